Background: an optimization exercise with open tools, aiming at small area. Do not read the settings as production practice.
The RTL was checked by simulation tests, not by an equivalence proof against the original design.
The runs stand in the order in which they began. Some may have run side by side, so a run need not build on the results above it, and the first need not be the original design.
Some runs may be left out. An edit can pass the tests and still lose a function that they never use. The clock port is modelled as an ideal driver; clocking choices that lean on that would not hold on a real chip.

<file path="flow/run.sh">
#!/bin/bash
# synth_recipe.tcl (not shown) runs the flow's synth.tcl, then flattens the netlist and writes it again
# the make line also repeats each setting of config.mk as NAME=value (left out here)
make -C /OpenROAD-flow-scripts/flow DESIGN_CONFIG=/design/flow/config.mk WORK_HOME=/design/flow/orfs CLKGATE_MAP_FILE= SYNTH_SCRIPT=/design/flow/synth_recipe.tcl finish
</file>
<file path="flow/constraint.sdc">
create_clock -name core_clock -period 10.0 [get_ports {clock_50}]
set_input_delay 2.0000 -clock core_clock [delete_from_list [all_inputs] [get_ports {clock_50}]]
set_output_delay 2.0000 -clock core_clock [all_outputs]
set_load 0.01 [all_outputs]
</file>
<file path="flow/design.v">
package us_regs_pkg;
	localparam logic [6-1:0] REG_CTRL = 'h00;  
	localparam logic [6-1:0] REG_STATUS = 'h04;  
	localparam logic [6-1:0] REG_SPI_NBITS = 'h08;
	localparam logic [6-1:0] REG_SPI_TX0 = 'h0C;  
	localparam logic [6-1:0] REG_SPI_TX1 = 'h10;  
	localparam logic [6-1:0] REG_SPI_TX2 = 'h14;  
	localparam logic [6-1:0] REG_SPI_RX0 = 'h18;  
	localparam logic [6-1:0] REG_SPI_RX1 = 'h1C;
	localparam logic [6-1:0] REG_SPI_RX2 = 'h20;
	localparam logic [6-1:0] REG_INIT_DELAY = 'h24;
	localparam logic [6-1:0] REG_SAMPLES = 'h28;
	localparam logic [6-1:0] REG_TX_LEN = 'h2C;
	localparam logic [6-1:0] REG_MUX = 'h30;
	typedef struct packed {
		logic [25:0] reserved;
		logic bf_reset;  
		logic txrx_sw_off;  
		logic txrx_spi_en;  
		logic pulser_en;  
		logic acq_go;  
		logic spi_go;  
	} ctrl_fields_t;
	typedef union packed {
		logic [32-1:0] raw;  
		ctrl_fields_t f;  
	} ctrl_reg_u;
	localparam int STAT_SPI_DONE = 0;
	localparam int STAT_ACQ_DONE = 1;
	localparam logic [1:0] RESP_OKAY = 2'b00;
	localparam logic [1:0] RESP_SLVERR = 2'b10;
endpackage
package us_seq_pkg;
	typedef enum logic [1:0] {
		SPI_IDLE,  
		SPI_SHIFT,  
		SPI_DONE  
	} spi_state_e;
	typedef enum logic [2:0] {
		ACQ_IDLE,
		ACQ_TX,  
		ACQ_DELAY,  
		ACQ_WINDOW,  
		ACQ_DONE
	} acq_state_e;
endpackage
`timescale 1ns/1ps
module delayed_pulser #(
	parameter int DELAY = 10  
) (
	input logic clock_50,
	input logic rst_n,
	input logic level,
	output logic pulse
);
	localparam int CW = $clog2(DELAY + 1);
	logic level_q;  
	logic busy;  
	logic [CW-1:0] cnt;
	logic rise;
	assign rise = level && !level_q;
	always_ff @(posedge clock_50) begin
		if (!rst_n) begin
			level_q <= 1'b0;
			busy <= 1'b0;
			cnt <= '0;
			pulse <= 1'b0;
		end else begin
			level_q <= level;
			pulse <= 1'b0;  
			if (busy) begin
				if (cnt == '0) begin
					busy <= 1'b0;
					pulse <= 1'b1;
				end else begin
					cnt <= cnt - 1'b1;
				end
			end else if (rise) begin  
				busy <= 1'b1;
				cnt <= CW'(DELAY - 1);
			end
		end
	end
endmodule
`timescale 1ns/1ps
module lm96570_spi (
	input logic clock_50,
	input logic rst_n,
	input logic cmd_start,  
	input logic [8-1:0] cmd_num_bits,  
	input logic [70-1:0] cmd_tx_data,  
	output logic [70-1:0] cmd_rx_data,  
	output logic cmd_done,  
	output logic cs_n,
	output logic sck,
	output logic sdo,
	input logic sdi
);
	localparam int DW = 70;
	localparam int HALF = 12;
	localparam int DIV_W = $clog2(HALF + 1);
	us_seq_pkg::spi_state_e state;
	logic [DIV_W-1:0] div_cnt;  
	logic div_tick;
	logic phase;  
	logic [8-1:0] bits_left;
	logic [DW-1:0] tx_sh;  
	logic [DW-1:0] rx_sh;  
	logic [DW-1:0] tx_aligned;
	logic start_ok;
	assign tx_aligned = cmd_tx_data << (DW - cmd_num_bits);  
	assign div_tick = (div_cnt == DIV_W'(HALF - 1));
	assign start_ok = cmd_start && (state != us_seq_pkg::SPI_SHIFT);  
	assign cmd_done = (state == us_seq_pkg::SPI_DONE);
	always_ff @(posedge clock_50) begin
		if (!rst_n) begin
			state <= us_seq_pkg::SPI_IDLE;
			cs_n <= 1'b1;
			sck <= 1'b0;
			sdo <= 1'b0;
			div_cnt <= '0;
			phase <= 1'b0;
			bits_left <= '0;
			cmd_rx_data <= '0;
		end else if (start_ok) begin
			state <= us_seq_pkg::SPI_SHIFT;
			cs_n <= 1'b0;
			sck <= 1'b0;
			sdo <= tx_aligned[DW-1];  
			div_cnt <= '0;
			phase <= 1'b0;
			bits_left <= cmd_num_bits;
		end else if (state == us_seq_pkg::SPI_SHIFT) begin
			div_cnt <= div_tick ? '0 : div_cnt + 1'b1;
			if (div_tick && !phase) begin
				if (bits_left == '0) begin  
					state <= us_seq_pkg::SPI_DONE;
					cs_n <= 1'b1;
					sdo <= 1'b0;
					cmd_rx_data <= rx_sh;
				end else begin
					sck <= 1'b1;  
					phase <= 1'b1;
				end
			end else if (div_tick) begin
				sck <= 1'b0;  
				phase <= 1'b0;
				bits_left <= bits_left - 1'b1;
				sdo <= tx_sh[DW-2];
			end
		end
	end
	always_ff @(posedge clock_50) begin
		if (start_ok) begin
			tx_sh <= tx_aligned;
			rx_sh <= '0;  
		end else if (state == us_seq_pkg::SPI_SHIFT && div_tick) begin
			if (!phase && bits_left != '0) begin
				rx_sh <= {rx_sh[DW-2:0], sdi};
			end
			if (phase) begin
				tx_sh <= {tx_sh[DW-2:0], 1'b0};
			end
		end
	end
endmodule
`timescale 1ns/1ps
module pulse_echo_fsm (
	input logic clock_50,
	input logic rst_n,
	input logic cfg_start,  
	input logic [32-1:0] cfg_init_delay,  
	input logic [32-1:0] cfg_samples,  
	input logic [32-1:0] cfg_tx_len,  
	output logic cfg_done,
	output logic tx_en,
	output logic fifo_en
);
	localparam int TW = 32;
	us_seq_pkg::acq_state_e state;
	logic [TW-1:0] cnt;  
	logic [TW-1:0] dly_q;  
	logic [TW-1:0] smp_q;
	logic last;  
	logic start_ok;
	assign last = (cnt == TW'(1));
	assign start_ok = cfg_start &&
		(state == us_seq_pkg::ACQ_IDLE || state == us_seq_pkg::ACQ_DONE);
	assign tx_en = (state == us_seq_pkg::ACQ_TX);
	assign fifo_en = (state == us_seq_pkg::ACQ_WINDOW);
	assign cfg_done = (state == us_seq_pkg::ACQ_DONE);  
	always_ff @(posedge clock_50) begin
		if (start_ok) begin
			dly_q <= cfg_init_delay;
			smp_q <= cfg_samples;
		end
	end
	always_ff @(posedge clock_50) begin
		if (!rst_n) begin
			state <= us_seq_pkg::ACQ_IDLE;
			cnt <= '0;
		end else if (start_ok) begin
			if (cfg_tx_len != '0) begin
				state <= us_seq_pkg::ACQ_TX;
				cnt <= cfg_tx_len;
			end else if (cfg_init_delay != '0) begin
				state <= us_seq_pkg::ACQ_DELAY;
				cnt <= cfg_init_delay;
			end else if (cfg_samples != '0) begin
				state <= us_seq_pkg::ACQ_WINDOW;
				cnt <= cfg_samples;
			end else begin
				state <= us_seq_pkg::ACQ_DONE;
			end
		end else begin
			case (state)
				us_seq_pkg::ACQ_TX: begin
					if (!last) begin
						cnt <= cnt - 1'b1;
					end else if (dly_q != '0) begin
						state <= us_seq_pkg::ACQ_DELAY;
						cnt <= dly_q;
					end else if (smp_q != '0) begin
						state <= us_seq_pkg::ACQ_WINDOW;
						cnt <= smp_q;
					end else begin
						state <= us_seq_pkg::ACQ_DONE;
					end
				end
				us_seq_pkg::ACQ_DELAY: begin
					if (!last) begin
						cnt <= cnt - 1'b1;
					end else if (smp_q != '0) begin
						state <= us_seq_pkg::ACQ_WINDOW;
						cnt <= smp_q;
					end else begin
						state <= us_seq_pkg::ACQ_DONE;
					end
				end
				us_seq_pkg::ACQ_WINDOW: begin
					if (!last) begin
						cnt <= cnt - 1'b1;
					end else begin
						state <= us_seq_pkg::ACQ_DONE;
					end
				end
				default: ;  
			endcase
		end
	end
endmodule
`timescale 1ns/1ps
module us_axil_regs (
	input logic clock_50,
	input logic rst_n,
	input logic [6-1:0] s_awaddr,
	input logic s_awvalid,
	output logic s_awready,
	input logic [32-1:0] s_wdata,
	input logic [32/8-1:0] s_wstrb,  
	input logic s_wvalid,
	output logic s_wready,
	output logic [1:0] s_bresp,
	output logic s_bvalid,
	input logic s_bready,
	input logic [6-1:0] s_araddr,
	input logic s_arvalid,
	output logic s_arready,
	output logic [32-1:0] s_rdata,
	output logic [1:0] s_rresp,
	output logic s_rvalid,
	input logic s_rready,
	output logic spi_start,
	output logic [8-1:0] spi_num_bits,
	output logic [70-1:0] spi_tx_data,
	input logic [70-1:0] spi_rx_data,
	input logic spi_done,
	output logic acq_start,
	output logic [32-1:0] acq_init_delay,
	output logic [32-1:0] acq_samples,
	output logic [32-1:0] acq_tx_len,
	input logic acq_done,
	output logic pulser_en,
	output logic txrx_spi_en,
	output logic txrx_sw_off,
	output logic bf_reset,
	output logic [11-1:0] mux_cnt
);
	localparam int DW = 32;
	localparam int SW = 70;
	localparam int TW = 32;
	localparam int BW = 8;
	localparam int MW = 11;
	us_regs_pkg::ctrl_reg_u ctrl_q;  
	logic [BW-1:0] nbits_q;
	logic [SW-1:0] tx_q;  
	logic [TW-1:0] init_delay_q;
	logic [TW-1:0] samples_q;
	logic [TW-1:0] tx_len_q;
	logic [MW-1:0] mux_q;
	logic wr_fire;  
	logic rd_fire;
	logic wr_err;
	logic rd_err;
	logic [DW-1:0] rd_word;
	logic [DW-1:0] status;
	assign wr_fire = s_awvalid && s_wvalid && !s_bvalid;  
	assign rd_fire = s_arvalid && !s_rvalid && !wr_fire;  
	assign s_awready = wr_fire;
	assign s_wready = wr_fire;
	assign s_arready = rd_fire;
	always_comb begin
		status = '0;
		status[us_regs_pkg::STAT_SPI_DONE] = spi_done;
		status[us_regs_pkg::STAT_ACQ_DONE] = acq_done;
	end
	always_comb begin
		case (s_awaddr)
			us_regs_pkg::REG_CTRL, us_regs_pkg::REG_SPI_NBITS,
			us_regs_pkg::REG_SPI_TX0, us_regs_pkg::REG_SPI_TX1,
			us_regs_pkg::REG_SPI_TX2, us_regs_pkg::REG_INIT_DELAY,
			us_regs_pkg::REG_SAMPLES, us_regs_pkg::REG_TX_LEN,
			us_regs_pkg::REG_MUX: wr_err = 1'b0;
			default: wr_err = 1'b1;
		endcase
	end
	always_comb begin
		rd_word = '0;
		rd_err = 1'b0;
		case (s_araddr)
			us_regs_pkg::REG_CTRL: rd_word = ctrl_q.raw;
			us_regs_pkg::REG_STATUS: rd_word = status;
			us_regs_pkg::REG_SPI_NBITS: rd_word = DW'(nbits_q);
			us_regs_pkg::REG_SPI_TX0: rd_word = tx_q[DW-1:0];
			us_regs_pkg::REG_SPI_TX1: rd_word = tx_q[2*DW-1:DW];
			us_regs_pkg::REG_SPI_TX2: rd_word = DW'(tx_q[SW-1:2*DW]);
			us_regs_pkg::REG_SPI_RX0: rd_word = spi_rx_data[DW-1:0];
			us_regs_pkg::REG_SPI_RX1: rd_word = spi_rx_data[2*DW-1:DW];
			us_regs_pkg::REG_SPI_RX2: rd_word = DW'(spi_rx_data[SW-1:2*DW]);
			us_regs_pkg::REG_INIT_DELAY: rd_word = DW'(init_delay_q);
			us_regs_pkg::REG_SAMPLES: rd_word = DW'(samples_q);
			us_regs_pkg::REG_TX_LEN: rd_word = DW'(tx_len_q);
			us_regs_pkg::REG_MUX: rd_word = DW'(mux_q);
			default: rd_err = 1'b1;  
		endcase
	end
	always_ff @(posedge clock_50) begin
		if (!rst_n) begin
			ctrl_q.raw <= '0;
			nbits_q <= '0;
			tx_q <= '0;
			init_delay_q <= '0;
			samples_q <= '0;
			tx_len_q <= '0;
			mux_q <= '0;
			s_bvalid <= 1'b0;
			s_rvalid <= 1'b0;
		end else begin
			if (wr_fire) begin
				s_bvalid <= 1'b1;
				case (s_awaddr)
					us_regs_pkg::REG_CTRL: ctrl_q.raw <= s_wdata;
					us_regs_pkg::REG_SPI_NBITS: nbits_q <= s_wdata[BW-1:0];
					us_regs_pkg::REG_SPI_TX0: tx_q[DW-1:0] <= s_wdata;
					us_regs_pkg::REG_SPI_TX1: tx_q[2*DW-1:DW] <= s_wdata;
					us_regs_pkg::REG_SPI_TX2: tx_q[SW-1:2*DW] <= s_wdata[SW-2*DW-1:0];
					us_regs_pkg::REG_INIT_DELAY: init_delay_q <= TW'(s_wdata);
					us_regs_pkg::REG_SAMPLES: samples_q <= TW'(s_wdata);
					us_regs_pkg::REG_TX_LEN: tx_len_q <= TW'(s_wdata);
					us_regs_pkg::REG_MUX: mux_q <= s_wdata[MW-1:0];
					default: ;  
				endcase
			end else if (s_bvalid && s_bready) begin
				s_bvalid <= 1'b0;
			end
			if (rd_fire) begin
				s_rvalid <= 1'b1;
			end else if (s_rvalid && s_rready) begin
				s_rvalid <= 1'b0;
			end
		end
	end
	always_ff @(posedge clock_50) begin
		if (wr_fire) begin
			s_bresp <= wr_err ? us_regs_pkg::RESP_SLVERR : us_regs_pkg::RESP_OKAY;
		end
		if (rd_fire) begin
			s_rdata <= rd_word;
			s_rresp <= rd_err ? us_regs_pkg::RESP_SLVERR : us_regs_pkg::RESP_OKAY;
		end
	end
	delayed_pulser #(.DELAY(10)) u_spi_start (
		.clock_50 (clock_50),
		.rst_n (rst_n),
		.level (ctrl_q.f.spi_go),
		.pulse (spi_start)
	);
	delayed_pulser #(.DELAY(10)) u_acq_start (
		.clock_50 (clock_50),
		.rst_n (rst_n),
		.level (ctrl_q.f.acq_go),
		.pulse (acq_start)
	);
	assign spi_num_bits = nbits_q;
	assign spi_tx_data = tx_q;
	assign acq_init_delay = init_delay_q;
	assign acq_samples = samples_q;
	assign acq_tx_len = tx_len_q;
	assign pulser_en = ctrl_q.f.pulser_en;
	assign txrx_spi_en = ctrl_q.f.txrx_spi_en;
	assign txrx_sw_off = ctrl_q.f.txrx_sw_off;
	assign bf_reset = ctrl_q.f.bf_reset;
	assign mux_cnt = mux_q;
endmodule
`timescale 1ns/1ps
module us_frontend_top (
	input logic clock_50,
	input logic rst_n,
	input logic [6-1:0] s_awaddr,
	input logic s_awvalid,
	output logic s_awready,
	input logic [32-1:0] s_wdata,
	input logic [32/8-1:0] s_wstrb,
	input logic s_wvalid,
	output logic s_wready,
	output logic [1:0] s_bresp,
	output logic s_bvalid,
	input logic s_bready,
	input logic [6-1:0] s_araddr,
	input logic s_arvalid,
	output logic s_arready,
	output logic [32-1:0] s_rdata,
	output logic [1:0] s_rresp,
	output logic s_rvalid,
	input logic s_rready,
	output logic bf_spi_cs_n,
	output logic bf_spi_sck,
	output logic bf_spi_sdo,
	input logic bf_spi_sdi,
	output logic bf_tx_en,
	output logic bf_reset,
	output logic pulser_en,
	output logic txrx_spi_en,  
	output logic txrx_sw_off,
	output logic [11-1:0] mux_cnt,
	output logic fifo_en  
);
	logic spi_start;
	logic [8-1:0] spi_num_bits;
	logic [70-1:0] spi_tx_data;
	logic [70-1:0] spi_rx_data;
	logic spi_done;
	logic acq_start;
	logic [32-1:0] acq_init_delay;
	logic [32-1:0] acq_samples;
	logic [32-1:0] acq_tx_len;
	logic acq_done;
	us_axil_regs u_regs (
		.clock_50 (clock_50),
		.rst_n (rst_n),
		.s_awaddr (s_awaddr),
		.s_awvalid (s_awvalid),
		.s_awready (s_awready),
		.s_wdata (s_wdata),
		.s_wstrb (s_wstrb),
		.s_wvalid (s_wvalid),
		.s_wready (s_wready),
		.s_bresp (s_bresp),
		.s_bvalid (s_bvalid),
		.s_bready (s_bready),
		.s_araddr (s_araddr),
		.s_arvalid (s_arvalid),
		.s_arready (s_arready),
		.s_rdata (s_rdata),
		.s_rresp (s_rresp),
		.s_rvalid (s_rvalid),
		.s_rready (s_rready),
		.spi_start (spi_start),
		.spi_num_bits (spi_num_bits),
		.spi_tx_data (spi_tx_data),
		.spi_rx_data (spi_rx_data),
		.spi_done (spi_done),
		.acq_start (acq_start),
		.acq_init_delay (acq_init_delay),
		.acq_samples (acq_samples),
		.acq_tx_len (acq_tx_len),
		.acq_done (acq_done),
		.pulser_en (pulser_en),
		.txrx_spi_en (txrx_spi_en),
		.txrx_sw_off (txrx_sw_off),
		.bf_reset (bf_reset),
		.mux_cnt (mux_cnt)
	);
	lm96570_spi u_spi (
		.clock_50 (clock_50),
		.rst_n (rst_n),
		.cmd_start (spi_start),
		.cmd_num_bits (spi_num_bits),
		.cmd_tx_data (spi_tx_data),
		.cmd_rx_data (spi_rx_data),
		.cmd_done (spi_done),
		.cs_n (bf_spi_cs_n),
		.sck (bf_spi_sck),
		.sdo (bf_spi_sdo),
		.sdi (bf_spi_sdi)
	);
	pulse_echo_fsm u_seq (
		.clock_50 (clock_50),
		.rst_n (rst_n),
		.cfg_start (acq_start),
		.cfg_init_delay (acq_init_delay),
		.cfg_samples (acq_samples),
		.cfg_tx_len (acq_tx_len),
		.cfg_done (acq_done),
		.tx_en (bf_tx_en),
		.fifo_en (fifo_en)
	);
endmodule
</file>
<file path="flow/config.mk">
export PLATFORM = sky130hd
export DESIGN_NAME = us_frontend_top
export DESIGN_NICKNAME = us_frontend_top
export VERILOG_FILES = /design/flow/design.v
export SDC_FILE = /design/flow/constraint.sdc
export NUM_CORES = 4
export LEC_CHECK = 0
export CAP_MARGIN = 20
export CORE_MARGIN = 2
export CORE_UTILIZATION = 40
export SLEW_MARGIN = 20
</file>
==> flow_summary_export.csv, run 1 <==
group,metric,value,unit
synth,synthCells,3397,
setup_path,crit_fanout,34,
synth,synth_seq_cells,592,
route,wl_per_cell,24.9,µm
route,drc_errors,0,
place,place_congestion,0.989,
synth,synth_top_area_frac,0.289,
sta,slew_headroom,0.207,
floorplan,num_rows,99,
sta,worst_pin_slew,1.18,ns
synth,ys_seq_area_frac,0.460,
setup_path,crit_path_end_kind,"output pin",
sta,hold_viol_final,0,
synth,yosysWarnings,4,
synth,synth_area,29400,µm²
hold_path,hp-class,"reg2reg",
floorplan,num_io_pins,117,
floorplan,die_w,275,µm
synth,async_flop_share,0,
sta,fin_skew,0.0250,ns
clocking,cts_hold_buf,0,
clocking,cts.sinks,592,
setup_path,worstPathArrival,4.13,ns
synth,synth.avg_cell_area,8.66,µm²
route,vias,26984,
clocking,root_buffer,"clkbuf_16",
synth,synth_ff_type,"dfxtp_1",
global_route,grt_max_degree,152,
clocking,clk_pin_slew_worst_paths,0.05,ns
synth,synth-edff-count,167,
global_route,grt_pass1_vias,24572,
synth,ys_types,89,
sta,tns,0,ns
clocking,cts.path.max_buffers,3,
floorplan,die_y,275,µm
synth,yosys-top-cells-area,"dfxtp_1 (29%), edfxtp_1 (17%), nand2_1 (11%)",
global_route,use_met1,0.394,
clocking,htreeDepth,3,
status,status,"timing/DRC/antenna clean",
sta,finalCritPeriodShare,0.613,
floorplan,core,73000,µm²
run,maxCapViolations,0,
global_route,grt.met3_usage,0.0675,
place,hpwl,73700,µm
global_route,grt-ovfl-total,0,
clocking,clk_latency,0.62,ns
clocking,cts_buffers,67,
route,route.antenna.remaining_nets,0,
sta,rsz0062_at_grt,"false",
sta,finalCriticalPeriod,6.13,ns
route,drt-initial-drc-count,3347,
finish,nets,3415,
setup_path,crit_type,"in2out",
finish,drive_gt1_frac,0.0893,
floorplan,start_util,0.403,
route,first_pass_iters,6,
clocking,post_cts_buffers,0,
floorplan,die_area,75800,µm²
global_route,top_usage_layer,"met2",
setup_path,crit_path_start_kind,"input port",
route,drt_wl_total,108000,µm
sta,fmax,0.163,GHz
global_route,gr-usage-met2,0.403,
route,viasPerCell,6.19,
clocking,cts-resized-gates,0,
clocking,tritoncts,"built",
global_route,grt_use_total,0.279,
setup_path,required,8.00,ns
sta,finalSetupViolCount,0,
sta,drv_slew,0,
global_route,grt_pass1_wl,160000,µm
place,port_buffers,110,
global_route,antenna_found_initial,1,
finish,synthToLayoutAreaGrowth,13.5,%
finish,antennaDiodeCount,0,
finish,fillers,6992,
synth,synth_area_leader_cell,"dfxtp_1",
[per-layer routing]
layer / up-vias / share of wire
met2: 1423 / 0.42
met3: 245 / 0.10
met4: 0 / 0.048
li1: 12260 / -
met1: 13056 / 0.43
met5: - / 0
[state kept, by name (all words and copies together) (netlist names), 8 cells and up]
name	cells
u_regs.mux_q	11
u_regs.tx_len_q	32
u_spi.bits_left	8
u_spi.cmd_rx_data	70
u_regs.ctrl_q	32
u_seq.cnt	32
u_spi.rx_sh	70
u_spi.tx_sh	69
u_regs.init_delay_q	32
u_seq.smp_q	32
u_regs.nbits_q	8
u_seq.dly_q	32
u_regs.tx_q	70
u_regs.s_rdata	32
u_regs.samples_q	32
[cell type report]
cell class	instances	area, µm²	area share
repair buffers	165	1510	0.0452
flip-flops and latches	592	13500	0.405
inverters	36	143	0.00427
clock buffers	94	1850	0.0554
clock inverters	29	404	0.0121
multi-input cells	2487	14800	0.442
well taps	959	1200	0.0359
[per-stage QoR]
| stage | cell area [µm²] | util | std cells | worst slack [ns] | hold WS (ns) |
|---|---|---|---|---|---|
| finish | 33400 | 0.458 | 4362 | 3.87 | 0.454 |
| global route | 33400 | 0.458 | 4362 | 3.74 | 0.469 |
| CTS | 33400 | 0.458 | 4362 | 3.85 | 0.454 |
| detailed placement | 31100 | 0.427 | 4239 | 3.85 | 0.446 |
| global placement | 31100 | 0.427 | 4238 | 3.87 | 0.439 |
| floorplan | 29400 | - | 3398 | 3.07 | 0.432 |
[synth_stat cells (all sizes together) (5+ instances only)]
library cell / number
nand2: 859
a21oi: 437
dfxtp: 425
clkbuf: 248
edfxtp: 167
nor2: 135
a22oi: 122
o21ai: 100
mux2i: 83
nor4: 64
nand3: 57
mux4: 54
a211oi: 52
nor3: 50
nand4: 43
buf: 35
inv: 35
a21o: 34
a22o: 34
o211ai: 34
a221oi: 28
mux2: 28
a211o: 25
xnor2: 20
and3: 19
a31oi: 17
nand2b: 13
or3: 13
a222oi: 12
xor2: 12
ha: 10
o31ai: 10
nand3b: 8
o22ai: 8
or4: 8
a221o: 7
a32oi: 7
nor2b: 7
o221ai: 6
and2: 5
nor3b: 5
or2: 5
[cells in the final DEF (no fill, tap or decap), drive strengths merged, types with 25 or more instances in the layout]
cell type	instances
nand3	57
clkdlybuf4s50	110
nand4	43
clkbuf	94
o211ai	34
inv	40
dfxtp	425
mux2	28
a22oi	122
nor2	135
a211oi	52
a221oi	28
nor4	64
a21oi	437
mux4	54
nor3	50
a21o	34
a211o	25
nand2	859
mux2i	83
edfxtp	167
a22o	34
buf	55
o21ai	100
[cells by family after synthesis]
kind of cell,after synthesis,synth area share
simple gates,1303,0.191
compound gates,975,0.210
flops,592,0.460
buf+inv,319,0.0446
mux,165,0.0803
xor+xnor,32,0.00952
fa+ha+maj,10,0.00425
other cells,1,0.000127
[worst max-delay path: stages]
cell	delay (ns)
clkdlybuf4s50_1	0.40
nand2_1	0.07
nor2_1	0.05
buf_4	0.18
nor3b_2	0.20
buf_4	0.54
clkdlybuf4s50_1	0.66
[worst paths after layout]
check                           depth (start not counted)                   end  slack, ns                 start
worst max-delay path                                    7             s_arready       3.87             s_awvalid
worst min-delay path                                    2  u_spi.cmd_rx_data[9]       0.45  u_spi.cmd_rx_data[9]
worst max register to register                          7       u_spi.tx_sh[20]       5.97     u_regs.nbits_q[0]
worst min register to register                          2  u_spi.cmd_rx_data[9]       0.45  u_spi.cmd_rx_data[9]
Power of run 1 is not shown: the default activity estimate is doubtful for this run.
==> run 2, diff against run 1 <==
==> flow/design.v (replaced) <==
package us_regs_pkg;
	localparam logic [6-1:0] REG_CTRL = 'h00;  
	localparam logic [6-1:0] REG_STATUS = 'h04;  
	localparam logic [6-1:0] REG_SPI_NBITS = 'h08;
	localparam logic [6-1:0] REG_SPI_TX0 = 'h0C;  
	localparam logic [6-1:0] REG_SPI_TX1 = 'h10;  
	localparam logic [6-1:0] REG_SPI_TX2 = 'h14;  
	localparam logic [6-1:0] REG_SPI_RX0 = 'h18;  
	localparam logic [6-1:0] REG_SPI_RX1 = 'h1C;
	localparam logic [6-1:0] REG_SPI_RX2 = 'h20;
	localparam logic [6-1:0] REG_INIT_DELAY = 'h24;
	localparam logic [6-1:0] REG_SAMPLES = 'h28;
	localparam logic [6-1:0] REG_TX_LEN = 'h2C;
	localparam logic [6-1:0] REG_MUX = 'h30;
	typedef struct packed {
		logic [25:0] reserved;
		logic bf_reset;  
		logic txrx_sw_off;  
		logic txrx_spi_en;  
		logic pulser_en;  
		logic acq_go;  
		logic spi_go;  
	} ctrl_fields_t;
	typedef union packed {
		logic [32-1:0] raw;  
		ctrl_fields_t f;  
	} ctrl_reg_u;
	localparam int STAT_SPI_DONE = 0;
	localparam int STAT_ACQ_DONE = 1;
	localparam logic [1:0] RESP_OKAY = 2'b00;
	localparam logic [1:0] RESP_SLVERR = 2'b10;
endpackage
package us_seq_pkg;
	typedef enum logic [1:0] {
		SPI_IDLE,  
		SPI_SHIFT,  
		SPI_DONE  
	} spi_state_e;
	typedef enum logic [2:0] {
		ACQ_IDLE,
		ACQ_TX,  
		ACQ_DELAY,  
		ACQ_WINDOW,  
		ACQ_DONE
	} acq_state_e;
endpackage
`timescale 1ns/1ps
module delayed_pulser #(
	parameter int DELAY = 10
) (
	input logic clock_50,
	input logic rst_n,
	input logic level,
	output logic pulse
);
	localparam int CW = $clog2(DELAY + 2);
	logic level_q;
	logic [CW-1:0] cnt;
	assign pulse = (cnt == CW'(1));
	always_ff @(posedge clock_50) begin
		if (!rst_n) begin
			level_q <= 1'b0;
			cnt <= '0;
		end else begin
			level_q <= level;
			if (cnt > CW'(1)) begin
				cnt <= cnt - 1'b1;
			end else if (level && !level_q) begin
				cnt <= CW'(DELAY + 1);
			end else begin
				cnt <= '0;
			end
		end
	end
endmodule
`timescale 1ns/1ps
module lm96570_spi (
	input logic clock_50,
	input logic rst_n,
	input logic cmd_start,
	input logic [8-1:0] cmd_num_bits,
	input logic [70-1:0] cmd_tx_data,
	output logic [70-1:0] cmd_rx_data,
	output logic cmd_rx_valid,  
	output logic cmd_done,
	output logic cs_n,
	output logic sck,
	output logic sdo,
	input logic sdi
);
	localparam int DW = 70;
	localparam int HALF = 12;
	localparam int DIV_W = $clog2(HALF);
	localparam int BW = 8;
	logic busy;
	logic phase;  
	logic [DIV_W-1:0] div_cnt;
	logic [BW-1:0] bits_left;
	logic samp;
	logic [DW-1:0] sh;
	logic [DW-1:0] hit;  
	logic [DW-1:0] load_mask;
	logic start_ok, tick, fall, fin;
	assign start_ok = cmd_start && !busy;
	assign tick = (div_cnt == DIV_W'(HALF - 1));
	assign fall = busy && tick && phase;
	assign fin = busy && tick && !phase && (bits_left == '0);
	assign cs_n = !busy;
	assign sck = phase;
	always_comb begin
		for (int i = 0; i < DW; i++) begin
			hit[i] = (bits_left == BW'(i + 1));
			load_mask[i] = (cmd_num_bits > BW'(i)) && (cmd_num_bits <= BW'(DW));
		end
	end
	assign sdo = busy && |(sh & hit);
	always_ff @(posedge clock_50) begin
		if (!rst_n) begin
			busy <= 1'b0;
			cmd_done <= 1'b0;
			phase <= 1'b0;
			cmd_rx_valid <= 1'b0;
		end else if (start_ok) begin
			busy <= 1'b1;
			cmd_done <= 1'b0;
			phase <= 1'b0;
		end else if (busy && tick) begin
			if (phase) begin
				phase <= 1'b0;
			end else if (bits_left == '0) begin
				busy <= 1'b0;
				cmd_done <= 1'b1;
				cmd_rx_valid <= 1'b1;
			end else begin
				phase <= 1'b1;
			end
		end
	end
	always_ff @(posedge clock_50) begin
		if (start_ok) begin
			div_cnt <= '0;
			bits_left <= cmd_num_bits;
		end else begin
			div_cnt <= tick ? '0 : div_cnt + 1'b1;
			if (fall) begin
				bits_left <= bits_left - 1'b1;
			end
		end
		if (busy && tick && !phase) begin
			samp <= sdi;
		end
	end
	always_ff @(posedge clock_50) begin
		for (int i = 0; i < DW; i++) begin
			if (start_ok) begin
				sh[i] <= cmd_tx_data[i] && load_mask[i];
			end else if (fall && hit[i]) begin
				sh[i] <= samp;
			end
		end
	end
	always_ff @(posedge clock_50) begin
		if (fin) begin
			cmd_rx_data <= sh;
		end
	end
endmodule
`timescale 1ns/1ps
module pulse_echo_fsm (
	input logic clock_50,
	input logic rst_n,
	input logic cfg_start,  
	input logic [32-1:0] cfg_init_delay,  
	input logic [32-1:0] cfg_samples,  
	input logic [32-1:0] cfg_tx_len,  
	output logic cfg_done,
	output logic tx_en,
	output logic fifo_en
);
	localparam int TW = 32;
	logic st_tx, st_dly, st_win, st_done;  
	logic [TW-1:0] cnt;  
	logic [TW-1:0] dly_q;  
	logic [TW-1:0] smp_q;
	logic dly_nz, smp_nz;  
	logic tx_nz_in, dly_nz_in, smp_nz_in;
	logic last;
	logic start_ok;
	logic to_dly, to_win;
	assign tx_nz_in = |cfg_tx_len;
	assign dly_nz_in = |cfg_init_delay;
	assign smp_nz_in = |cfg_samples;
	assign last = (cnt == TW'(1));
	assign start_ok = cfg_start && !st_tx && !st_dly && !st_win;
	assign tx_en = st_tx;
	assign fifo_en = st_win;
	assign cfg_done = st_done;
	assign to_dly = st_tx && last && dly_nz;
	assign to_win = (st_tx && last && !dly_nz && smp_nz) || (st_dly && last && smp_nz);
	always_ff @(posedge clock_50) begin
		if (start_ok) begin
			dly_q <= cfg_init_delay;
			smp_q <= cfg_samples;
			dly_nz <= dly_nz_in;
			smp_nz <= smp_nz_in;
		end
	end
	always_ff @(posedge clock_50) begin
		if (start_ok) begin
			cnt <= tx_nz_in ? cfg_tx_len : (dly_nz_in ? cfg_init_delay : cfg_samples);
		end else if (last) begin
			cnt <= to_dly ? dly_q : smp_q;
		end else begin
			cnt <= cnt - 1'b1;
		end
	end
	always_ff @(posedge clock_50) begin
		if (!rst_n) begin
			st_tx <= 1'b0;
			st_dly <= 1'b0;
			st_win <= 1'b0;
			st_done <= 1'b0;
		end else if (start_ok) begin
			st_tx <= tx_nz_in;
			st_dly <= !tx_nz_in && dly_nz_in;
			st_win <= !tx_nz_in && !dly_nz_in && smp_nz_in;
			st_done <= !tx_nz_in && !dly_nz_in && !smp_nz_in;
		end else if (last && (st_tx || st_dly || st_win)) begin
			st_tx <= 1'b0;
			st_dly <= to_dly;
			st_win <= to_win;
			st_done <= !to_dly && !to_win;
		end
	end
endmodule
`timescale 1ns/1ps
module us_axil_regs (
	input logic clock_50,
	input logic rst_n,
	input logic [6-1:0] s_awaddr,
	input logic s_awvalid,
	output logic s_awready,
	input logic [32-1:0] s_wdata,
	input logic [32/8-1:0] s_wstrb,  
	input logic s_wvalid,
	output logic s_wready,
	output logic [1:0] s_bresp,
	output logic s_bvalid,
	input logic s_bready,
	input logic [6-1:0] s_araddr,
	input logic s_arvalid,
	output logic s_arready,
	output logic [32-1:0] s_rdata,
	output logic [1:0] s_rresp,
	output logic s_rvalid,
	input logic s_rready,
	output logic spi_start,
	output logic [8-1:0] spi_num_bits,
	output logic [70-1:0] spi_tx_data,
	input logic [70-1:0] spi_rx_data,
	input logic spi_rx_valid,
	input logic spi_done,
	output logic acq_start,
	output logic [32-1:0] acq_init_delay,
	output logic [32-1:0] acq_samples,
	output logic [32-1:0] acq_tx_len,
	input logic acq_done,
	output logic pulser_en,
	output logic txrx_spi_en,
	output logic txrx_sw_off,
	output logic bf_reset,
	output logic [11-1:0] mux_cnt
);
	localparam int DW = 32;
	localparam int SW = 70;
	localparam int TW = 32;
	localparam int BW = 8;
	localparam int MW = 11;
	logic [DW-1:0] ctrl_q;
	logic [BW-1:0] nbits_q;
	logic [SW-1:0] tx_q;
	logic [TW-1:0] init_delay_q;
	logic [TW-1:0] samples_q;
	logic [TW-1:0] tx_len_q;
	logic [MW-1:0] mux_q;
	logic wr_fire;
	logic rd_fire;
	logic [DW-1:0] wd;  
	logic [12:0] wsel;  
	logic [12:0] rsel;  
	logic wr_ok;
	logic rd_ok;
	logic [DW-1:0] rd_word;
	assign wr_fire = s_awvalid && s_wvalid && !s_bvalid;
	assign rd_fire = s_arvalid && !s_rvalid && !wr_fire;
	assign s_awready = wr_fire;
	assign s_wready = wr_fire;
	assign s_arready = rd_fire;
	always_comb begin
		for (int k = 0; k < 13; k++) begin
			wsel[k] = (s_awaddr == 6'(4 * k));
			rsel[k] = (s_araddr == 6'(4 * k));
		end
	end
	assign wr_ok = wsel[0] | wsel[2] | wsel[3] | wsel[4] | wsel[5] | wsel[9] | wsel[10] |
		wsel[11] | wsel[12];
	assign rd_ok = |rsel;
	assign wd = s_wdata & {DW{rst_n}};
	always_ff @(posedge clock_50) begin
		if ((wr_fire && wsel[0]) || !rst_n) ctrl_q <= wd;
		if ((wr_fire && wsel[2]) || !rst_n) nbits_q <= wd[BW-1:0];
		if ((wr_fire && wsel[3]) || !rst_n) tx_q[DW-1:0] <= wd;
		if ((wr_fire && wsel[4]) || !rst_n) tx_q[2*DW-1:DW] <= wd;
		if ((wr_fire && wsel[5]) || !rst_n) tx_q[SW-1:2*DW] <= wd[SW-2*DW-1:0];
		if ((wr_fire && wsel[9]) || !rst_n) init_delay_q <= wd;
		if ((wr_fire && wsel[10]) || !rst_n) samples_q <= wd;
		if ((wr_fire && wsel[11]) || !rst_n) tx_len_q <= wd;
		if ((wr_fire && wsel[12]) || !rst_n) mux_q <= wd[MW-1:0];
	end
	always_ff @(posedge clock_50) begin
		if (!rst_n) begin
			s_bvalid <= 1'b0;
			s_rvalid <= 1'b0;
		end else begin
			if (wr_fire) begin
				s_bvalid <= 1'b1;
			end else if (s_bready) begin
				s_bvalid <= 1'b0;
			end
			if (rd_fire) begin
				s_rvalid <= 1'b1;
			end else if (s_rready) begin
				s_rvalid <= 1'b0;
			end
		end
	end
	always_comb begin
		logic rxs0, rxs1, rxs2;
		rxs0 = rsel[6] && spi_rx_valid;
		rxs1 = rsel[7] && spi_rx_valid;
		rxs2 = rsel[8] && spi_rx_valid;
		rd_word = ({DW{rsel[0]}} & ctrl_q) |
			({DW{rsel[1]}} & DW'({acq_done, spi_done})) |
			({DW{rsel[2]}} & DW'(nbits_q)) |
			({DW{rsel[3]}} & tx_q[DW-1:0]) |
			({DW{rsel[4]}} & tx_q[2*DW-1:DW]) |
			({DW{rsel[5]}} & DW'(tx_q[SW-1:2*DW])) |
			({DW{rxs0}} & spi_rx_data[DW-1:0]) |
			({DW{rxs1}} & spi_rx_data[2*DW-1:DW]) |
			({DW{rxs2}} & DW'(spi_rx_data[SW-1:2*DW])) |
			({DW{rsel[9]}} & init_delay_q) |
			({DW{rsel[10]}} & samples_q) |
			({DW{rsel[11]}} & tx_len_q) |
			({DW{rsel[12]}} & DW'(mux_q));
	end
	always_ff @(posedge clock_50) begin
		if (!s_bvalid) begin
			s_bresp[1] <= !wr_ok;
		end
		if (!s_rvalid) begin
			s_rdata <= rd_word;
			s_rresp[1] <= !rd_ok;
		end
	end
	assign s_bresp[0] = 1'b0;
	assign s_rresp[0] = 1'b0;
	delayed_pulser #(.DELAY(10)) u_spi_start (
		.clock_50 (clock_50),
		.rst_n (rst_n),
		.level (ctrl_q[0]),
		.pulse (spi_start)
	);
	delayed_pulser #(.DELAY(10)) u_acq_start (
		.clock_50 (clock_50),
		.rst_n (rst_n),
		.level (ctrl_q[1]),
		.pulse (acq_start)
	);
	assign spi_num_bits = nbits_q;
	assign spi_tx_data = tx_q;
	assign acq_init_delay = init_delay_q;
	assign acq_samples = samples_q;
	assign acq_tx_len = tx_len_q;
	assign pulser_en = ctrl_q[2];
	assign txrx_spi_en = ctrl_q[3];
	assign txrx_sw_off = ctrl_q[4];
	assign bf_reset = ctrl_q[5];
	assign mux_cnt = mux_q;
endmodule
`timescale 1ns/1ps
module us_frontend_top (
	input logic clock_50,
	input logic rst_n,
	input logic [6-1:0] s_awaddr,
	input logic s_awvalid,
	output logic s_awready,
	input logic [32-1:0] s_wdata,
	input logic [32/8-1:0] s_wstrb,
	input logic s_wvalid,
	output logic s_wready,
	output logic [1:0] s_bresp,
	output logic s_bvalid,
	input logic s_bready,
	input logic [6-1:0] s_araddr,
	input logic s_arvalid,
	output logic s_arready,
	output logic [32-1:0] s_rdata,
	output logic [1:0] s_rresp,
	output logic s_rvalid,
	input logic s_rready,
	output logic bf_spi_cs_n,
	output logic bf_spi_sck,
	output logic bf_spi_sdo,
	input logic bf_spi_sdi,
	output logic bf_tx_en,
	output logic bf_reset,
	output logic pulser_en,
	output logic txrx_spi_en,  
	output logic txrx_sw_off,
	output logic [11-1:0] mux_cnt,
	output logic fifo_en  
);
	logic spi_start;
	logic [8-1:0] spi_num_bits;
	logic [70-1:0] spi_tx_data;
	logic [70-1:0] spi_rx_data;
	logic spi_done;
	logic spi_rx_valid;
	logic acq_start;
	logic [32-1:0] acq_init_delay;
	logic [32-1:0] acq_samples;
	logic [32-1:0] acq_tx_len;
	logic acq_done;
	us_axil_regs u_regs (
		.clock_50 (clock_50),
		.rst_n (rst_n),
		.s_awaddr (s_awaddr),
		.s_awvalid (s_awvalid),
		.s_awready (s_awready),
		.s_wdata (s_wdata),
		.s_wstrb (s_wstrb),
		.s_wvalid (s_wvalid),
		.s_wready (s_wready),
		.s_bresp (s_bresp),
		.s_bvalid (s_bvalid),
		.s_bready (s_bready),
		.s_araddr (s_araddr),
		.s_arvalid (s_arvalid),
		.s_arready (s_arready),
		.s_rdata (s_rdata),
		.s_rresp (s_rresp),
		.s_rvalid (s_rvalid),
		.s_rready (s_rready),
		.spi_start (spi_start),
		.spi_num_bits (spi_num_bits),
		.spi_tx_data (spi_tx_data),
		.spi_rx_data (spi_rx_data),
		.spi_done (spi_done),
		.spi_rx_valid (spi_rx_valid),
		.acq_start (acq_start),
		.acq_init_delay (acq_init_delay),
		.acq_samples (acq_samples),
		.acq_tx_len (acq_tx_len),
		.acq_done (acq_done),
		.pulser_en (pulser_en),
		.txrx_spi_en (txrx_spi_en),
		.txrx_sw_off (txrx_sw_off),
		.bf_reset (bf_reset),
		.mux_cnt (mux_cnt)
	);
	lm96570_spi u_spi (
		.clock_50 (clock_50),
		.rst_n (rst_n),
		.cmd_start (spi_start),
		.cmd_num_bits (spi_num_bits),
		.cmd_tx_data (spi_tx_data),
		.cmd_rx_data (spi_rx_data),
		.cmd_rx_valid (spi_rx_valid),
		.cmd_done (spi_done),
		.cs_n (bf_spi_cs_n),
		.sck (bf_spi_sck),
		.sdo (bf_spi_sdo),
		.sdi (bf_spi_sdi)
	);
	pulse_echo_fsm u_seq (
		.clock_50 (clock_50),
		.rst_n (rst_n),
		.cfg_start (acq_start),
		.cfg_init_delay (acq_init_delay),
		.cfg_samples (acq_samples),
		.cfg_tx_len (acq_tx_len),
		.cfg_done (acq_done),
		.tx_en (bf_tx_en),
		.fifo_en (fifo_en)
	);
endmodule
==> run 2 against run 1 <==
Net effect: still clean on timing, DRC and antenna; via count is 35% lower; critical path depth increased by 2; worst setup slack better by 0.22 ns; worst hold slack better by 0.0053 ns; sequential share of layout area grew 15 points; cell area is 18% lower; global-route usage down 3.7 points; synthesized area shrank 20%; count of clock-buffer cells in the layout down 26; critical path type is now reg2out; largest cell class is now sequential cells.
==> flow_summary_export.csv, run 2 <==
group,metric,value,unit
finish,fin_area,27300,µm²
setup_path,cp_slowest_stage_delay,0.63,ns
sta,drv_slew,0,
sta,rsz0062_at_grt,"false",
global_route,grt_use_total,0.242,
synth,ys_types,75,
global_route,antenna_found_initial,3,
finish,fillers,5265,
hold_path,hp-class,"reg2reg",
global_route,grt_pass1_vias,16916,
route,drc_errors,0,
route,top_layer,"met4",
floorplan,num_io_pins,117,
setup_path,reg2regPathDepth,6,
sta,tns,0,ns
place,postPlaceCellArea,25500,µm²
synth,synth_seq_cells,522,
synth,synth_most_common_cell,"edfxtp_1",
sta,fmax,0.169,GHz
sta,worst_pin_slew,1.04,ns
setup_path,required,8.00,ns
route,wl_per_cell,25.5,µm
route,drt-initial-drc-count,2105,
clocking,root_buffer,"clkbuf_16",
route,route.antenna.remaining_nets,0,
sta,finalCriticalPeriod,5.91,ns
synth,synth_top_area_frac,0.593,
synth,synthAdderAreaFrac,0.00637,
synth,synth-edff-count,466,
floorplan,die_area,60900,µm²
run,maxCapViolations,0,
synth,ys_seq_area_frac,0.641,
setup_path,crit_path_end_kind,"output pin",
sta,finalSetupViolCount,0,
synth,synthCells,2022,
synth,synth_comb_area_leader,"compound AO/OA/AOI/OAI gates",
global_route,grt_pass1_wl,110000,µm
sta,hold_viol_final,0,
clocking,cts.path.max_buffers,3,
route,wl_met2,34200,µm
finish,final_util,0.466,
hold_path,hold_end,"u_spi.cmd_rx_data[58]",
route,first_pass_iters,9,
synth,yosys-top-cells-area,"edfxtp_1 (59%), dfxtp_1 (4.8%), a21oi_1 (3.3%)",
clocking,cts-resized-gates,0,
synth,async_flop_share,0,
setup_path,reg2reg_to,"u_spi.cmd_rx_data[28]",
clocking,tritoncts,"built",
status,status,"timing/DRC/antenna clean",
synth,synth_mux_area_frac,0.0213,
finish,layout_common_cells,"edfxtp_1 (466), nand2_1 (181), a21oi_1 (157), nor2_1 (149), o21ai_0 (137)",
route,wl_met1,30900,µm
clocking,cts_hold_buf,0,
hold_path,hold_depth,0,
synth,synth_compound_area_frac,0.155,
clocking,post_cts_buffers,0,
setup_path,reg2reg_from,"u_spi.bits_left[0]",
setup_path,r2r_slack,6.48,ns
place,port_buffers,110,
place,place_congestion,0.952,
synth,synth_area,23600,µm²
global_route,grt-ovfl-total,0,
setup_path,cp_top_family,"simple AND/OR/NAND/NOR gates",
sta,fin_skew,0.0153,ns
sta,finalCritPeriodShare,0.591,
route,met3_length,6290,µm
finish,nets,2156,
synth,yosysWarnings,6,
finish,drive_gt1_frac,0.0979,
clocking,cts.sinks,522,
clocking,cts_buffers,56,
synth,synth_area_leader_cell,"edfxtp_1",
floorplan,die_w,247,µm
route,vias,17463,
route,drt_wl_total,74200,µm
finish,layout_commonest_cell,"edfxtp_1",
setup_path,critical_path_buf_inv_count,2,
synth,yosys.area_share.simple,0.136,
finish,seq_area,15100,µm²
synth,synth.avg_cell_area,11.7,µm²
clocking,htreeDepth,2,
synth,synth_ff_type,"edfxtp_1",
setup_path,crit_path_top_delay_cell,"ha_1",
floorplan,die_y,247,µm
floorplan,num_rows,89,
floorplan,start_util,0.402,
clocking,clk_pin_slew_worst_paths,0.07,ns
clocking,clk_latency,0.61,ns
setup_path,path_cells,"inv_1, ha_1, and3b_1, nor3b_1, a31oi_1, o32ai_1, nor4_1, a41oi_1, clkdlybuf4s50_1",
finish,multi_input_area,7900,µm²
synth,synth_common_cells,"edfxtp_1 (466), nand2_1 (182), a21oi_1 (157)",
route,viasPerCell,6.01,
finish,synthToLayoutAreaGrowth,15.9,%
setup_path,worstPathArrival,3.91,ns
setup_path,crit_type,"reg2out",
synth,synth_xor_area_frac,0.0100,
setup_path,crit_fanout,13,
finish,largestRegisters,"u_regs.tx_q (70), u_spi.cmd_rx_data (70), u_spi.sh (70)",
place,hpwl,51300,µm
setup_path,crit_path_start_kind,"register",
global_route,grt_max_degree,75,
sta,slew_headroom,0.303,
hold_path,holdCritStartpoint,"u_spi.sh[58]",
setup_path,path_depth,9,
finish,antennaDiodeCount,0,
floorplan,core,58700,µm²
[run 2: kinds of logic after synthesis]
kind of cell | after synthesis
buffers and inverters | 183
adders and majority gates | 12
other | 1
xor gates and xnor gates | 27
and+or+nand+nor | 655
DFF | 522
muxes | 46
AOI/OAI and AO/OA | 576
[run 2: per-layer routing]
metal  GRT usage  vias to the layer above
met4      0.0861                        0
met5           0                        -
met3      0.0371                      180
met2       0.384                      856
met1       0.338                     8615
li1            -                     7812
[run 2: cell type report]
class	count	area share
Sequential cell	522	0.553
Multi-Input combinational cell	1318	0.289
Clock buffer	68	0.0548
Timing Repair Buffer	157	0.0526
Tap cell	773	0.0354
Clock inverter	37	0.0110
Inverter	33	0.00453
[run 2: stage by stage]
step	instances	hold slack (ns)	setup slack (ns)
6_report	2908	0.460	4.09
3_5_place_dp	2803	0.442	4.55
2_1_floorplan	2023	0.420	3.19
3_3_place_gp	2803	0.436	4.58
4_1_cts	2908	0.460	4.10
5_1_grt	2908	0.463	3.83
[run 2: worst max-delay path by stage]
stage / startpoint / end
finish: u_spi.bits_left[0] / bf_spi_sdo
global route: u_spi.bits_left[1] / bf_spi_sdo
CTS: u_spi.bits_left[0] / bf_spi_sdo
detailed placement: s_wvalid / s_arready
global placement: s_wvalid / s_arready
floorplan: u_spi.bits_left[4] / u_spi.cmd_rx_data[0]
Power of run 2 is not shown: the default activity estimate is doubtful for this run.
==> run 3, diff against run 2 <==
--- a/flow/design.v
+++ b/flow/design.v
@@ -77,12 +77,12 @@
 module lm96570_spi (
 	input logic clock_50,
 	input logic rst_n,
-	input logic cmd_start,
-	input logic [8-1:0] cmd_num_bits,
-	input logic [70-1:0] cmd_tx_data,
-	output logic [70-1:0] cmd_rx_data,
+	input logic cmd_start,  
+	input logic [8-1:0] cmd_num_bits,  
+	input logic [70-1:0] cmd_tx_data,  
+	output logic [70-1:0] cmd_rx_data,  
 	output logic cmd_rx_valid,  
-	output logic cmd_done,
+	output logic cmd_done,  
 	output logic cs_n,
 	output logic sck,
 	output logic sdo,
@@ -94,14 +94,15 @@
 	localparam int BW = 8;
 	logic busy;
 	logic phase;  
-	logic [DIV_W-1:0] div_cnt;
+	logic samp;  
+	logic [DIV_W-1:0] div_cnt;  
 	logic [BW-1:0] bits_left;
-	logic samp;
+	logic [BW-1:0] n_q;  
 	logic [DW-1:0] sh;
-	logic [DW-1:0] hit;  
-	logic [DW-1:0] load_mask;
+	logic [DW-1:0] keep;  
+	logic n_ok;  
 	logic start_ok, tick, fall, fin;
-	assign start_ok = cmd_start && !busy;
+	assign start_ok = cmd_start && !busy;  
 	assign tick = (div_cnt == DIV_W'(HALF - 1));
 	assign fall = busy && tick && phase;
 	assign fin = busy && tick && !phase && (bits_left == '0);
@@ -109,11 +110,11 @@
 	assign sck = phase;
 	always_comb begin
 		for (int i = 0; i < DW; i++) begin
-			hit[i] = (bits_left == BW'(i + 1));
-			load_mask[i] = (cmd_num_bits > BW'(i)) && (cmd_num_bits <= BW'(DW));
+			keep[i] = (n_q > BW'(i));
 		end
 	end
-	assign sdo = busy && |(sh & hit);
+	assign n_ok = (n_q != '0) && (n_q <= BW'(DW));
+	assign sdo = busy && (bits_left != '0) && n_ok && sh[n_q - 1'b1];
 	always_ff @(posedge clock_50) begin
 		if (!rst_n) begin
 			busy <= 1'b0;
@@ -126,13 +127,13 @@
 			phase <= 1'b0;
 		end else if (busy && tick) begin
 			if (phase) begin
-				phase <= 1'b0;
-			end else if (bits_left == '0) begin
+				phase <= 1'b0;  
+			end else if (bits_left == '0) begin  
 				busy <= 1'b0;
 				cmd_done <= 1'b1;
 				cmd_rx_valid <= 1'b1;
 			end else begin
-				phase <= 1'b1;
+				phase <= 1'b1;  
 			end
 		end
 	end
@@ -140,6 +141,7 @@
 		if (start_ok) begin
 			div_cnt <= '0;
 			bits_left <= cmd_num_bits;
+			n_q <= cmd_num_bits;
 		end else begin
 			div_cnt <= tick ? '0 : div_cnt + 1'b1;
 			if (fall) begin
@@ -149,19 +151,13 @@
 		if (busy && tick && !phase) begin
 			samp <= sdi;
 		end
-	end
-	always_ff @(posedge clock_50) begin
-		for (int i = 0; i < DW; i++) begin
-			if (start_ok) begin
-				sh[i] <= cmd_tx_data[i] && load_mask[i];
-			end else if (fall && hit[i]) begin
-				sh[i] <= samp;
-			end
+		if (start_ok) begin
+			sh <= cmd_tx_data;
+		end else if (fall) begin
+			sh <= {sh[DW-2:0], samp};
 		end
-	end
-	always_ff @(posedge clock_50) begin
 		if (fin) begin
-			cmd_rx_data <= sh;
+			cmd_rx_data <= sh & keep;
 		end
 	end
 endmodule
--- a/flow/config.mk
+++ b/flow/config.mk
@@ -7,5 +7,7 @@
 export LEC_CHECK = 0
 export CAP_MARGIN = 20
 export CORE_MARGIN = 2
-export CORE_UTILIZATION = 40
+export CORE_UTILIZATION = 60
+export CTS_CLUSTER_DIAMETER = 100
+export CTS_CLUSTER_SIZE = 30
 export SLEW_MARGIN = 20
==> run 3 against run 2 <==
Net effect: still clean on timing, DRC and antenna; highest routed layer is now met5; sequential share of layout area grew 5.2 points; register-to-register slack got worse by 0.25 ns; largest cell class unchanged; worst hold slack got worse by 0.0032 ns; maximum frequency decreased by 7.2%.
==> flow_summary_export.csv, run 3 <==
group,metric,value,unit
status,status,"timing/DRC/antenna clean",
hold_path,hp-class,"reg2reg",
clocking,cts-resized-gates,0,
sta,fmax,0.157,GHz
finish,drive_gt1_frac,0.0988,
clocking,cts.sinks,530,
synth,synth_most_common_cell,"edfxtp_1",
floorplan,core,37800,µm²
synth,synth_common_cells,"edfxtp_1 (474), nand2_1 (112), nor2_1 (89)",
route,viasPerCell,6.89,
synth,yosys-top-cells-area,"edfxtp_1 (62%), dfxtp_1 (4.9%), mux2_2 (3.4%)",
synth,synth_top_area_frac,0.619,
place,place_inst,2243,
global_route,grt-ovfl-total,0,
finish,layout_common_cells,"edfxtp_1 (474), nand2_1 (112), clkdlybuf4s50_1 (109), nor2_1 (82), o21ai_0 (82)",
synth,ys_types,74,
floorplan,die_w,200,µm
global_route,grt_pass1_vias,14750,
sta,slew_headroom,0.307,
setup_path,crit_type,"reg2out",
synth,async_flop_share,0,
place,post-place-ws,4.21,ns
clocking,clk_pin_slew_worst_paths,0.12,ns
place,port_buffers,110,
floorplan,start_util,0.609,
sta,tns,0,ns
sta,finalSetupViolCount,0,
setup_path,crit_path_end_kind,"output pin",
synth,yosysWarnings,6,
route,vias,15716,
sta,worst_pin_slew,1.03,ns
sta,hold-worst-slack,0.456,ns
finish,nets,1825,
sta,hold_viol_final,0,
synth,synth_ff_type,"edfxtp_1",
clocking,cts_hold_buf,0,
synth,synth.avg_cell_area,13.6,µm²
finish,layout_commonest_cell,"edfxtp_1",
global_route,grt_max_degree,79,
sta,finalCritPeriodShare,0.637,
clocking,cts_buffers,21,
setup_path,crit_fanout,21,
floorplan,die_area,39900,µm²
synth,synth-edff-count,474,
finish,synthToLayoutAreaGrowth,10.3,%
synth,ys_seq_area_frac,0.667,
route,drt-initial-drc-count,2454,
synth,synthCells,1686,
sta,rsz0062_at_grt,"false",
place,hpwl,47200,µm
sta,drv_slew,0,
clocking,htreeDepth,1,
sta,fin_skew,0.0237,ns
route,wl_per_cell,29.4,µm
clocking,cts.path.max_buffers,3,
finish,largestRegisters,"u_regs.tx_q (70), u_spi.cmd_rx_data (70), u_spi.sh (70)",
run,maxCapViolations,0,
global_route,antenna_found_initial,1,
route,drc_errors,0,
synth,synth_area_leader_cell,"edfxtp_1",
route,route.antenna.remaining_nets,0,
synth,synth_seq_cells,530,
finish,final_cells,2282,
finish,fillers,2757,
clocking,post_cts_buffers,0,
floorplan,die_y,200,µm
global_route,grt_use_total,0.338,
route,first_pass_iters,10,
sta,worst_slack,3.63,ns
global_route,grt_pass1_wl,97700,µm
floorplan,num_io_pins,117,
clocking,root_buffer,"clkbuf_16",
setup_path,worstPathArrival,4.37,ns
place,place_congestion,0.952,
clocking,tritoncts,"built",
sta,finalCriticalPeriod,6.37,ns
setup_path,crit_path_start_kind,"register",
floorplan,num_rows,71,
setup_path,required,8.00,ns
clocking,clk_latency,0.56,ns
route,drt_wl_total,67100,µm
finish,antennaDiodeCount,0,
synth,synth_area,23000,µm²
-- run 3: worst max-delay path, cell delays in order, from the launching register on --
cell and delay [ns]:
edfxtp_1 0.68, inv_1 0.26, ha_1 1.04, mux2_2 0.35, nor2_1 0.05, o32ai_1 0.36
o211ai_1 0.15, a211oi_1 0.31, clkdlybuf4s50_1 0.61
-- run 3: worst paths after layout --
| kind | endpoint | slack, ns | depth (start not counted) | from |
|---|---|---|---|---|
| min reg2reg | u_spi.div_cnt[0] | 0.46 | 1 | u_spi.div_cnt[0] |
| max | bf_spi_sdo | 3.63 | 8 | u_spi.n_q[1] |
| min | u_spi.div_cnt[0] | 0.46 | 1 | u_spi.div_cnt[0] |
| max reg2reg | u_seq.cnt[3] | 6.23 | 8 | u_seq.st_tx |
-- run 3: final cells by class --
type | instances | area (µm²) | share of cell area
Timing Repair Buffer | 142 | 1350 | 0.0533
Clock buffer | 36 | 582 | 0.0229
Sequential cell | 530 | 15400 | 0.605
Multi-Input combinational cell | 1035 | 7340 | 0.289
Clock inverter | 2 | 20.0 | 0.000789
Inverter | 26 | 97.6 | 0.00384
Tap cell | 511 | 639 | 0.0252
-- run 3: metrics by stage --
stage / util / area [µm²]
2_1_floorplan: - / 23000
3_3_place_gp: 0.656 / 24700
3_5_place_dp: 0.656 / 24800
4_1_cts: 0.672 / 25400
5_1_grt: 0.672 / 25400
6_report: 0.672 / 25400
-- run 3: logic make-up after synthesis --
kind of cell,after synthesis,share of synthesized area
AND/OR/NAND/NOR,491,0.110
multiplexers,108,0.0589
other,1,0.000163
AO/OA/AOI/OAI,382,0.121
buffers and inverters,122,0.0207
flip-flops,530,0.667
XOR/XNOR,39,0.0148
adder cells (fa/ha/maj),13,0.00707
-- run 3: metal layers --
metal  share of wire  vias to the layer above  GRT usage
li1                -                     6761          -
met1            0.41                     7855      0.520
met2            0.44                     1001      0.502
met4           0.025                        2     0.0798
met5         0.00013                        -          0
met3            0.13                       97     0.0682
Power of run 3 is not shown: the default activity estimate is doubtful for this run.
==> run 4, diff against run 3 <==
==> flow/flow/run.sh (new file) <==
#!/bin/bash
set -euo pipefail
export BUFFER_PORTS_ARGS="-buffer_cell sky130_fd_sc_hd__buf_1"
export CTS_ARGS="-sink_clustering_enable -repair_clock_nets -sink_clustering_size 30 -sink_clustering_max_diameter 100 -dont_use_dummy_load"
bash standard.sh > standard.log 2>&1
==> flow/standard.sh (new file) <==
#!/bin/bash
# synth_recipe.tcl (not shown) runs the flow's synth.tcl, then flattens the netlist and writes it again
# the make line also repeats each setting of config.mk as NAME=value (left out here)
make -C /OpenROAD-flow-scripts/flow DESIGN_CONFIG=/design/flow/config.mk WORK_HOME=/design/flow/orfs CLKGATE_MAP_FILE= SYNTH_SCRIPT=/design/flow/synth_recipe.tcl "${@:-finish}"
--- a/flow/config.mk
+++ b/flow/config.mk
@@ -8,6 +8,4 @@
 export CAP_MARGIN = 20
 export CORE_MARGIN = 2
 export CORE_UTILIZATION = 60
-export CTS_CLUSTER_DIAMETER = 100
-export CTS_CLUSTER_SIZE = 30
 export SLEW_MARGIN = 20
removed: flow/run.sh
==> run 4 against run 3 <==
Net effect: core utilization shrank 2.1 points; synthesized area did not move; synthesized cell count unchanged; cell area is 3.1% lower; die area unchanged; critical path depth increased by 1; sequential share of layout area up 1.9 points; clock skew rose by 0.00085 ns.
==> flow_summary_export.csv, run 4 <==
group,metric,value,unit
clocking,root_buffer,"clkbuf_16",
floorplan,start_util,0.609,
setup_path,reg2reg_to,"u_seq.cnt[4]",
route,wl_per_cell,29.3,µm
sta,finalCritPeriodShare,0.586,
synth,synth_area,23000,µm²
sta,finalCriticalPeriod,5.86,ns
route,vias,15641,
finish,synthToLayoutAreaGrowth,6.93,%
clocking,htreeDepth,1,
hold_path,hold_end,"u_spi.div_cnt[0]",
synth,synth_most_common_cell,"edfxtp_1",
synth,synth_area_leader_cell,"edfxtp_1",
setup_path,reg2reg_from,"u_seq.st_win",
synth,yosys-top-cells-area,"edfxtp_1 (62%), dfxtp_1 (4.9%), mux2_2 (3.4%)",
sta,fmax,0.171,GHz
global_route,antenna_found_initial,1,
sta,slew_headroom,0.273,
floorplan,core,37800,µm²
clocking,cts.path.max_buffers,3,
status,status,"timing/DRC/antenna clean",
synth,synth_seq_cells,530,
synth,synth_top_area_frac,0.619,
finish,layout_commonest_cell,"edfxtp_1",
route,drt-initial-drc-count,2499,
floorplan,num_rows,71,
synth,ys_types,74,
global_route,gr-usage-met2,0.497,
clocking,cts_hold_buf,0,
setup_path,required,8.00,ns
floorplan,die_y,200,µm
synth,synth.avg_cell_area,13.6,µm²
run,maxCapViolations,0,
floorplan,die_w,200,µm
clocking,cts-resized-gates,0,
hold_path,holdCritStartpoint,"u_spi.div_cnt[0]",
clocking,cts_buffers,21,
place,port_buffers,110,
hold_path,hp-class,"reg2reg",
synth,yosysWarnings,6,
clocking,post_cts_buffers,0,
setup_path,crit_start,"u_spi.n_q[1]",
finish,layout_common_cells,"edfxtp_1 (474), nand2_1 (112), buf_1 (109), nor2_1 (82), o21ai_0 (81)",
global_route,use_met1,0.520,
global_route,grt.met3_usage,0.0704,
global_route,grt_pass1_wl,97200,µm
route,drt_wl_total,66400,µm
route,route.antenna.remaining_nets,0,
setup_path,crit_type,"reg2out",
setup_path,reg2regPathDepth,8,
setup_path,crit_fanout,13,
finish,largestRegisters,"u_regs.tx_q (70), u_spi.cmd_rx_data (70), u_spi.sh (70)",
sta,fin_skew,0.0246,ns
sta,rsz0062_at_grt,"false",
route,drc_errors,0,
global_route,grt_max_degree,79,
clocking,clk_pin_slew_worst_paths,0.10,ns
sta,drv_slew,0,
global_route,grt_use_total,0.337,
synth,synth-edff-count,474,
finish,drive_gt1_frac,0.0992,
synth,synth_ff_type,"edfxtp_1",
clocking,tritoncts,"built",
setup_path,r2r_slack,6.50,ns
clocking,clk_latency,0.56,ns
global_route,grt-ovfl-total,0,
floorplan,die_area,39900,µm²
sta,finalSetupViolCount,0,
setup_path,crit_path_start_kind,"register",
setup_path,worstPathArrival,3.86,ns
route,viasPerCell,6.91,
finish,nets,1825,
sta,tns,0,ns
sta,worst_pin_slew,1.09,ns
synth,ys_seq_area_frac,0.667,
hold_path,hold_depth,1,
setup_path,crit_path_end_kind,"output pin",
floorplan,num_io_pins,117,
finish,antennaDiodeCount,0,
synth,async_flop_share,0,
place,hpwl,46800,µm
global_route,top_usage_layer,"met1",
route,first_pass_iters,11,
global_route,grt_pass1_vias,14641,
clocking,cts.sinks,530,
sta,hold_viol_final,0,
synth,synth_common_cells,"edfxtp_1 (474), nand2_1 (112), nor2_1 (89)",
finish,fillers,2843,
place,place_congestion,0.966,
synth,synthCells,1686,
-- run 4: cell types whose count changed in the layout (fill, tap and decap cells not counted), sizes merged --
cell and change:
inv -2, clkbuf -13, clkdlybuf4s50 -109, buf +107
-- run 4: worst max-delay path, cell delays in order, from the launching register on --
cell and delay [ns]:
edfxtp_1 0.69, inv_1 0.26, ha_1 0.42, xnor2_1 0.76, mux4_2 0.38, nor3_1 0.05, nor2_1 0.12, nand4b_1 0.11
a211oi_1 0.33, buf_1 0.19
-- run 4: kinds of logic (layout without fill, tap and decap cells) --
kind of cell / Yosys count / after routing / synth area share
and+or+nand+nor: 491 / 491 / 0.110
muxes: 108 / 108 / 0.0589
adders and majority gates: 13 / 13 / 0.00707
buffers and inverters: 122 / 189 / 0.0207
xor gates and xnor gates: 39 / 39 / 0.0148
other: 1 / 2 / 0.000163
AOI/OAI and AO/OA: 382 / 382 / 0.121
DFF: 530 / 530 / 0.667
-- run 4: cell type report --
cell class	instances	area, µm²	share of cell area
Clock buffer	21	526	0.0214
Sequential cell	530	15400	0.624
Inverter	26	97.6	0.00397
Tap cell	511	639	0.0260
Timing Repair Buffer	142	649	0.0264
Multi-Input combinational cell	1035	7340	0.298
-- run 4: routing by layer --
metal | part of all wire | vias to the layer above
met2 | 0.44 | 973
met3 | 0.12 | 94
li1 | - | 6761
met1 | 0.42 | 7813
met5 | 0 | -
met4 | 0.025 | 0
-- run 4: worst max path at each step --
stage,cells past startpoint,end,slack [ns]
floorplan,4,u_spi.cmd_rx_data[0],3.37
global placement,9,bf_spi_sdo,4.63
detailed placement,9,bf_spi_sdo,4.59
CTS,9,bf_spi_sdo,3.97
global route,10,bf_spi_sdo,3.92
finish,9,bf_spi_sdo,4.14
-- run 4: through the flow --
step                area, µm²   util  worst slack (ns)  cells  hold WS (ns)
floorplan               23000      -              3.37   1687         0.420
global placement        24100  0.637              4.63   2241         0.429
detailed placement      24100  0.637              4.59   2242         0.447
CTS                     24600  0.651              3.97   2263         0.462
global route            24600  0.652              3.92   2265         0.491
finish                  24600  0.652              4.14   2265         0.466
Power of run 4 is not shown: the default activity estimate is doubtful for this run.
==> run 5, diff against run 4 <==
--- a/flow/design.v
+++ b/flow/design.v
@@ -100,7 +100,7 @@
 	logic [BW-1:0] n_q;  
 	logic [DW-1:0] sh;
 	logic [DW-1:0] keep;  
-	logic n_ok;  
+	logic [DW:0] sh_x;  
 	logic start_ok, tick, fall, fin;
 	assign start_ok = cmd_start && !busy;  
 	assign tick = (div_cnt == DIV_W'(HALF - 1));
@@ -113,8 +113,8 @@
 			keep[i] = (n_q > BW'(i));
 		end
 	end
-	assign n_ok = (n_q != '0) && (n_q <= BW'(DW));
-	assign sdo = busy && (bits_left != '0) && n_ok && sh[n_q - 1'b1];
+	assign sh_x = {sh, 1'b0};
+	assign sdo = busy && (bits_left != '0) && (n_q <= BW'(DW)) && sh_x[n_q];
 	always_ff @(posedge clock_50) begin
 		if (!rst_n) begin
 			busy <= 1'b0;
@@ -186,7 +186,7 @@
 	assign tx_nz_in = |cfg_tx_len;
 	assign dly_nz_in = |cfg_init_delay;
 	assign smp_nz_in = |cfg_samples;
-	assign last = (cnt == TW'(1));
+	assign last = (cnt[TW-1:1] == '0);  
 	assign start_ok = cfg_start && !st_tx && !st_dly && !st_win;
 	assign tx_en = st_tx;
 	assign fifo_en = st_win;
==> flow/flow/run.sh (replaced) <==
#!/bin/bash
# The standard layout, with three changes:
#  - after the standard synthesis, the gates between the registers are re-mapped by ABC
#    for area (reabc.tcl); every register keeps its instance, name and cell
#  - port buffers use the small sky130_fd_sc_hd__buf_1 (every port is still buffered)
#  - CTS clusters up to 30 sinks per leaf buffer and inserts no dummy loads
set -euo pipefail
export BUFFER_PORTS_ARGS="-buffer_cell sky130_fd_sc_hd__buf_1"
export CTS_ARGS="-sink_clustering_enable -repair_clock_nets -sink_clustering_size 30 -sink_clustering_max_diameter 100 -dont_use_dummy_load"

bash standard.sh synth > synth.log 2>&1

R=orfs/results/$FLOW_PLATFORM/us_frontend_top/base
cp $R/1_2_yosys.v std_1_2_yosys.v
export REABC_IN=std_1_2_yosys.v
export REABC_OUT=$R/1_2_yosys.v
export REABC_LIB=$FLOW_HOME/platforms/$FLOW_PLATFORM/lib/sky130_fd_sc_hd__tt_025C_1v80.lib
export REABC_SCRIPT=$(pwd)/flow/reabc.abc
export REABC_DONT_USE="$(grep -o -- '-dont_use [^ ]*' orfs/logs/$FLOW_PLATFORM/us_frontend_top/base/1_2_yosys.log | awk '{print $2}' | sort -u | tr '\n' ' ')"
yosys -c flow/reabc.tcl -l reabc.log > reabc.out 2>&1
rm -f $R/1_synth.odb $R/1_synth.sdc

bash standard.sh > standard.log 2>&1
==> flow/flow/reabc.abc (new file) <==
strash
dc2
dc2
dch -f
amap -F 20 -A 30 -C 5000
topo
==> flow/flow/reabc.tcl (new file) <==
# Re-map the combinational logic of the standard synthesis netlist for area.
# Registers and tie cells are kept as they are (same instances, names and cells);
# only the gates between them are rebuilt by ABC.
# env: REABC_IN, REABC_OUT, REABC_LIB, REABC_SCRIPT, REABC_DONT_USE
yosys -import
set lib $::env(REABC_LIB)
read_liberty -ignore_miss_func $lib
read_verilog $::env(REABC_IN)
hierarchy -check -top $::env(FLOW_TOP)
set keep {}
foreach c [split [exec grep -o {sky130_fd_sc_hd__[a-z0-9_]*} $::env(REABC_IN) | sort -u] "\n"] {
  if {[regexp {df|conb|dl} $c]} { lappend keep $c }
}
puts "kept cells: $keep"
foreach c $keep { setattr -mod -set keep_hierarchy 1 $c }
flatten
# wires named after the flattened gate pins carry no design name
yosys rename -hide w:_*_.*
foreach c $keep { blackbox $c }
techmap
opt_expr
opt_clean
set du {}
foreach c $::env(REABC_DONT_USE) { lappend du -dont_use $c }
abc -liberty $lib {*}$du -script $::env(REABC_SCRIPT)
opt_clean
hilomap -singleton -hicell sky130_fd_sc_hd__conb_1 HI -locell sky130_fd_sc_hd__conb_1 LO
splitnets
opt_clean -purge
insbuf -buf sky130_fd_sc_hd__buf_4 A X
hierarchy -top $::env(FLOW_TOP)
write_verilog -noattr -nohex -nodec $::env(REABC_OUT)
# read the result back against the cell library and check it
design -reset
read_liberty -lib $lib
read_verilog $::env(REABC_OUT)
hierarchy -check -top $::env(FLOW_TOP)
check -assert -mapped
tee -o $::env(REABC_OUT).stat stat -liberty $lib
==> run 5 against run 4 <==
Net effect: sequential share of layout area up 3.4 points; still clean; clock skew down 0.0060 ns; synthesized area shrank 6.8%; largest cell class unchanged; critical path type unchanged.
==> flow_summary_export.csv, run 5 <==
group,metric,value,unit
status,status,"timing/DRC/antenna clean",
setup_path,path_cells,"clkinv_1, nor2_1, clkinv_1, a221o_1, a31oi_1, nand3_1, a21oi_1, nor3_1, nor2_1, nor2_1, buf_1",
setup_path,crit_fanout,19,
route,vias,15635,
global_route,antenna_found_initial,3,
sta,slew_headroom,0.258,
place,place_congestion,0.994,
clocking,cts-resized-gates,0,
floorplan,start_util,0.606,
finish,fillers,2678,
run,maxCapViolations,0,
clocking,cts_buffers,21,
finish,synthToLayoutAreaGrowth,8.82,%
route,first_pass_iters,8,
clocking,cts.path.max_buffers,3,
synth,synthCells,1569,
place,port_buffers,110,
setup_path,r2r_slack,5.41,ns
clocking,htreeDepth,1,
clocking,cts.sinks,530,
sta,fin_skew,0.0185,ns
clocking,cts_hold_buf,0,
synth,synth_area,21400,µm²
synth,yosysWarnings,6,
place,hpwl,46300,µm
finish,layout_commonest_cell,"edfxtp_1",
setup_path,crit_type,"reg2out",
global_route,grt_pass1_vias,14172,
setup_path,path_common_cell,"nor2_1",
floorplan,die_area,37300,µm²
floorplan,die_w,193,µm
floorplan,die_y,193,µm
hold_path,hp-class,"reg2reg",
sta,drv_slew,0,
clocking,clk_latency,0.56,ns
finish,layout_common_cells,"edfxtp_1 (474), nor2_1 (180), buf_1 (110), clkinv_1 (108), a222oi_1 (81)",
setup_path,crit_path_top_delay_cell,"nor2_1",
floorplan,num_io_pins,117,
route,drt_wl_total,66800,µm
clocking,root_buffer,"clkbuf_16",
sta,finalCriticalPeriod,6.72,ns
sta,hold_viol_final,0,
setup_path,required,8.00,ns
clocking,clk_pin_slew_worst_paths,0.11,ns
route,route.antenna.remaining_nets,0,
sta,worst_pin_slew,1.11,ns
route,viasPerCell,7.11,
setup_path,cp_slowest_stage_delay,0.95,ns
setup_path,crit_path_end_kind,"output pin",
sta,tns,0,ns
route,drc_errors,0,
synth,synth.avg_cell_area,13.7,µm²
finish,drive_gt1_frac,0.0472,
setup_path,crit_path_start_kind,"register",
floorplan,num_rows,69,
setup_path,worstPathArrival,4.72,ns
sta,fmax,0.149,GHz
route,wl_per_cell,30.4,µm
global_route,grt_max_degree,98,
floorplan,core,35400,µm²
sta,rsz0062_at_grt,"false",
finish,nets,1795,
finish,largestRegisters,"u_regs.tx_q (70), u_spi.cmd_rx_data (70), u_spi.sh (70)",
global_route,grt_use_total,0.357,
finish,multi_input_area,5750,µm²
global_route,grt_pass1_wl,95300,µm
global_route,grt-ovfl-total,0,
clocking,tritoncts,"built",
route,drt-initial-drc-count,2686,
finish,seq_area,15400,µm²
sta,finalSetupViolCount,0,
clocking,post_cts_buffers,0,
sta,finalCritPeriodShare,0.672,
==> run 5: worst paths after layout <==
kind	end	startpoint	cells past startpoint
setup / recovery	bf_spi_sdo	u_spi.n_q[0]	11
hold / removal	u_regs.u_spi_start.cnt[2]	u_regs.u_spi_start.cnt[3]	2
setup reg to reg	u_seq.cnt[31]	u_seq.cnt[3]	18
hold reg to reg	u_regs.u_spi_start.cnt[2]	u_regs.u_spi_start.cnt[3]	2
==> run 5: metal layers <==
metal,part of all wire,GRT usage
met1,0.39,0.528
met4,0.031,0.0973
met5,0.00013,0
met3,0.13,0.0758
met2,0.45,0.544
==> run 5: metrics by stage <==
step                      utilization  std cells  setup WS, ns  cell area, µm²  hold WS (ns)
after floorplan                     -       1570          3.62           21500         0.410
after global placement          0.644       2177          4.21           22800         0.419
after detailed placement        0.644       2177          4.05           22800         0.464
after CTS                       0.659       2198          3.46           23300         0.479
after global routing            0.659       2198          3.22           23300         0.499
final                           0.659       2199          3.28           23300         0.476
==> run 5: cell type report <==
class / instances / share of cell area
multi-input cells: 924 / 0.246
well taps: 461 / 0.0247
repair buffers: 149 / 0.0302
clock buffers: 21 / 0.0225
flip-flops and latches: 530 / 0.658
diodes: 1 / 0.000107
inverters: 113 / 0.0182
==> run 5: critical path: cells and delay by family, from the launching register on <==
kind	cells	cell delay, ns
flip-flops	1	0.77
AND/OR/NAND/NOR	5	1.38
AO/OA/AOI/OAI	3	0.75
buffers and inverters	3	1.24
Power of run 5 is not shown: the default activity estimate is doubtful for this run.
==> run 6, diff against run 5 <==
--- a/flow/design.v
+++ b/flow/design.v
@@ -97,10 +97,9 @@
 	logic samp;  
 	logic [DIV_W-1:0] div_cnt;  
 	logic [BW-1:0] bits_left;
-	logic [BW-1:0] n_q;  
 	logic [DW-1:0] sh;
+	logic [DW-1:0] hit;  
 	logic [DW-1:0] keep;  
-	logic [DW:0] sh_x;  
 	logic start_ok, tick, fall, fin;
 	assign start_ok = cmd_start && !busy;  
 	assign tick = (div_cnt == DIV_W'(HALF - 1));
@@ -110,11 +109,11 @@
 	assign sck = phase;
 	always_comb begin
 		for (int i = 0; i < DW; i++) begin
-			keep[i] = (n_q > BW'(i));
+			hit[i] = (bits_left == BW'(i + 1));
+			keep[i] = (cmd_num_bits > BW'(i)) && (cmd_num_bits <= BW'(DW));
 		end
 	end
-	assign sh_x = {sh, 1'b0};
-	assign sdo = busy && (bits_left != '0) && (n_q <= BW'(DW)) && sh_x[n_q];
+	assign sdo = busy && |(sh & hit);
 	always_ff @(posedge clock_50) begin
 		if (!rst_n) begin
 			busy <= 1'b0;
@@ -141,7 +140,6 @@
 		if (start_ok) begin
 			div_cnt <= '0;
 			bits_left <= cmd_num_bits;
-			n_q <= cmd_num_bits;
 		end else begin
 			div_cnt <= tick ? '0 : div_cnt + 1'b1;
 			if (fall) begin
@@ -151,13 +149,15 @@
 		if (busy && tick && !phase) begin
 			samp <= sdi;
 		end
-		if (start_ok) begin
-			sh <= cmd_tx_data;
-		end else if (fall) begin
-			sh <= {sh[DW-2:0], samp};
+		for (int i = 0; i < DW; i++) begin
+			if (start_ok) begin
+				sh[i] <= cmd_tx_data[i] && keep[i];
+			end else if (fall && hit[i]) begin
+				sh[i] <= samp;
+			end
 		end
 		if (fin) begin
-			cmd_rx_data <= sh & keep;
+			cmd_rx_data <= sh;
 		end
 	end
 endmodule
==> flow/flow/reabc.abc (replaced) <==
strash
&get -n
&deepsyn -T 60
&put
dch -f
amap -F 20 -A 30 -C 5000
topo
==> run 6 against run 5 <==
Net effect: critical path depth up 17; cell area down 2.6%; core utilization up 0.22 points; count of clock-buffer cells in the layout unchanged; final cell count down 1.4%; sequential share of layout area up 0.68 points; via count down 1.5%; wire length up 1.1%; maximum frequency up 16%; critical endpoint is now u_seq.cnt[31]; highest routed layer is now met4.
==> flow_summary_export.csv, run 6 <==
group,metric,value,unit
route,route.antenna.remaining_nets,0,
sta,worst_pin_slew,1.16,ns
clocking,cts_buffers,21,
finish,synthToLayoutAreaGrowth,9.32,%
setup_path,required,10.45,ns
sta,slew_headroom,0.221,
route,viasPerCell,7.10,
setup_path,worstPathArrival,6.23,ns
sta,rsz0062_at_grt,"false",
global_route,grt-ovfl-total,0,
clocking,tritoncts,"built",
floorplan,core,34400,µm²
setup_path,cp_slowest_stage_delay,0.51,ns
setup_path,crit_path_end_kind,"register",
finish,layout_common_cells,"edfxtp_1 (466), nor2_1 (204), o21ai_0 (124), nand2_1 (120), buf_1 (110)",
floorplan,die_area,36200,µm²
route,vias,15395,
sta,finalSetupViolCount,0,
clocking,cts-resized-gates,0,
sta,finalCritPeriodShare,0.577,
route,drc_errors,0,
setup_path,critical_path_buf_inv_count,8,
synth,synth.avg_cell_area,13.5,µm²
clocking,cts.sinks,522,
status,status,"timing/DRC/antenna clean",
clocking,cts.path.max_buffers,3,
route,wl_per_cell,31.2,µm
finish,fillers,2572,
place,place_congestion,1.01,
clocking,post_cts_buffers,0,
route,drt-initial-drc-count,2706,
synth,synth_area,20800,µm²
setup_path,crit_path_start_kind,"register",
route,first_pass_iters,10,
sta,drv_slew,0,
global_route,grt_pass1_vias,14380,
clocking,htreeDepth,1,
run,maxCapViolations,0,
sta,tns,0,ns
finish,antennaDiodeCount,0,
finish,largestRegisters,"u_regs.tx_q (70), u_spi.cmd_rx_data (70), u_spi.sh (70)",
clocking,clk_latency,0.57,ns
global_route,grt_use_total,0.374,
synth,yosysWarnings,6,
setup_path,crit_fanout,5,
sta,hold_viol_final,0,
setup_path,crit_path_top_delay_cell,"nor3_1",
place,port_buffers,110,
setup_path,cp_top_family,"simple AND/OR/NAND/NOR gates",
floorplan,die_w,190,µm
sta,fin_skew,0.0255,ns
floorplan,die_y,190,µm
clocking,cts_hold_buf,0,
floorplan,start_util,0.605,
floorplan,num_io_pins,117,
finish,final_util,0.662,
setup_path,crit_type,"reg2reg",
floorplan,num_rows,68,
finish,drive_gt1_frac,0.0490,
finish,layout_commonest_cell,"edfxtp_1",
sta,finalCriticalPeriod,5.77,ns
finish,nets,1772,
hold_path,hp-class,"reg2reg",
sta,fmax,0.173,GHz
setup_path,path_common_cell,"nor2_1",
synth,synthCells,1546,
route,drt_wl_total,67600,µm
place,hpwl,47300,µm
global_route,grt_pass1_wl,97100,µm
clocking,root_buffer,"clkbuf_16",
global_route,grt_max_degree,78,
global_route,antenna_found_initial,1,
clocking,clk_pin_slew_worst_paths,0.11,ns
==> run 6: layer usage <==
metal	part of all wire	wire length (µm)	global-route usage	vias up
li1	-	-	-	6482
met1	0.37	24900	0.531	7626
met2	0.46	30800	0.583	1176
met3	0.14	9800	0.0933	111
met4	0.032	2140	0.105	0
met5	0	0	0	-
==> run 6: path summary, 6_finish.rpt <==
path,to,cells past startpoint,startpoint,slack [ns]
setup / recovery,u_seq.cnt[31],28,u_seq.cnt[1],4.23
setup reg to reg,u_seq.cnt[31],28,u_seq.cnt[1],4.23
hold / removal,u_spi.div_cnt[0],1,u_spi.div_cnt[0],0.44
hold reg to reg,u_spi.div_cnt[0],1,u_spi.div_cnt[0],0.44
==> run 6: cell type report <==
type                            count  area [µm²]  share of cell area
Timing Repair Buffer              149         718              0.0316
Clock buffer                       21         526              0.0231
Multi-Input combinational cell    922        5440               0.239
Inverter                          100         375              0.0165
Tap cell                          455         569              0.0250
Sequential cell                   522       15100               0.665
==> run 6: metrics by stage <==
step / hold slack (ns) / area (µm²) / std cells / setup WS (ns)
4_1_cts: 0.447 / 22700 / 2169 / 4.16
3_5_place_dp: 0.434 / 22200 / 2148 / 4.24
6_report: 0.442 / 22700 / 2169 / 4.23
5_1_grt: 0.475 / 22700 / 2169 / 3.53
2_1_floorplan: 0.409 / 20800 / 1547 / 2.78
3_3_place_gp: 0.419 / 22200 / 2147 / 4.44
Power of run 6 is not shown: the default activity estimate is doubtful for this run.
==> run 7, diff against run 6 <==
--- a/flow/config.mk
+++ b/flow/config.mk
@@ -5,7 +5,8 @@
 export SDC_FILE = /design/flow/constraint.sdc
 export NUM_CORES = 4
 export LEC_CHECK = 0
-export CAP_MARGIN = 20
+export CAP_MARGIN = 5
 export CORE_MARGIN = 2
 export CORE_UTILIZATION = 60
-export SLEW_MARGIN = 20
+export GPL_TIMING_DRIVEN = 0
+export SLEW_MARGIN = 5
==> run 7 against run 6 <==
Net effect: core utilization is 1.2 points higher; highest routed layer unchanged; global-route usage is 0.056 points higher; sequential cell count stayed put; synthesized cell count stayed put; first-iteration DRC count is 5.2% higher; via count hardly changed.
==> flow_summary_export.csv, run 7 <==
group,metric,value,unit
status,status,"timing/DRC/antenna clean",
global_route,grt_pass1_wl,96800,µm
hold_path,hp-class,"reg2reg",
route,drt_wl_total,67700,µm
synth,synth_area,20800,µm²
finish,synthToLayoutAreaGrowth,11.4,%
finish,largestRegisters,"u_regs.tx_q (70), u_spi.cmd_rx_data (70), u_spi.sh (70)",
route,wl_per_cell,31.0,µm
clocking,post_cts_buffers,0,
global_route,grt_use_total,0.375,
finish,drive_gt1_frac,0.0608,
floorplan,die_w,190,µm
place,place_inst,2162,
finish,fin_area,23200,µm²
clocking,cts-resized-gates,0,
place,hpwl,50100,µm
route,viasPerCell,7.05,
sta,finalCriticalPeriod,6.28,ns
setup_path,crit_path_end_kind,"register",
sta,fin_skew,0.0250,ns
sta,drv_slew,0,
floorplan,num_io_pins,117,
finish,nets,1786,
clocking,cts.sinks,522,
synth,synthCells,1546,
sta,rsz0062_at_grt,"false",
sta,slew_headroom,0.108,
route,drc_errors,0,
run,maxCapViolations,0,
setup_path,required,10.44,ns
global_route,antenna_found_initial,1,
finish,final_util,0.674,
setup_path,crit_fanout,33,
clocking,clk_pin_slew_worst_paths,0.12,ns
synth,yosysWarnings,6,
clocking,clk_latency,0.56,ns
finish,layout_commonest_cell,"edfxtp_1",
finish,final_cells,2183,
route,vias,15390,
sta,finalCritPeriodShare,0.628,
setup_path,crit_path_start_kind,"register",
global_route,grt_pass1_vias,14101,
synth,synth.avg_cell_area,13.5,µm²
sta,fmax,0.159,GHz
sta,worst_pin_slew,1.33,ns
clocking,cts_hold_buf,0,
floorplan,start_util,0.605,
place,postPlaceCellArea,22600,µm²
global_route,grt_max_degree,53,
clocking,cts_buffers,21,
floorplan,die_area,36200,µm²
global_route,grt-ovfl-total,0,
clocking,tritoncts,"built",
place,place_congestion,1.03,
floorplan,core,34400,µm²
floorplan,num_rows,68,
clocking,cts.path.max_buffers,3,
sta,tns,0,ns
route,route.antenna.remaining_nets,0,
finish,layout_common_cells,"edfxtp_1 (466), nor2_1 (201), o21ai_0 (124), nand2_1 (120), buf_1 (110)",
clocking,root_buffer,"clkbuf_16",
place,port_buffers,110,
finish,antennaDiodeCount,0,
sta,hold_viol_final,0,
sta,finalSetupViolCount,0,
route,first_pass_iters,7,
floorplan,die_y,190,µm
route,drt-initial-drc-count,2847,
setup_path,worstPathArrival,6.72,ns
setup_path,crit_type,"reg2reg",
clocking,htreeDepth,1,
-- run 7: worst max-delay path: stages, from the launching register on --
cell and delay (ns):
dfxtp_1 0.35, nor3_1 0.26, nand2_1 0.16, nor2_4 0.19, buf_12 0.23, clkinv_1 0.33
nor3_1 0.59, clkinv_1 0.65, nor2_1 1.04, clkinv_1 0.72, nor2_1 0.70, clkinv_1 0.44
nand2_1 0.27, nand3_1 0.13, nand2_1 0.09
-- run 7: cell type report --
cell class / count / area, µm²
fillers: 2494 / 11200
inverters: 100 / 379
plain buffers: 3 / 22.5
well taps: 455 / 569
repair buffers: 160 / 1070
clock buffers: 21 / 526
multi-input cells: 922 / 5480
flip-flops and latches: 522 / 15100
-- run 7: per-layer routing --
layer  vias up  wire length (µm)  GRT usage
li1       6528                 -          -
met1      7560             25800      0.546
met2      1182             30600      0.572
met3       120              8790     0.0751
met4         0              2540      0.126
met5         -                 0          0
-- run 7: through the flow --
stage / hold WS, ns / worst slack (ns)
CTS: 0.451 / 4.03
finish: 0.455 / 3.72
floorplan: 0.409 / 2.78
global placement: 0.419 / -0.881
global route: 0.466 / 3.45
detailed placement: 0.434 / 4.05
-- run 7: final timing paths --
kind,startpoint,to,slack (ns),depth (start not counted)
max,u_regs.u_spi_start.cnt[1],u_spi.sh[44],3.72,14
min,u_spi.div_cnt[0],u_spi.div_cnt[0],0.45,1
max reg2reg,u_regs.u_spi_start.cnt[1],u_spi.sh[44],3.72,14
min reg2reg,u_spi.div_cnt[0],u_spi.div_cnt[0],0.45,1
Power of run 7 is not shown: the default activity estimate is doubtful for this run.
==> run 8, diff against run 7 <==
==> flow/config.mk (replaced) <==
export PLATFORM = sky130hd
export DESIGN_NAME = us_frontend_top
export DESIGN_NICKNAME = us_frontend_top
export VERILOG_FILES = /design/flow/design.v
export SDC_FILE = /design/flow/constraint.sdc
export NUM_CORES = 4
export LEC_CHECK = 0
export CAP_MARGIN = 20
export CORE_MARGIN = 2
export CORE_UTILIZATION = 70
export SLEW_MARGIN = 20
==> run 8 against run 7 <==
Net effect: still clean; wire length is 1.4% lower; worst setup slack better by 0.29 ns; count of clock-buffer cells in the layout stayed put; sequential share of layout area is 1.6 points higher; synthesized area stayed put; first-iteration DRC count is 18% higher; maximum frequency is 4.9% higher; global-route usage is 5.7 points higher; sequential cell count stayed put; die area is 14% lower; final cell count is 3.8% lower; critical path type unchanged; largest cell class unchanged.
==> flow_summary_export.csv, run 8 <==
group,metric,value,unit
status,status,"timing/DRC/antenna clean",
sta,hold-worst-slack,0.461,ns
setup_path,crit_type,"reg2reg",
synth,synthCells,1546,
clocking,cts_hold_buf,0,
route,drt-initial-drc-count,3356,
finish,largestRegisters,"u_regs.tx_q (70), u_spi.cmd_rx_data (70), u_spi.sh (70)",
global_route,antenna_found_initial,0,
route,first_pass_iters,10,
finish,antennaDiodeCount,0,
setup_path,cp_slowest_stage_delay,0.45,ns
setup_path,required,10.45,ns
sta,finalCriticalPeriod,5.99,ns
place,postPlaceCellArea,22100,µm²
clocking,cts.sinks,522,
sta,rsz0062_at_grt,"false",
finish,fillers,1812,
global_route,grt_pass1_wl,96400,µm
finish,layout_common_cells,"edfxtp_1 (466), nor2_1 (205), o21ai_0 (125), nand2_1 (120), buf_1 (110)",
global_route,grt_pass1_vias,14749,
floorplan,die_area,31100,µm²
route,route.antenna.remaining_nets,0,
route,drt_wl_total,66800,µm
floorplan,start_util,0.706,
clocking,clk_pin_slew_worst_paths,0.11,ns
clocking,htreeDepth,1,
sta,fmax,0.167,GHz
sta,slew_headroom,0.243,
finish,drive_gt1_frac,0.0474,
sta,tns,0,ns
finish,fin_area,22600,µm²
floorplan,num_rows,63,
setup_path,crit_path_end_kind,"register",
clocking,cts-resized-gates,0,
route,wl_per_cell,31.8,µm
run,maxCapViolations,0,
route,drc_errors,0,
finish,synthToLayoutAreaGrowth,8.78,%
floorplan,die_y,176,µm
floorplan,num_io_pins,117,
hold_path,hp-class,"reg2reg",
sta,finalCritPeriodShare,0.599,
clocking,cts.path.max_buffers,3,
synth,yosysWarnings,6,
route,viasPerCell,7.51,
sta,worst_pin_slew,1.13,ns
clocking,post_cts_buffers,0,
clocking,root_buffer,"clkbuf_16",
floorplan,die_w,176,µm
setup_path,crit_fanout,5,
setup_path,crit_path_top_delay_cell,"nor3_1",
synth,synth_area,20800,µm²
global_route,grt-ovfl-total,0,
place,place_congestion,1.05,
route,vias,15761,
finish,layout_commonest_cell,"edfxtp_1",
place,hpwl,46600,µm
sta,fin_skew,0.0415,ns
setup_path,crit_path_start_kind,"register",
synth,synth.avg_cell_area,13.5,µm²
clocking,clk_latency,0.57,ns
global_route,grt_max_degree,77,
setup_path,worstPathArrival,6.44,ns
sta,drv_slew,0,
finish,nets,1768,
global_route,grt_use_total,0.432,
clocking,cts_buffers,21,
sta,hold_viol_final,0,
floorplan,core,29500,µm²
clocking,tritoncts,"built",
place,port_buffers,110,
sta,finalSetupViolCount,0,
setup_path,path_common_cell,"nor2_1",
## run 8: final cells by class
type                    instances  area [µm²]  area share
inverters                     100         375      0.0166
repair buffers                145         676      0.0299
well taps                     390         488      0.0216
flip-flops and latches        522       15100       0.668
multi-input cells             922        5450       0.241
clock buffers                  21         526      0.0232
## run 8: path summary, 6_finish.rpt
check,to,slack [ns],from,cells after the start
worst max register to register,u_seq.cnt[31],4.01,u_seq.cnt[1],28
worst min register to register,u_spi.div_cnt[0],0.46,u_spi.div_cnt[0],1
worst max-delay path,u_seq.cnt[31],4.01,u_seq.cnt[1],28
worst min-delay path,u_spi.div_cnt[0],0.46,u_spi.div_cnt[0],1
## run 8: per-stage QoR
stage               cells  utilization  worst slack (ns)
floorplan            1547            -              2.78
global placement     2078        0.749              4.25
detailed placement   2078        0.749              4.11
CTS                  2099        0.767              4.02
global route         2100        0.767              3.45
finish               2100        0.767              4.01
## run 8: per-layer routing
layer	vias up	GRT usage	share of wire
li1	6470	-	-
met1	7457	0.601	0.33
met2	1604	0.659	0.45
met3	230	0.112	0.17
met4	0	0.180	0.052
met5	-	0	0
## run 8: critical path, delay by kind of cell, from the launching register on
family                 cells  cell delay, ns
buffers and inverters      8            0.94
AOI/OAI and AO/OA          2            0.42
DFF                        1            0.39
and+or+nand+nor           18            4.13
Power of run 8 is not shown: the default activity estimate is doubtful for this run.
==> run 9, diff against run 8 <==
--- a/flow/design.v
+++ b/flow/design.v
@@ -142,20 +142,13 @@
 			bits_left <= cmd_num_bits;
 		end else begin
 			div_cnt <= tick ? '0 : div_cnt + 1'b1;
-			if (fall) begin
-				bits_left <= bits_left - 1'b1;
-			end
+			bits_left <= bits_left - BW'(fall);  
 		end
 		if (busy && tick && !phase) begin
 			samp <= sdi;
 		end
-		for (int i = 0; i < DW; i++) begin
-			if (start_ok) begin
-				sh[i] <= cmd_tx_data[i] && keep[i];
-			end else if (fall && hit[i]) begin
-				sh[i] <= samp;
-			end
-		end
+		sh <= ({DW{start_ok}} & cmd_tx_data & keep) |
+			({DW{!start_ok}} & ((hit & {DW{fall}} & {DW{samp}}) | (~(hit & {DW{fall}}) & sh)));
 		if (fin) begin
 			cmd_rx_data <= sh;
 		end
@@ -331,32 +324,34 @@
 		end
 	end
 	always_comb begin
-		logic rxs0, rxs1, rxs2;
-		rxs0 = rsel[6] && spi_rx_valid;
-		rxs1 = rsel[7] && spi_rx_valid;
-		rxs2 = rsel[8] && spi_rx_valid;
-		rd_word = ({DW{rsel[0]}} & ctrl_q) |
-			({DW{rsel[1]}} & DW'({acq_done, spi_done})) |
-			({DW{rsel[2]}} & DW'(nbits_q)) |
-			({DW{rsel[3]}} & tx_q[DW-1:0]) |
-			({DW{rsel[4]}} & tx_q[2*DW-1:DW]) |
-			({DW{rsel[5]}} & DW'(tx_q[SW-1:2*DW])) |
-			({DW{rxs0}} & spi_rx_data[DW-1:0]) |
-			({DW{rxs1}} & spi_rx_data[2*DW-1:DW]) |
-			({DW{rxs2}} & DW'(spi_rx_data[SW-1:2*DW])) |
-			({DW{rsel[9]}} & init_delay_q) |
-			({DW{rsel[10]}} & samples_q) |
-			({DW{rsel[11]}} & tx_len_q) |
-			({DW{rsel[12]}} & DW'(mux_q));
+		logic [12:0] rs;
+		rs = rsel & {13{!s_rvalid}};
+		rs[6] = rs[6] && spi_rx_valid;
+		rs[7] = rs[7] && spi_rx_valid;
+		rs[8] = rs[8] && spi_rx_valid;
+		rd_word = ({DW{rs[0]}} & ctrl_q) |
+			({DW{rs[1]}} & DW'({acq_done, spi_done})) |
+			({DW{rs[2]}} & DW'(nbits_q)) |
+			({DW{rs[3]}} & tx_q[DW-1:0]) |
+			({DW{rs[4]}} & tx_q[2*DW-1:DW]) |
+			({DW{rs[5]}} & DW'(tx_q[SW-1:2*DW])) |
+			({DW{rs[6]}} & spi_rx_data[DW-1:0]) |
+			({DW{rs[7]}} & spi_rx_data[2*DW-1:DW]) |
+			({DW{rs[8]}} & DW'(spi_rx_data[SW-1:2*DW])) |
+			({DW{rs[9]}} & init_delay_q) |
+			({DW{rs[10]}} & samples_q) |
+			({DW{rs[11]}} & tx_len_q) |
+			({DW{rs[12]}} & DW'(mux_q)) |
+			({DW{s_rvalid}} & s_rdata);
 	end
 	always_ff @(posedge clock_50) begin
 		if (!s_bvalid) begin
 			s_bresp[1] <= !wr_ok;
 		end
 		if (!s_rvalid) begin
-			s_rdata <= rd_word;
 			s_rresp[1] <= !rd_ok;
 		end
+		s_rdata <= rd_word;
 	end
 	assign s_bresp[0] = 1'b0;
 	assign s_rresp[0] = 1'b0;
==> run 9 against run 8 <==
Net effect: clock skew grew 0.018 ns; worst setup slack improved by 0.38 ns; non-clock buffer count is 1 lower; via count is 6.2% higher; cell area is 1.9% lower; count of clock-buffer cells in the layout did not move; synthesized area down 2.0%; wire length up 5.4%; sequential cell count stayed put; largest cell class unchanged; synthesized cell count up 3.6%.
==> flow_summary_export.csv, run 9 <==
group,metric,value,unit
setup_path,path_common_cell,"nor2_1",
route,drt_wl_total,70400,µm
place,port_buffers,110,
sta,drv_slew,0,
setup_path,crit_start,"u_seq.cnt[0]",
route,drt-initial-drc-count,3878,
route,drc_errors,0,
global_route,grt_max_degree,82,
route,viasPerCell,7.79,
finish,nets,1823,
floorplan,num_io_pins,117,
global_route,grt_pass1_vias,16168,
clocking,clk_pin_slew_worst_paths,0.11,ns
sta,rsz0062_at_grt,"false",
finish,layout_commonest_cell,"edfxtp_1",
setup_path,crit_fanout,5,
setup_path,reg2reg_from,"u_seq.cnt[0]",
setup_path,cp_slowest_stage_delay,0.45,ns
clocking,cts_hold_buf,0,
status,status,"timing/DRC/antenna clean",
clocking,cts.path.max_buffers,3,
route,wl_per_cell,32.8,µm
setup_path,reg2reg_to,"u_seq.cnt[31]",
finish,drive_gt1_frac,0.0442,
route,vias,16731,
synth,yosysWarnings,6,
sta,worst_slack,4.39,ns
hold_path,hp-class,"reg2reg",
floorplan,die_area,30500,µm²
sta,finalSetupViolCount,0,
sta,tns,0,ns
place,hpwl,48900,µm
sta,fin_skew,0.0590,ns
finish,fin_area,22200,µm²
global_route,grt_pass1_wl,103000,µm
setup_path,crit_type,"reg2reg",
global_route,grt-ovfl-total,0,
clocking,root_buffer,"clkbuf_16",
finish,largestRegisters,"u_regs.tx_q (70), u_spi.cmd_rx_data (70), u_spi.sh (70)",
finish,layout_common_cells,"edfxtp_1 (356), dfxtp_1 (166), clkinv_1 (149), o21ai_0 (146), nor2_1 (125)",
setup_path,crit_path_end_kind,"register",
setup_path,cp_top_family,"simple AND/OR/NAND/NOR gates",
sta,slew_headroom,0.233,
sta,worst_pin_slew,1.15,ns
setup_path,r2r_slack,4.39,ns
clocking,cts_buffers,21,
sta,fmax,0.178,GHz
synth,synthCells,1602,
finish,antennaDiodeCount,0,
sta,finalCriticalPeriod,5.61,ns
setup_path,path_depth,26,
floorplan,core,28700,µm²
floorplan,die_y,175,µm
global_route,grt_use_total,0.460,
setup_path,reg2regPathDepth,26,
setup_path,crit_path_start_kind,"register",
place,place_congestion,1.06,
finish,synthToLayoutAreaGrowth,8.82,%
setup_path,required,10.43,ns
floorplan,start_util,0.710,
global_route,antenna_found_initial,1,
setup_path,endpoint,"u_seq.cnt[31]",
floorplan,num_rows,62,
setup_path,worstPathArrival,6.04,ns
synth,synth.avg_cell_area,12.7,µm²
clocking,tritoncts,"built",
clocking,post_cts_buffers,0,
clocking,clk_latency,0.56,ns
sta,hold_viol_final,0,
clocking,htreeDepth,1,
setup_path,critical_path_buf_inv_count,7,
route,first_pass_iters,13,
place,postPlaceCellArea,21600,µm²
sta,finalCritPeriodShare,0.561,
floorplan,die_w,175,µm
setup_path,crit_path_top_delay_cell,"or3_1",
clocking,cts-resized-gates,0,
place,post-place-ws,4.44,ns
run,maxCapViolations,0,
sta,hold-worst-slack,0.451,ns
route,route.antenna.remaining_nets,0,
synth,synth_area,20400,µm²
clocking,cts.sinks,522,
==> run 9: per-layer routing <==
layer  global-route usage  vias up  wire length [µm]
li1                     -     6793                 -
met1                0.594     7850             22900
met2                0.692     1720             31200
met3                0.138      366             11000
met4                0.280        2              5260
met5                    0        -                13
==> run 9: worst min path at each step <==
stage / from / end / slack (ns) / cells after the start
after floorplan: u_spi.div_cnt[0] / u_spi.div_cnt[0] / 0.41 / 1
after global placement: u_spi.div_cnt[0] / u_spi.div_cnt[0] / 0.42 / 1
after detailed placement: u_spi.div_cnt[0] / u_spi.div_cnt[0] / 0.43 / 1
after CTS: u_spi.div_cnt[0] / u_spi.div_cnt[0] / 0.44 / 1
after global routing: u_spi.div_cnt[0] / u_spi.div_cnt[0] / 0.48 / 1
final: u_spi.div_cnt[0] / u_spi.div_cnt[0] / 0.45 / 1
==> run 9: area by class of cell <==
type,count,area [µm²]
Multi-Input combinational cell,926,5930
Clock buffer,21,526
Fill cell,1748,6510
Tap cell,384,480
Timing Repair Buffer,144,668
Sequential cell,522,14000
Inverter,152,571
==> run 9: metrics by stage <==
step                      utilization  instances
after floorplan                     -       1603
after global placement          0.754       2128
after detailed placement        0.754       2128
after CTS                       0.773       2149
after global routing            0.773       2149
final                           0.773       2149
==> run 9: worst reg2reg max path, stage by stage (launching register included) <==
cell and delay [ns]:
dfxtp_1 0.36, or2_0 0.30, nor3_1 0.33, nand2_1 0.18, or3_1 0.44, nor3_1 0.22, clkinv_1 0.16, nor2_1 0.16
clkinv_1 0.15, or3_1 0.46, nor2_1 0.16, clkinv_1 0.11, nor2_1 0.16, clkinv_1 0.14, nor2_1 0.18, clkinv_1 0.12
nor2_1 0.19, clkinv_1 0.11, nor2_1 0.19, nand2_1 0.11, or2_0 0.24, nor2_1 0.16, nand2_1 0.12, nor2_1 0.14
clkinv_1 0.11, o21ai_0 0.32, a31oi_1 0.16
Power of run 9 is not shown: the default activity estimate is doubtful for this run.
==> run 10, diff against run 9 <==
--- a/flow/config.mk
+++ b/flow/config.mk
@@ -8,4 +8,5 @@
 export CAP_MARGIN = 20
 export CORE_MARGIN = 2
 export CORE_UTILIZATION = 70
+export PLACE_DENSITY = 0.85
 export SLEW_MARGIN = 20
==> run 10 against run 9 <==
Net effect: die area is the same; core utilization hardly changed; synthesized area is the same; still clean; maximum frequency fell by 1.1%; largest cell class unchanged; cell area is essentially flat; critical path type unchanged; register-to-register slack lost 0.06 ns.
==> flow_summary_export.csv, run 10 <==
group,metric,value,unit
status,status,"timing/DRC/antenna clean",
clocking,cts.path.max_buffers,3,
finish,final_cells,2149,
sta,fmax,0.176,GHz
floorplan,core,28700,µm²
place,place_inst,2126,
sta,finalCritPeriodShare,0.568,
floorplan,die_area,30500,µm²
clocking,cts.sinks,522,
clocking,root_buffer,"clkbuf_16",
clocking,clk_pin_slew_worst_paths,0.11,ns
floorplan,num_io_pins,117,
route,viasPerCell,7.71,
synth,synth.avg_cell_area,12.7,µm²
sta,rsz0062_at_grt,"false",
floorplan,num_rows,62,
run,maxCapViolations,0,
floorplan,die_w,175,µm
place,port_buffers,110,
clocking,htreeDepth,1,
global_route,grt_pass1_wl,100000,µm
route,vias,16575,
global_route,antenna_found_initial,1,
sta,fin_skew,0.0587,ns
floorplan,die_y,175,µm
global_route,gr-usage-met2,0.686,
route,drc_errors,0,
route,route.antenna.remaining_nets,0,
global_route,grt_max_degree,81,
finish,layout_common_cells,"edfxtp_1 (356), dfxtp_1 (166), clkinv_1 (149), o21ai_0 (146), nor2_1 (125)",
finish,largestRegisters,"u_regs.tx_q (70), u_spi.cmd_rx_data (70), u_spi.sh (70)",
global_route,grt.met3_usage,0.129,
clocking,tritoncts,"built",
sta,tns,0,ns
sta,drv_slew,0,
setup_path,crit_path_start_kind,"register",
setup_path,crit_type,"reg2reg",
clocking,cts_hold_buf,0,
sta,hold_viol_final,0,
finish,drive_gt1_frac,0.0442,
synth,yosysWarnings,6,
route,drt-initial-drc-count,3632,
hold_path,hp-class,"reg2reg",
global_route,top_usage_layer,"met2",
global_route,use_met1,0.591,
clocking,cts_buffers,21,
finish,layout_commonest_cell,"edfxtp_1",
sta,worst_pin_slew,1.16,ns
place,hpwl,48400,µm
setup_path,worstPathArrival,6.15,ns
global_route,grt-ovfl-total,0,
route,wl_per_cell,32.3,µm
clocking,cts-resized-gates,0,
global_route,grt_pass1_vias,15626,
sta,finalSetupViolCount,0,
sta,slew_headroom,0.224,
floorplan,start_util,0.710,
sta,finalCriticalPeriod,5.68,ns
finish,synthToLayoutAreaGrowth,8.89,%
route,drt_wl_total,69400,µm
clocking,post_cts_buffers,0,
synth,synthCells,1602,
sta,hold-worst-slack,0.431,ns
finish,nets,1822,
setup_path,crit_path_end_kind,"register",
setup_path,required,10.47,ns
setup_path,crit_fanout,5,
route,first_pass_iters,12,
clocking,clk_latency,0.56,ns
place,place_congestion,1.08,
global_route,grt_use_total,0.450,
synth,synth_area,20400,µm²
[run 10: layer usage]
metal	part of all wire	up-vias
li1	-	6781
met4	0.066	2
met2	0.45	1633
met5	0.0015	-
met3	0.15	299
met1	0.33	7860
[run 10: cell type report]
type / count / area [µm²]
sequential: 522 / 14000
fill: 1746 / 6500
multi-input combinational: 926 / 5940
timing repair buffer: 143 / 668
inverter: 152 / 571
clock buffer: 21 / 526
tap: 384 / 480
antenna: 1 / 2.50
[run 10: stage by stage]
| step | worst slack, ns | util | cell area [µm²] |
|---|---|---|---|
| after detailed placement | 4.46 | 0.754 | 21600 |
| after floorplan | 4.29 | - | 20400 |
| final | 4.32 | 0.774 | 22200 |
| after global routing | 3.81 | 0.774 | 22200 |
| after CTS | 4.39 | 0.772 | 22200 |
| after global placement | 4.95 | 0.754 | 21600 |
[run 10: worst paths after layout]
check | from | endpoint | slack, ns | depth (start not counted)
hold reg to reg | u_spi.cmd_rx_data[50] | u_regs.s_rdata[18] | 0.43 | 2
setup reg to reg | u_seq.cnt[0] | u_seq.cnt[30] | 4.32 | 27
setup / recovery | u_seq.cnt[0] | u_seq.cnt[30] | 4.32 | 27
hold / removal | u_spi.cmd_rx_data[50] | u_regs.s_rdata[18] | 0.43 | 2
[run 10: worst max-delay path: stages (launching register included)]
cell,delay [ns]
dfxtp_1,0.35
or2_0,0.29
nor3_1,0.32
nand2_1,0.18
or3_1,0.44
nor3_1,0.27
clkinv_1,0.17
nor2_1,0.17
clkinv_1,0.17
or3_1,0.47
nor2_1,0.17
clkinv_1,0.11
nor2_1,0.14
clkinv_1,0.11
nor2_1,0.18
clkinv_1,0.13
nor2_1,0.19
clkinv_1,0.11
nor2_1,0.18
nand2_1,0.12
or2_0,0.26
nor2_1,0.22
nand2_1,0.13
nor2_1,0.17
clkinv_1,0.12
o21ai_0,0.16
a21oi_1,0.06
a311oi_1,0.18
Power of run 10 is not shown: the default activity estimate is doubtful for this run.
==> run 11, diff against run 10 <==
==> flow/flow/reabc.abc (replaced) <==
strash
 &get -n
 &deepsyn -T 60
 &put
 dch -f
 amap -F 20 -A 30 -C 5000
 topo
 strash
 dch -f
 amap -F 20 -A 30 -C 5000
 topo
--- a/flow/config.mk
+++ b/flow/config.mk
@@ -8,5 +8,4 @@
 export CAP_MARGIN = 20
 export CORE_MARGIN = 2
 export CORE_UTILIZATION = 70
-export PLACE_DENSITY = 0.85
 export SLEW_MARGIN = 20
==> run 11 against run 10 <==
Net effect: critical endpoint is now u_spi.sh[62]; global-route usage is 4.7 points higher; sequential cell count did not move; worst hold slack better by 0.011 ns; final cell count up 0.33%; maximum frequency is 23% lower; first-iteration DRC count grew 21%; register-to-register slack worse by 1.7 ns.
==> flow_summary_export.csv, run 11 <==
group,metric,value,unit
sta,fin_skew,0.0229,ns
floorplan,die_area,30500,µm²
setup_path,crit_path_end_kind,"register",
setup_path,reg2reg_from,"u_regs.nbits_q[2]",
setup_path,crit_path_top_delay_cell,"nor2_1",
floorplan,start_util,0.709,
setup_path,required,10.47,ns
setup_path,crit_fanout,12,
route,drc_errors,0,
global_route,antenna_found_initial,6,
setup_path,cp_top_family,"buffers and inverters",
global_route,grt_pass1_vias,16358,
route,drt-initial-drc-count,4395,
finish,seq_area,14000,µm²
clocking,tritoncts,"built",
sta,rsz0062_at_grt,"false",
setup_path,crit_path_start_kind,"register",
finish,nets,1824,
clocking,cts-resized-gates,0,
clocking,clk_pin_slew_worst_paths,0.11,ns
route,wl_per_cell,35.6,µm
place,place_congestion,1.06,
sta,hold_viol_final,0,
global_route,grt_max_degree,82,
global_route,grt-ovfl-total,0,
sta,finalSetupViolCount,0,
place,port_buffers,110,
synth,synthCells,1602,
finish,drive_gt1_frac,0.0430,
sta,finalCriticalPeriod,7.41,ns
finish,fillers,1676,
sta,fmax,0.135,GHz
setup_path,path_cells,"clkinv_1, nor2_1, clkinv_1, nor2_1, clkinv_1, a31oi_1, nor3_1, clkinv_1, nor2_1, clkinv_1, o21ai_0, buf_4, clkinv_1, nor2_1, buf_4, clkinv_1, nor3_1, a21oi_1, o221ai_1",
route,route.antenna.remaining_nets,0,
global_route,grt_pass1_wl,109000,µm
sta,drv_slew,0,
synth,yosysWarnings,6,
hold_path,hp-class,"reg2reg",
route,first_pass_iters,11,
clocking,htreeDepth,1,
place,postPlaceCellArea,21600,µm²
clocking,post_cts_buffers,0,
sta,worst_pin_slew,1.26,ns
clocking,clk_latency,0.56,ns
finish,layout_commonest_cell,"edfxtp_1",
clocking,cts_hold_buf,0,
clocking,cts.sinks,522,
place,hpwl,52700,µm
clocking,cts.path.max_buffers,3,
floorplan,num_rows,62,
setup_path,crit_start,"u_regs.nbits_q[2]",
floorplan,core,28700,µm²
hold_path,holdCritStartpoint,"u_spi.div_cnt[0]",
sta,finalCritPeriodShare,0.741,
sta,slew_headroom,0.155,
status,status,"timing/DRC/antenna clean",
finish,largestRegisters,"u_regs.tx_q (70), u_spi.cmd_rx_data (70), u_spi.sh (70)",
clocking,root_buffer,"clkbuf_16",
finish,multi_input_area,5890,µm²
setup_path,worstPathArrival,7.88,ns
synth,synth_area,20400,µm²
setup_path,crit_type,"reg2reg",
setup_path,path_common_cell,"clkinv_1",
run,maxCapViolations,0,
route,viasPerCell,8.12,
floorplan,num_io_pins,117,
setup_path,cp_slowest_stage_delay,1.09,ns
route,drt_wl_total,76700,µm
clocking,cts_buffers,21,
finish,layout_common_cells,"edfxtp_1 (356), dfxtp_1 (166), clkinv_1 (148), o21ai_0 (148), nor2_1 (133)",
finish,fin_area,22200,µm²
finish,synthToLayoutAreaGrowth,8.84,%
sta,tns,0,ns
setup_path,critical_path_buf_inv_count,9,
synth,synth.avg_cell_area,12.7,µm²
route,vias,17496,
floorplan,die_w,175,µm
global_route,grt_use_total,0.497,
floorplan,die_y,175,µm
## run 11: worst reg2reg max path, cell delays in order (launching register included)
cell and delay, ns:
edfxtp_1 0.64, clkinv_1 0.33, nor2_1 0.22, clkinv_1 0.14, nor2_1 0.21, clkinv_1 0.15
a31oi_1 0.10, nor3_1 0.91, clkinv_1 0.65, nor2_1 1.09, clkinv_1 0.51, o21ai_0 0.22
buf_4 0.27, clkinv_1 0.31, nor2_1 0.18, buf_4 0.24, clkinv_1 0.39, nor3_1 0.33
a21oi_1 0.18, o221ai_1 0.25
## run 11: cell type report
| class | count | share of cell area |
|---|---|---|
| Antenna cell | 6 | 0.000678 |
| Clock buffer | 21 | 0.0237 |
| Inverter | 150 | 0.0255 |
| Multi-Input combinational cell | 928 | 0.266 |
| Sequential cell | 522 | 0.632 |
| Tap cell | 384 | 0.0217 |
| Timing Repair Buffer | 145 | 0.0305 |
## run 11: final timing paths
path / endpoint / slack (ns) / cells past startpoint
setup / recovery: u_spi.sh[62] / 2.59 / 19
hold / removal: u_spi.div_cnt[0] / 0.44 / 1
setup reg to reg: u_spi.sh[62] / 2.59 / 19
hold reg to reg: u_spi.div_cnt[0] / 0.44 / 1
## run 11: per-stage QoR
stage	util	hold WS [ns]	setup slack [ns]	instances
after global placement	0.753	0.419	3.48	2129
after CTS	0.771	0.446	3.31	2150
final	0.772	0.442	2.59	2156
after floorplan	-	0.409	4.28	1603
after global routing	0.772	0.470	2.80	2150
after detailed placement	0.753	0.431	3.35	2129
## run 11: metal layers
metal,vias to the layer above,share of wire,global-route usage
li1,6792,-,-
met1,8119,0.32,0.633
met2,2088,0.43,0.740
met3,493,0.18,0.184
met4,4,0.079,0.287
met5,-,0.00038,0
Power of run 11 is not shown: the default activity estimate is doubtful for this run.

## afterwards: timing with drivers on the ports
How much do the figures lean on ideal ports? The routed layouts below were timed once more, with nothing changed but the port constraints.
Step 1 assumes that a clkbuf_16 drives the clock port and a buf_2 every other input.
Step 2 moves the port delays by t, midway between the first and last clock arrival at a register: inputs arrive t later, outputs are due t later. That takes back most of the time a late clock gives input paths.
a / b / c = ideal / step 1 / step 2; a / b = the first two.
run | t, ns | slack for setup (ns) | worst register clock-pin slew, ns | worst slew at a driven data input, ns | cell pins on the clock port's net
run 1 | 0.676 | 3.867 / 3.842 / 3.842 | 0.07 / 0.07 | 0.11 | 1
run 2 | 0.665 | 4.088 / 4.028 / 4.521 | 0.07 / 0.07 | 0.06 | 1
run 3 | 0.612 | 3.629 / 3.572 / 4.184 | 0.12 / 0.12 | 0.05 | 1
run 4 | 0.605 | 4.143 / 4.091 / 4.695 | 0.12 / 0.12 | 0.04 | 1
run 5 | 0.607 | 3.282 / 3.228 / 3.834 | 0.12 / 0.12 | 0.04 | 1
run 6 | 0.611 | 4.227 / 4.227 / 4.227 | 0.12 / 0.12 | 0.04 | 1
run 7 | 0.610 | 3.720 / 3.720 / 3.720 | 0.12 / 0.12 | 0.04 | 1
run 8 | 0.601 | 4.010 / 4.010 / 4.010 | 0.12 / 0.12 | 0.04 | 1
run 9 | 0.584 | 4.386 / 4.386 / 4.386 | 0.12 / 0.12 | 0.05 | 1
run 10 | 0.589 | 4.322 / 4.322 / 4.322 | 0.12 / 0.12 | 0.04 | 1
run 11 | 0.604 | 2.593 / 2.593 / 2.593 | 0.11 / 0.11 | 0.04 | 1
After both steps every run listed still meets setup and hold. For run 1, which loses most, drivers alone change the setup slack by -0.025 ns; drivers and shift together by -0.025 ns.
